Source: an optimization exercise on an open RTL-to-GDS flow (aim: small area and a short achievable clock period). Production flows keep margins and buffers that such runs may drop.
Where RTL was checked, it was by simulation tests only, not by an equivalence proof against the original.
The runs stand in the order in which they began. Some may have run side by side, so a run need not build on the results above it, and the first need not be the original design.
The series may have gaps, and a smaller design here may also do less where the tests do not look.
For run 2, only the layout was checked, not whether the RTL still works.
The flow treats the clock pin as an ideal source, which a real chip does not have.

<file path="flow/design.v">
package pixel_pkg;
    localparam int PIX_W = 44;
    localparam int OVF_W = 16;
    localparam int X_LSB = 34;
    localparam int X_MSB = 43;
    localparam int Y_LSB = 24;
    localparam int Y_MSB = 33;
    localparam int R_LSB = 16;
    localparam int R_MSB = 23;
    localparam int G_LSB = 8;
    localparam int G_MSB = 15;
    localparam int B_LSB = 0;
    localparam int B_MSB = 7;
    typedef struct packed {
        logic [9:0] x;
        logic [9:0] y;
        logic [7:0] r;
        logic [7:0] g;
        logic [7:0] b;
    } pixel_t;
    function automatic logic [PIX_W-1:0] pack_pixel(input pixel_t p);
        logic [PIX_W-1:0] w;
        w = '0;
        w[X_MSB:X_LSB] = p.x;
        w[Y_MSB:Y_LSB] = p.y;
        w[R_MSB:R_LSB] = p.r;
        w[G_MSB:G_LSB] = p.g;
        w[B_MSB:B_LSB] = p.b;
        pack_pixel = w;
    endfunction
    function automatic pixel_t unpack_pixel(input logic [PIX_W-1:0] w);
        pixel_t p;
        p.x = w[X_MSB:X_LSB];
        p.y = w[Y_MSB:Y_LSB];
        p.r = w[R_MSB:R_LSB];
        p.g = w[G_MSB:G_LSB];
        p.b = w[B_MSB:B_LSB];
        unpack_pixel = p;
    endfunction
endpackage
module pixel_fifo_ram
#(
    parameter int ADDR_W = 6,
    parameter int DATA_W = pixel_pkg::PIX_W
) (
    input  logic              clk_25,
    input  logic              reset,
    input  logic              wr_en,
    input  logic [ADDR_W-1:0] wr_addr,
    input  logic [DATA_W-1:0] wr_data,
    input  logic              rd_en,
    input  logic [ADDR_W-1:0] rd_addr,
    output logic [DATA_W-1:0] rd_data
);
    localparam int DEPTH = 2 ** ADDR_W;
    logic [DATA_W-1:0] mem [DEPTH];
    logic [DATA_W-1:0] rd_data_d;
    logic [DATA_W-1:0] rd_data_q;
    always_ff @(posedge clk_25) begin
        if (wr_en) begin
            mem[wr_addr] <= wr_data;
        end
    end
    always_comb begin
        rd_data_d = rd_data_q;
        if (rd_en) begin
            rd_data_d = mem[rd_addr];
        end
    end
    always_ff @(posedge clk_25) begin
        if (reset) begin
            rd_data_q <= '0;
        end else begin
            rd_data_q <= rd_data_d;
        end
    end
    assign rd_data = rd_data_q;
endmodule
module pixel_burst_fifo
#(
    parameter int ADDR_W    = 6,
    parameter int BURST_LEN = 8
) (
    input  logic              clk_25,
    input  logic              reset,
    input  logic              wrreq,
    input  logic [9:0]        x_i,
    input  logic [9:0]        y_i,
    input  logic [7:0]        red_i,
    input  logic [7:0]        green_i,
    input  logic [7:0]        blue_i,
    input  logic              rdreq,
    output logic              rd_valid,
    output logic [9:0]        x_o,
    output logic [9:0]        y_o,
    output logic [7:0]        red_o,
    output logic [7:0]        green_o,
    output logic [7:0]        blue_o,
    output logic [ADDR_W:0]   usedw,
    output logic              empty,
    output logic              full,
    output logic              burst_rdy,
    output logic [pixel_pkg::OVF_W-1:0]  ovf_cnt
);
    localparam int DEPTH    = 2 ** ADDR_W;
    localparam int USEDW_W  = ADDR_W + 1;
    function automatic logic [pixel_pkg::OVF_W-1:0] sat_inc(input logic [pixel_pkg::OVF_W-1:0] v);
        sat_inc = (v == {pixel_pkg::OVF_W{1'b1}}) ? v : v + 1'b1;
    endfunction
    logic [ADDR_W-1:0]  wr_ptr_d,   wr_ptr_q;
    logic [ADDR_W-1:0]  rd_ptr_d,   rd_ptr_q;
    logic [USEDW_W-1:0] usedw_d,    usedw_q;
    logic [pixel_pkg::OVF_W-1:0]   ovf_cnt_d,  ovf_cnt_q;
    logic               rd_valid_d, rd_valid_q;
    logic               wr_acc;
    logic               rd_acc;
    logic               wr_ovf;
    logic [pixel_pkg::PIX_W-1:0]   wr_word;
    logic [pixel_pkg::PIX_W-1:0]   rd_word;
    pixel_pkg::pixel_t             wr_pix;
    pixel_pkg::pixel_t             rd_pix;
    assign empty     = (usedw_q == '0);
    assign full      = (usedw_q == USEDW_W'(DEPTH));
    assign burst_rdy = (usedw_q >= USEDW_W'(BURST_LEN));
    assign wr_acc = wrreq & ~full;
    assign rd_acc = rdreq & ~empty;
    assign wr_ovf = wrreq & full;
    assign wr_pix.x = x_i;
    assign wr_pix.y = y_i;
    assign wr_pix.r = red_i;
    assign wr_pix.g = green_i;
    assign wr_pix.b = blue_i;
    assign wr_word  = pixel_pkg::pack_pixel(wr_pix);
    always_comb begin
        wr_ptr_d   = wr_ptr_q;
        rd_ptr_d   = rd_ptr_q;
        ovf_cnt_d  = ovf_cnt_q;
        rd_valid_d = rd_acc;
        usedw_d    = usedw_q + USEDW_W'(wr_acc) - USEDW_W'(rd_acc);
        if (wr_acc) begin
            wr_ptr_d = wr_ptr_q + 1'b1;
        end
        if (rd_acc) begin
            rd_ptr_d = rd_ptr_q + 1'b1;
        end
        if (wr_ovf) begin
            ovf_cnt_d = sat_inc(ovf_cnt_q);
        end
    end
    always_ff @(posedge clk_25) begin
        if (reset) begin
            wr_ptr_q   <= '0;
            rd_ptr_q   <= '0;
            usedw_q    <= '0;
            ovf_cnt_q  <= '0;
            rd_valid_q <= 1'b0;
        end else begin
            wr_ptr_q   <= wr_ptr_d;
            rd_ptr_q   <= rd_ptr_d;
            usedw_q    <= usedw_d;
            ovf_cnt_q  <= ovf_cnt_d;
            rd_valid_q <= rd_valid_d;
        end
    end
    pixel_fifo_ram #(
        .ADDR_W (ADDR_W),
        .DATA_W (pixel_pkg::PIX_W)
    ) u_ram (
        .clk_25  (clk_25),
        .reset   (reset),
        .wr_en   (wr_acc),
        .wr_addr (wr_ptr_q),
        .wr_data (wr_word),
        .rd_en   (rd_acc),
        .rd_addr (rd_ptr_q),
        .rd_data (rd_word)
    );
    assign rd_pix   = pixel_pkg::unpack_pixel(rd_word);
    assign x_o      = rd_pix.x;
    assign y_o      = rd_pix.y;
    assign red_o    = rd_pix.r;
    assign green_o  = rd_pix.g;
    assign blue_o   = rd_pix.b;
    assign rd_valid = rd_valid_q;
    assign usedw    = usedw_q;
    assign ovf_cnt  = ovf_cnt_q;
endmodule
</file>
<file path="flow/run.sh">
#!/bin/bash
# synth_recipe.tcl (not shown) runs the flow's synth.tcl, then flattens the netlist and writes it again
# the make line also repeats each setting of config.mk as NAME=value (left out here)
make -C /OpenROAD-flow-scripts/flow DESIGN_CONFIG=/design/flow/config.mk WORK_HOME=/design/flow/orfs CLKGATE_MAP_FILE= SYNTH_SCRIPT=/design/flow/synth_recipe.tcl finish
</file>
<file path="flow/config.mk">
export PLATFORM = sky130hd
export DESIGN_NAME = pixel_burst_fifo
export DESIGN_NICKNAME = pixel_burst_fifo
export VERILOG_FILES = /design/flow/design.v
export SDC_FILE = /design/flow/constraint.sdc
export NUM_CORES = 4
export LEC_CHECK = 0
export CAP_MARGIN = 20
export CORE_MARGIN = 2
export CORE_UTILIZATION = 40
export SLEW_MARGIN = 20
</file>
<file path="flow/constraint.sdc">
create_clock -name core_clock -period 4.5 [get_ports {clk_25}]
set_input_delay 0.9000 -clock core_clock [delete_from_list [all_inputs] [get_ports {clk_25}]]
set_output_delay 0.9000 -clock core_clock [all_outputs]
set_load 0.01 [all_outputs]
</file>
==> impl_metrics.yaml, run 1 <==
floorplanning:
  dieWidth_microns: 530
  number_of_top_level_pins: 119
  placement_rows: 193
  floorplan.initialDensity_pct: 40.1
  die-height_microns: 530
  floorplan.die_area_sq_um: 281000
  core_area_sq_um: 276000
worst_setup_path:
  cp_slowest_cell: "fa_1"
  max_stage_delay_ps: 420
  cell_count_of_the_worst_reg_to_reg_path: 17
  regToRegSetupSlack_ps: 1080
  worstSetupPathType: "flop to flop"
  critical_path_peak_fanout: 4
  worst_ep_required_time_ps: 5220
  worstSetupStartpointType: "flop"
  worstPathCellList: "inv_1 > ha_1 > and4bb_2 > and2_1 > nor2b_1 > inv_1 > ha_1 > inv_1 > ha_1 > inv_1 > fa_1 > nand2b_1 > a21oi_1 > o21ai_0 > a21oi_1 > or3_1 > a21oi_1"
  critPathCaptureType: "flop"
  regToRegStartpoint: "usedw_q[3]"
  cp.arrival_ps: 4140
  path_common_cell: "inv_1"
  terminus_of_the_critical_flop_to_flop_path: "usedw_q[6]"
  cp_top_family: "adder cells"
  crit_buf_inv: 4
timing:
  rsz0062_at_grt: "no"
  worst_hold_slack_ps: 357
  max_slew_margin_pct: 23.8
  final.period_utilization_pct: 75.9
  fin_max_slew_vios: 0
  skew_ps: 41.2
  final-hold-violation-count: 0
  final_period_minus_worst_setup_slack_ps: 3420
  fmax_mhz: 293
  setup_viol: 0
  worst_slew_pin_slew_ps: 1130
  setup_tns_ps: 0
clocking:
  h-tree-depth: 5
  tritoncts: "built"
  cts.hold.buffers_added: 0
  root_buffer: "clkbuf_16"
  cts-buffers-inserted: 303
  post_cts_resize_count: 0
  cts.sink_count: 2896
  cts_post_setup_buffers_inserted: 0
  cts_buffer_depth: 4
  insertion_delay_ps: 860
  cts.clk_slew.worst_paths_ps: 60
cells_and_area:
  net_count_of_the_finished_layout: 5535
  final_cells: 9411
  nFillCells: 22705
  final_layout_size_suffix_gt1_share_pct: 25.2
  area_overhead_vs_synth_pct: 15.0
grt:
  grt_start_max_net_pins: 84
  antenna_found_initial: 24
  global_route.usage.met1_pct: 28.8
  grtUsageMet2_pct: 32.1
  grt_first_pass_wirelength_mm: 407
  grtUsageTotal_pct: 20.1
  via_count_of_the_first_global_routing_pass: 54373
  globalRouteMet3Util_pct: 3.08
  global_route.overflow_total: 0
  most_crowded_layer_gr: "met2"
yosys:
  postSynthCellCount: 5089
  synth_cell_type_count: 50
  syn-mean-instance-area_sq_um: 21.8
  synth_top_cell_area_share_pct: 76.3
  seq_area_frac_synth_pct: 77.8
  synthesis.yosys.warnings: 2
  synth_top_flop_cell: "edfxtp_1"
  dominant_combinational_cell_family_by_area_after_synthesis: "multiplexers"
  number_of_flops_mapped_to_enable_cells_by_yosys: 2816
  ys_async_sr_fraction_pct: 0
  synth.mux.area_fraction_pct: 15.6
  synthAdderAreaFrac_pct: 0.199
  post_synth_instance_area_sq_um: 111000
  synth-compound-area-share_pct: 3.14
  yosys.area.top_type: "edfxtp_1"
  synth-seq-cells: 2896
  mappedNetlistNets: 5154
  leading_post_synthesis_cells_by_cell_area: "edfxtp_1 76%, mux4_2 12%, mux2i_1 2.9%"
  yosys.area_share.simple_pct: 1.61
  synth_xor_xnor_area_share_pct: 0.206
drt:
  detail_route.drc_violations: 0
  first_iter_violations: 6460
  vias_per_cell: 5.78
  ant_nets: 0
  number_of_detailed_route_iterations_in_the_first_pass: 7
  detail_route.wirelength_mm: 286
  via_count: 54374
  detail_route.wl_per_cell_microns: 30.4
placement:
  routabilityCongestion: 0.834
  buffer_ports.inserted: 118
  place.detailed.hpwl_mm: 165
  dp.cells: 8870
status:
  status: "complete, no violations"
min_path:
  min_path_type: "primary input to flop"
  timing.hold.worst_endpoint: "u_ram.mem[30][36]"
  timing.hold.worst.start: "x_i[2]"
  min_path_cells: 1
run:
  max_cap_violations: 0
## layout by cell type, fill, tap and decap left out, drive strengths merged, types with 3 or more instances in the layout
master and count:
a211oi 60, a21oi 121, a221oi 53, a22oi 67
a32oi 9, a41oi 5, and2 8, and3 3
and4 3, buf 291, bufinv 15, clkbuf 389
clkdlybuf4s50 74, clkinv 96, clkinvlp 12, dfxtp 80
diode 12, edfxtp 2816, ha 16, inv 35
mux2 32, mux2i 319, mux4 611, nand2 77
nand2b 6, nand3 55, nand3b 3, nand4 6
nor2 123, nor2b 71, nor3 3, nor4b 3
o211ai 49, o21ai 88, o221ai 54, or2 3
or3 4, xnor2 9, xor2 17
## metrics by stage
| step | util (%) | setup WS (ps) | instance area [sq um] |
|---|---|---|---|
| final | 46.2 | 1080 | 127000 |
| after global routing | 46.2 | 862 | 127000 |
| after CTS | 46.1 | 1040 | 127000 |
| after detailed placement | 42.7 | 819 | 118000 |
| after floorplan | - | 273 | 111000 |
| after global placement | 42.7 | 662 | 118000 |
## cell type report
cell class / instances / area (sq um) / share of cell area [%]
repair buffers: 365 / 3570 / 2.80
inverters: 18 / 67.6 / 0.0530
multi-input cells: 1886 / 23600 / 18.5
clock inverters: 140 / 1240 / 0.972
clock buffers: 389 / 8140 / 6.39
diodes: 12 / 30.0 / 0.0236
flip-flops and latches: 2896 / 86200 / 67.6
well taps: 3705 / 4640 / 3.64
## cells in the mapped netlist (6+ instances only)
cell and instances:
edfxtp_1 2816, mux4_2 611, mux2i_1 319, nor2_1 123, a21oi_1 120, clkbuf_1 110, buf_2 81, dfxtp_1 80
nand2_1 77, nor2b_1 71, a22oi_1 67, a211oi_1 60, o21ai_0 58, nand3_1 55, o221ai_1 54, a221oi_1 53
o211ai_1 49, buf_4 39, mux2_2 32, buf_6 30, o21ai_1 30, buf_1 29, inv_1 18, xor2_1 17
ha_1 16, a32oi_1 9, xnor2_1 9, and2_1 8, nand2b_1 6
## flip-flops by register name, indices dropped and copies added (netlist names)
signal,flops
u_ram.rd_data_q,44
u_ram.mem,2816
usedw_q,7
wr_ptr_q,6
rd_ptr_q,6
ovf_cnt_q,16
rd_valid_q,1
## worst max path at each step
stage	cells past startpoint	to	from	slack, ps
5_1_grt	17	usedw_q[6]	usedw_q[3]	860
3_5_place_dp	14	usedw_q[6]	wrreq	820
6_report	17	usedw_q[6]	usedw_q[3]	1080
4_1_cts	6	burst_rdy	usedw_q[4]	1040
2_1_floorplan	10	u_ram.mem[62][0]	usedw_q[3]	270
3_3_place_gp	14	usedw_q[6]	wrreq	660
## cells by family after synthesis
group | after synthesis
DFF | 2896
muxes | 962
AOI/OAI and AO/OA | 511
and+or+nand+nor | 370
buffers and inverters | 307
xor gates and xnor gates | 26
adders and majority gates | 17
## worst reg2reg max path, cell delays in order, from the launching register on
cell and delay (ps):
dfxtp_1 400, inv_1 110, ha_1 220, and4bb_2 240, and2_1 170, nor2b_1 210
inv_1 110, ha_1 280, inv_1 60, ha_1 160, inv_1 60, fa_1 420
nand2b_1 170, a21oi_1 210, o21ai_0 110, a21oi_1 170, or3_1 120, a21oi_1 60
## per-layer routing
layer  vias to the layer above  wire (microns)
met1                     29558          121000
met4                         8            7410
met3                       393           21200
li1                      22208               -
met5                         -              46
met2                      2207          137000
Power of run 1 is not shown: the default activity estimate is doubtful for this run.
==> inputs of run 2 (changes only) <==
--- a/flow/design.v
+++ b/flow/design.v
@@ -49,29 +49,37 @@
     input  logic [ADDR_W-1:0] wr_addr,
     input  logic [DATA_W-1:0] wr_data,
     input  logic              rd_en,
-    input  logic [ADDR_W-1:0] rd_addr,
+    input  logic [2**ADDR_W-1:0] rd_sel,
     output logic [DATA_W-1:0] rd_data
 );
     localparam int DEPTH = 2 ** ADDR_W;
     logic [DATA_W-1:0] mem [DEPTH];
-    logic [DATA_W-1:0] rd_data_d;
+    logic [DEPTH-1:0]  wr_sel;
+    logic [DATA_W-1:0] rd_word;
     logic [DATA_W-1:0] rd_data_q;
+    always_comb begin
+        for (int i = 0; i < DEPTH; i++) begin
+            wr_sel[i] = (wr_addr == ADDR_W'(i));
+        end
+    end
     always_ff @(posedge clk_25) begin
-        if (wr_en) begin
-            mem[wr_addr] <= wr_data;
+        for (int i = 0; i < DEPTH; i++) begin
+            if (wr_en && wr_sel[i]) begin
+                mem[i] <= wr_data;
+            end
         end
     end
     always_comb begin
-        rd_data_d = rd_data_q;
-        if (rd_en) begin
-            rd_data_d = mem[rd_addr];
+        rd_word = '0;
+        for (int i = 0; i < DEPTH; i++) begin
+            rd_word = rd_word | (mem[i] & {DATA_W{rd_sel[i]}});
         end
     end
     always_ff @(posedge clk_25) begin
         if (reset) begin
             rd_data_q <= '0;
-        end else begin
-            rd_data_q <= rd_data_d;
+        end else if (rd_en) begin
+            rd_data_q <= rd_word;
         end
     end
     assign rd_data = rd_data_q;
@@ -104,62 +112,63 @@
 );
     localparam int DEPTH    = 2 ** ADDR_W;
     localparam int USEDW_W  = ADDR_W + 1;
-    function automatic logic [pixel_pkg::OVF_W-1:0] sat_inc(input logic [pixel_pkg::OVF_W-1:0] v);
-        sat_inc = (v == {pixel_pkg::OVF_W{1'b1}}) ? v : v + 1'b1;
-    endfunction
-    logic [ADDR_W-1:0]  wr_ptr_d,   wr_ptr_q;
-    logic [ADDR_W-1:0]  rd_ptr_d,   rd_ptr_q;
-    logic [USEDW_W-1:0] usedw_d,    usedw_q;
-    logic [pixel_pkg::OVF_W-1:0]   ovf_cnt_d,  ovf_cnt_q;
-    logic               rd_valid_d, rd_valid_q;
+    logic [ADDR_W-1:0]  wr_ptr_q;
+    logic [DEPTH-1:0]   rd_sel_q;    
+    logic [USEDW_W-1:0] usedw_q;
+    logic               empty_q, full_q, burst_q;
+    logic [pixel_pkg::OVF_W-1:0]   ovf_cnt_q;
+    logic               rd_valid_q;
     logic               wr_acc;
     logic               rd_acc;
-    logic               wr_ovf;
+    logic               inc, dec;
+    logic [USEDW_W-1:0] usedw_p1, usedw_m1;
+    logic               ovf_sat;
     logic [pixel_pkg::PIX_W-1:0]   wr_word;
     logic [pixel_pkg::PIX_W-1:0]   rd_word;
     pixel_pkg::pixel_t             wr_pix;
     pixel_pkg::pixel_t             rd_pix;
-    assign empty     = (usedw_q == '0);
-    assign full      = (usedw_q == USEDW_W'(DEPTH));
-    assign burst_rdy = (usedw_q >= USEDW_W'(BURST_LEN));
-    assign wr_acc = wrreq & ~full;
-    assign rd_acc = rdreq & ~empty;
-    assign wr_ovf = wrreq & full;
+    assign empty     = empty_q;
+    assign full      = full_q;
+    assign burst_rdy = burst_q;
+    assign wr_acc = wrreq & ~full_q;
+    assign rd_acc = rdreq & ~empty_q;
+    assign inc    = wr_acc & ~rd_acc;
+    assign dec    = rd_acc & ~wr_acc;
+    assign usedw_p1 = usedw_q + 1'b1;
+    assign usedw_m1 = usedw_q - 1'b1;
+    assign ovf_sat  = &ovf_cnt_q;
     assign wr_pix.x = x_i;
     assign wr_pix.y = y_i;
     assign wr_pix.r = red_i;
     assign wr_pix.g = green_i;
     assign wr_pix.b = blue_i;
     assign wr_word  = pixel_pkg::pack_pixel(wr_pix);
-    always_comb begin
-        wr_ptr_d   = wr_ptr_q;
-        rd_ptr_d   = rd_ptr_q;
-        ovf_cnt_d  = ovf_cnt_q;
-        rd_valid_d = rd_acc;
-        usedw_d    = usedw_q + USEDW_W'(wr_acc) - USEDW_W'(rd_acc);
-        if (wr_acc) begin
-            wr_ptr_d = wr_ptr_q + 1'b1;
-        end
-        if (rd_acc) begin
-            rd_ptr_d = rd_ptr_q + 1'b1;
-        end
-        if (wr_ovf) begin
-            ovf_cnt_d = sat_inc(ovf_cnt_q);
-        end
-    end
     always_ff @(posedge clk_25) begin
         if (reset) begin
             wr_ptr_q   <= '0;
-            rd_ptr_q   <= '0;
+            rd_sel_q   <= DEPTH'(1);
             usedw_q    <= '0;
+            empty_q    <= 1'b1;
+            full_q     <= 1'b0;
+            burst_q    <= 1'b0;
             ovf_cnt_q  <= '0;
             rd_valid_q <= 1'b0;
         end else begin
-            wr_ptr_q   <= wr_ptr_d;
-            rd_ptr_q   <= rd_ptr_d;
-            usedw_q    <= usedw_d;
-            ovf_cnt_q  <= ovf_cnt_d;
-            rd_valid_q <= rd_valid_d;
+            rd_valid_q <= rd_acc;
+            if (wr_acc) wr_ptr_q <= wr_ptr_q + 1'b1;
+            if (rd_acc) rd_sel_q <= {rd_sel_q[DEPTH-2:0], rd_sel_q[DEPTH-1]};
+            if (inc) begin
+                usedw_q <= usedw_p1;
+                empty_q <= 1'b0;
+                full_q  <= (usedw_q == USEDW_W'(DEPTH - 1));
+                burst_q <= (usedw_q >= USEDW_W'(BURST_LEN - 1));
+            end else if (dec) begin
+                usedw_q <= usedw_m1;
+                empty_q <= (usedw_q == USEDW_W'(1));
+                full_q  <= 1'b0;
+                burst_q <= (usedw_q >= USEDW_W'(BURST_LEN + 1));
+            end
+            if (wrreq && full_q && !ovf_sat) ovf_cnt_q <= ovf_cnt_q + 1'b1;
         end
     end
     pixel_fifo_ram #(
@@ -172,7 +181,7 @@
         .wr_addr (wr_ptr_q),
         .wr_data (wr_word),
         .rd_en   (rd_acc),
-        .rd_addr (rd_ptr_q),
+        .rd_sel  (rd_sel_q),
         .rd_data (rd_word)
     );
     assign rd_pix   = pixel_pkg::unpack_pixel(rd_word);
==> flow/flow/run.sh (new file) <==
#!/bin/bash
# Standard ORFS layout, except that the port buffers are plain buf_4 cells
# instead of the default pick, so they can drive the pins quickly.
set -euo pipefail
cat >> config.mk <<'EOC'
export BUFFER_PORTS_ARGS = -buffer_cell sky130_fd_sc_hd__buf_4
EOC
bash standard.sh synth > synth.log 2>&1
bash standard.sh finish > layout.log 2>&1
==> flow/standard.sh (new file) <==
#!/bin/bash
# synth_recipe.tcl (not shown) runs the flow's synth.tcl, then flattens the netlist and writes it again
# the make line also repeats each setting of config.mk as NAME=value (left out here)
make -C /OpenROAD-flow-scripts/flow DESIGN_CONFIG=/design/flow/config.mk WORK_HOME=/design/flow/orfs CLKGATE_MAP_FILE= SYNTH_SCRIPT=/design/flow/synth_recipe.tcl "${@:-finish}"
--- a/flow/config.mk
+++ b/flow/config.mk
@@ -7,5 +7,11 @@
 export LEC_CHECK = 0
 export CAP_MARGIN = 20
 export CORE_MARGIN = 2
-export CORE_UTILIZATION = 40
+export CORE_UTILIZATION = 65
+export CTS_BUF_LIST = sky130_fd_sc_hd__clkbuf_8 sky130_fd_sc_hd__clkbuf_16
+export CTS_CLUSTER_DIAMETER = 120
+export CTS_CLUSTER_SIZE = 30
+export PLACE_DENSITY = 0.75
+export SETUP_SLACK_MARGIN = 2.0
 export SLEW_MARGIN = 20
+export BUFFER_PORTS_ARGS = -buffer_cell sky130_fd_sc_hd__buf_4
removed: flow/run.sh
==> impl_metrics.yaml, run 2 <==
status:
  status: "complete, no violations"
yosys:
  synthesis.yosys.warnings: 3
  yosys-top-cells-count: "2816 x edfxtp_1, 1122 x a22oi_1, 304 x nand4_1"
  yosys.area.top_type: "edfxtp_1"
  ys_async_sr_fraction_pct: 0
  synth_top_flop_cell: "edfxtp_1"
  post_synth_instance_area_sq_um: 105000
  mappedNetlistNets: 5762
  seq_area_frac_synth_pct: 83.0
  syn-mean-instance-area_sq_um: 18.4
  synth-compound-area-share_pct: 11.1
  postSynthCellCount: 5705
  synth_cell_type_count: 51
  number_of_flops_mapped_to_enable_cells_by_yosys: 2816
  synth-seq-cells: 2957
  synth_xor_xnor_area_share_pct: 0.191
  yosysMostFrequentCell: "edfxtp_1"
  dominant_combinational_cell_family_by_area_after_synthesis: "compound AO/OA/AOI/OAI gates"
  synth_top_cell_area_share_pct: 80.3
  yosys.area_share.simple_pct: 3.97
  leading_post_synthesis_cells_by_cell_area: "edfxtp_1 80%, a22oi_1 8.0%, dfxtp_1 2.7%"
  synth.mux.area_fraction_pct: 0.0190
  synthAdderAreaFrac_pct: 0.107
cells_and_area:
  nFillCells: 9564
  max_reg_flops: 2816
  final_common_cell: "edfxtp_1"
  top_register: "u_ram.mem"
  layout_top_registers: "u_ram.mem x2816, rd_sel_q x64, u_ram.rd_data_q x44"
  final_layout_size_suffix_gt1_share_pct: 11.8
  area_overhead_vs_synth_pct: 8.88
  net_count_of_the_finished_layout: 5898
  most-common-layout-cells: "2816 x edfxtp_1, 1120 x a22oi_1, 307 x buf_4"
timing:
  max_slew_margin_pct: 17.0
  final.period_utilization_pct: 60.4
  setup_tns_ps: 0
  skew_ps: 58.8
  setup_viol: 0
  rsz0062_at_grt: "yes"
  worst_slew_pin_slew_ps: 1240
  fmax_mhz: 368
  final-hold-violation-count: 0
  fin_max_slew_vios: 0
  final_period_minus_worst_setup_slack_ps: 2720
worst_setup_path:
  critical_path_peak_fanout: 25
  worstSetupPathType: "flop to flop"
  worstSetupStartpointType: "flop"
  cp.arrival_ps: 3460
  worst_ep_required_time_ps: 5240
  critPathCaptureType: "flop"
floorplanning:
  floorplan.initialDensity_pct: 65.5
  core_area_sq_um: 161000
  placement_rows: 147
  dieWidth_microns: 406
  number_of_top_level_pins: 119
  die-height_microns: 406
  floorplan.die_area_sq_um: 165000
drt:
  vias_per_cell: 8.75
  first_iter_violations: 19892
  detail_route.wl_per_cell_microns: 52.6
  via_count: 71394
  ant_nets: 0
  number_of_detailed_route_iterations_in_the_first_pass: 10
  detail_route.wirelength_mm: 430
  detail_route.drc_violations: 0
grt:
  grt_first_pass_wirelength_mm: 547
  grtUsageTotal_pct: 50.7
  antenna_found_initial: 54
  grt_start_max_net_pins: 109
  via_count_of_the_first_global_routing_pass: 63104
  global_route.overflow_total: 0
placement:
  buffer_ports.inserted: 118
  place.detailed.hpwl_mm: 223
  routabilityCongestion: 0.920
clocking:
  insertion_delay_ps: 860
  tritoncts: "built"
  cts.sink_count: 2957
  root_buffer: "clkbuf_16"
  cts.clk_slew.worst_paths_ps: 120
  cts-buffers-inserted: 108
  cts_buffer_depth: 3
  h-tree-depth: 3
run:
  max_cap_violations: 0
min_path:
  min_path_type: "flop to flop"
-- run 2: final cells by class --
type	instances	area, sq um	share of cell area, %
flip-flops and latches	2957	87700	76.5
multi-input cells	2362	16800	14.7
repair buffers	402	4060	3.54
clock buffers	109	2730	2.38
well taps	2160	2700	2.36
clock inverters	94	440	0.384
diodes	68	170	0.148
inverters	10	45.0	0.0393
-- run 2: repair_timing --
action                                  4_1_cts  5_1_grt
endpoints found under the setup margin      713      595
pin swaps                                     9       16
hold buffers                                  0        0
gates resized for setup                      41       34
setup buffers                                22       42
-- run 2: layer usage --
metal	vias up	global-route usage, %	share of wire [%]	wire [microns]
met4	45	40.8	11	49000
met5	-	0.387	0.13	546
met1	33803	62.5	27	117000
met3	2924	24.8	22	94100
met2	10469	68.0	39	169000
li1	24153	-	-	-
-- run 2: worst max-delay path, cell delays in order, from the launching register on --
cell	delay, ps
dfxtp_4	920
buf_4	670
a22oi_1	200
nand4_1	490
nor4_2	110
a211oi_1	250
-- run 2: metrics by stage --
stage / util [%] / setup slack (ps) / instances / hold slack [ps] / cell area, sq um
2_1_floorplan: - / 1430 / 5705 / 496 / 106000
3_3_place_gp: 68.5 / 1160 / 7824 / 483 / 110000
3_5_place_dp: 68.5 / 1130 / 7825 / 476 / 110000
4_1_cts: 70.7 / 1900 / 8050 / 494 / 114000
5_1_grt: 71.2 / 1890 / 8106 / 515 / 114000
6_report: 71.3 / 1780 / 8162 / 494 / 115000
-- run 2: final timing paths --
kind                         endpoint  depth (start not counted)   startpoint  slack (ps)
setup / recovery  u_ram.rd_data_q[10]                          5  rd_sel_q[8]        1780
hold / removal                burst_q                          2      burst_q         490
setup reg to reg  u_ram.rd_data_q[10]                          5  rd_sel_q[8]        1780
hold reg to reg               burst_q                          2      burst_q         490
-- run 2: cell families (layout without fill, tap and decap cells) --
group                    after synthesis  count (layout)
adder cells (fa/ha/maj)                9               9
other                                  0              68
AND/OR/NAND/NOR                      787             787
buffers and inverters                386             615
multiplexers                           2               2
XOR/XNOR                              23              23
flip-flops                          2957            2957
AO/OA/AOI/OAI                       1541            1541
Power of run 2 is not shown: the default activity estimate is doubtful for this run.
==> inputs of run 3 (changes only) <==
--- a/flow/design.v
+++ b/flow/design.v
@@ -46,22 +46,17 @@
     input  logic              clk_25,
     input  logic              reset,
     input  logic              wr_en,
-    input  logic [ADDR_W-1:0] wr_addr,
+    input  logic [2**ADDR_W-1:0] wr_sel,
     input  logic [DATA_W-1:0] wr_data,
     input  logic              rd_en,
     input  logic [2**ADDR_W-1:0] rd_sel,
+    input  logic [2**ADDR_W-1:0] rd_sel_b,
     output logic [DATA_W-1:0] rd_data
 );
     localparam int DEPTH = 2 ** ADDR_W;
     logic [DATA_W-1:0] mem [DEPTH];
-    logic [DEPTH-1:0]  wr_sel;
     logic [DATA_W-1:0] rd_word;
     logic [DATA_W-1:0] rd_data_q;
-    always_comb begin
-        for (int i = 0; i < DEPTH; i++) begin
-            wr_sel[i] = (wr_addr == ADDR_W'(i));
-        end
-    end
     always_ff @(posedge clk_25) begin
         for (int i = 0; i < DEPTH; i++) begin
             if (wr_en && wr_sel[i]) begin
@@ -72,7 +67,10 @@
     always_comb begin
         rd_word = '0;
         for (int i = 0; i < DEPTH; i++) begin
-            rd_word = rd_word | (mem[i] & {DATA_W{rd_sel[i]}});
+            rd_word[DATA_W/2-1:0] = rd_word[DATA_W/2-1:0] |
+                (mem[i][DATA_W/2-1:0] & {(DATA_W/2){rd_sel[i]}});
+            rd_word[DATA_W-1:DATA_W/2] = rd_word[DATA_W-1:DATA_W/2] |
+                (mem[i][DATA_W-1:DATA_W/2] & {(DATA_W-DATA_W/2){rd_sel_b[(i+DEPTH/2)%DEPTH]}});
         end
     end
     always_ff @(posedge clk_25) begin
@@ -112,8 +110,9 @@
 );
     localparam int DEPTH    = 2 ** ADDR_W;
     localparam int USEDW_W  = ADDR_W + 1;
-    logic [ADDR_W-1:0]  wr_ptr_q;
+    logic [DEPTH-1:0]   wr_sel_q;    
     logic [DEPTH-1:0]   rd_sel_q;    
+    logic [DEPTH-1:0]   rd_sel_bq;   
     logic [USEDW_W-1:0] usedw_q;
     logic               empty_q, full_q, burst_q;
     logic [pixel_pkg::OVF_W-1:0]   ovf_cnt_q;
@@ -145,8 +144,9 @@
     assign wr_word  = pixel_pkg::pack_pixel(wr_pix);
     always_ff @(posedge clk_25) begin
         if (reset) begin
-            wr_ptr_q   <= '0;
+            wr_sel_q   <= DEPTH'(1);
             rd_sel_q   <= DEPTH'(1);
+            rd_sel_bq  <= DEPTH'(1) << (DEPTH/2);
             usedw_q    <= '0;
             empty_q    <= 1'b1;
             full_q     <= 1'b0;
@@ -155,8 +155,11 @@
             rd_valid_q <= 1'b0;
         end else begin
             rd_valid_q <= rd_acc;
-            if (wr_acc) wr_ptr_q <= wr_ptr_q + 1'b1;
-            if (rd_acc) rd_sel_q <= {rd_sel_q[DEPTH-2:0], rd_sel_q[DEPTH-1]};
+            if (wr_acc) wr_sel_q <= {wr_sel_q[DEPTH-2:0], wr_sel_q[DEPTH-1]};
+            if (rd_acc) begin
+                rd_sel_q  <= {rd_sel_q[DEPTH-2:0], rd_sel_q[DEPTH-1]};
+                rd_sel_bq <= {rd_sel_bq[DEPTH-2:0], rd_sel_bq[DEPTH-1]};
+            end
             if (inc) begin
                 usedw_q <= usedw_p1;
                 empty_q <= 1'b0;
@@ -178,10 +181,11 @@
         .clk_25  (clk_25),
         .reset   (reset),
         .wr_en   (wr_acc),
-        .wr_addr (wr_ptr_q),
+        .wr_sel  (wr_sel_q),
         .wr_data (wr_word),
         .rd_en   (rd_acc),
         .rd_sel  (rd_sel_q),
+        .rd_sel_b(rd_sel_bq),
         .rd_data (rd_word)
     );
     assign rd_pix   = pixel_pkg::unpack_pixel(rd_word);
--- a/flow/config.mk
+++ b/flow/config.mk
@@ -7,11 +7,11 @@
 export LEC_CHECK = 0
 export CAP_MARGIN = 20
 export CORE_MARGIN = 2
-export CORE_UTILIZATION = 65
+export CORE_UTILIZATION = 50
 export CTS_BUF_LIST = sky130_fd_sc_hd__clkbuf_8 sky130_fd_sc_hd__clkbuf_16
 export CTS_CLUSTER_DIAMETER = 120
-export CTS_CLUSTER_SIZE = 30
-export PLACE_DENSITY = 0.75
+export CTS_CLUSTER_SIZE = 24
+export PLACE_DENSITY = 0.65
 export SETUP_SLACK_MARGIN = 2.0
 export SLEW_MARGIN = 20
 export BUFFER_PORTS_ARGS = -buffer_cell sky130_fd_sc_hd__buf_4
==> impl_metrics.yaml, run 3 <==
grt:
  via_count_of_the_first_global_routing_pass: 65930
  grt_first_pass_wirelength_mm: 588
  grtUsageTotal_pct: 39.7
  grt_start_max_net_pins: 173
  antenna_found_initial: 19
  global_route.overflow_total: 0
timing:
  rsz0062_at_grt: "yes"
  final_period_minus_worst_setup_slack_ps: 2660
  setup_tns_ps: 0
  fmax_mhz: 375
  max_slew_margin_pct: 8.83
  setup_viol: 0
  worst_slew_pin_slew_ps: 1370
  final-hold-violation-count: 0
  fin_max_slew_vios: 0
  skew_ps: 36.7
  final.period_utilization_pct: 59.2
clocking:
  insertion_delay_ps: 880
  cts-buffers-inserted: 146
  h-tree-depth: 4
  root_buffer: "clkbuf_16"
  cts.clk_slew.worst_paths_ps: 90
  cts.sink_count: 3079
  tritoncts: "built"
  cts_buffer_depth: 3
cells_and_area:
  net_count_of_the_finished_layout: 6441
  max_reg_flops: 2816
  area_overhead_vs_synth_pct: 11.0
  final_layout_size_suffix_gt1_share_pct: 13.1
  top_register: "u_ram.mem"
  nFillCells: 16477
  final_common_cell: "edfxtp_1"
  most-common-layout-cells: "2816 x edfxtp_1, 1124 x a22oi_1, 391 x nand2_1"
yosys:
  leading_post_synthesis_cells_by_cell_area: "edfxtp_1 78%, a22oi_1 7.8%, dfxtp_1 4.9%"
  mappedNetlistNets: 6178
  ys_async_sr_fraction_pct: 0
  synth_top_flop_cell: "edfxtp_1"
  post_synth_instance_area_sq_um: 109000
  yosysMostFrequentCell: "edfxtp_1"
  yosys.area.top_type: "edfxtp_1"
  number_of_flops_mapped_to_enable_cells_by_yosys: 2816
  synthesis.yosys.warnings: 3
  yosys-top-cells-count: "2816 x edfxtp_1, 1125 x a22oi_1, 391 x nand2_1"
  synth_cell_type_count: 44
  postSynthCellCount: 6125
  syn-mean-instance-area_sq_um: 17.7
  synth_top_cell_area_share_pct: 77.9
  seq_area_frac_synth_pct: 82.8
  synth-seq-cells: 3079
placement:
  place.detailed.hpwl_mm: 249
  routabilityCongestion: 0.914
  buffer_ports.inserted: 118
drt:
  detail_route.drc_violations: 0
  ant_nets: 0
  first_iter_violations: 17355
  number_of_detailed_route_iterations_in_the_first_pass: 9
  via_count: 72101
  detail_route.wl_per_cell_microns: 47.9
  detail_route.wirelength_mm: 449
  vias_per_cell: 7.69
worst_setup_path:
  worstSetupPathType: "flop to flop"
  regToRegSetupSlack_ps: 1840
  critical_path_peak_fanout: 35
  worst_ep_required_time_ps: 5080
  worstSetupStartpointType: "flop"
  critPathCaptureType: "flop"
  cp.arrival_ps: 3240
floorplanning:
  floorplan.die_area_sq_um: 221000
  core_area_sq_um: 217000
  die-height_microns: 470
  floorplan.initialDensity_pct: 50.1
  number_of_top_level_pins: 119
  dieWidth_microns: 470
  placement_rows: 171
run:
  max_cap_violations: 0
status:
  status: "complete, no violations"
min_path:
  min_path_type: "flop to flop"
-- run 3: changes by cell type after synthesis, sizes merged, moves of 68 or more --
cell | previous run | this run
nand2 | 155 | 391
a21oi | 119 | 243
buf | 232 | 38
nor2 | 139 | 71
dfxtp | 141 | 263
clkbuf | 144 | 303
-- run 3: worst max-delay path, stage by stage, from the launching register on --
cell and delay (ps):
dfxtp_1 450, nand2b_2 220, inv_6 120, buf_4 220
nand2_1 140, clkinvlp_4 700, buf_12 490
-- run 3: final cells by class --
type | count | area, sq um | share of cell area, %
Sequential cell | 3079 | 90000 | 74.7
Multi-Input combinational cell | 2634 | 17300 | 14.3
Timing Repair Buffer | 454 | 4800 | 3.99
Clock buffer | 151 | 3780 | 3.14
Tap cell | 2854 | 3570 | 2.96
Inverter | 71 | 515 | 0.428
Clock inverter | 114 | 470 | 0.390
Antenna cell | 17 | 42.5 | 0.0353
Timing Repair inverter | 2 | 15.0 | 0.0125
-- run 3: layer usage --
| metal | routed length [microns] | track usage [%] |
|---|---|---|
| met5 | 146 | 0.281 |
| met4 | 34300 | 23.3 |
| met3 | 88300 | 16.7 |
| met2 | 181000 | 54.2 |
| met1 | 145000 | 53.1 |
-- run 3: worst paths after layout --
check,startpoint,end,cells after the start
worst max-delay path,full_q,u_ram.mem[9][27],6
worst min-delay path,wr_sel_q[40],wr_sel_q[40],2
worst max register to register,full_q,u_ram.mem[9][27],6
worst min register to register,wr_sel_q[40],wr_sel_q[40],2
-- run 3: kinds of logic after synthesis --
kind of cell,share of synthesized area (%)
flip-flops,82.8
AO/OA/AOI/OAI,11.3
AND/OR/NAND/NOR,4.37
buffers and inverters,1.43
XOR/XNOR,0.113
adder cells (fa/ha/maj),0.0576
multiplexers,0.0184
-- run 3: timing repair --
action | in CTS | in global routing
hold buffers | 0 | 0
resized for setup | 40 | 17
cloned | 1 | 1
setup buffers | 55 | 27
pin swaps | 2 | 3
endpoints found under the setup margin | 1381 | 435
-- run 3: stage by stage --
stage                     hold WS (ps)  setup WS [ps]  util, %  area, sq um  instances
final                              465           1840     55.7       121000       9376
after floorplan                    432           1990        -       109000       6125
after global routing               482           1780     55.6       120000       9361
after CTS                          462           1800     55.5       120000       9330
after detailed placement           447           1080     53.1       115000       9009
after global placement             446           1070     53.1       115000       9008
Power of run 3 is not shown: the default activity estimate is doubtful for this run.
==> inputs of run 4 (changes only) <==
--- a/flow/config.mk
+++ b/flow/config.mk
@@ -12,6 +12,6 @@
 export CTS_CLUSTER_DIAMETER = 120
 export CTS_CLUSTER_SIZE = 24
 export PLACE_DENSITY = 0.65
-export SETUP_SLACK_MARGIN = 2.0
+export SETUP_SLACK_MARGIN = 2.3
 export SLEW_MARGIN = 20
 export BUFFER_PORTS_ARGS = -buffer_cell sky130_fd_sc_hd__buf_4
==> impl_metrics.yaml, run 4 <==
floorplanning:
  number_of_top_level_pins: 119
  die-height_microns: 470
  placement_rows: 171
  floorplan.initialDensity_pct: 50.1
  floorplan.die_area_sq_um: 221000
  dieWidth_microns: 470
  core_area_sq_um: 217000
yosys:
  seq_area_frac_synth_pct: 82.8
  leading_post_synthesis_cells_by_cell_area: "edfxtp_1 78%, a22oi_1 7.8%, dfxtp_1 4.9%"
  mappedNetlistNets: 6178
  number_of_flops_mapped_to_enable_cells_by_yosys: 2816
  postSynthCellCount: 6125
  post_synth_instance_area_sq_um: 109000
  yosysMostFrequentCell: "edfxtp_1"
  synth-seq-cells: 3079
  ys_async_sr_fraction_pct: 0
  syn-mean-instance-area_sq_um: 17.7
  synth_top_cell_area_share_pct: 77.9
  yosys.area.top_type: "edfxtp_1"
  synth_cell_type_count: 44
  yosys-top-cells-count: "2816 x edfxtp_1, 1125 x a22oi_1, 391 x nand2_1"
  synthesis.yosys.warnings: 3
  synth_top_flop_cell: "edfxtp_1"
grt:
  antenna_found_initial: 20
  grtUsageTotal_pct: 40.8
  global_route.overflow_total: 0
  grt_first_pass_wirelength_mm: 600
  via_count_of_the_first_global_routing_pass: 66116
  grt_start_max_net_pins: 90
worst_setup_path:
  worst_ep_required_time_ps: 3600
  worstSetupStartpointType: "flop"
  critical_path_peak_fanout: 2
  worstSetupPathType: "flop to primary output"
  worstPathCellList: "buf_6"
  levels_on_crit_path: 1
  cp.arrival_ps: 1560
  critPathCaptureType: "primary output"
  cp_top_family: "flip-flops"
  crit_buf_inv: 1
  cp_slowest_cell: "dfxtp_4"
  max_stage_delay_ps: 530
  cell_count_of_the_worst_reg_to_reg_path: 7
cells_and_area:
  final_layout_size_suffix_gt1_share_pct: 16.7
  finish.utilization_pct: 56.7
  net_count_of_the_finished_layout: 6525
  area_of_all_placed_cells_without_fillers_sq_um: 123000
  area_overhead_vs_synth_pct: 13.2
  most-common-layout-cells: "2816 x edfxtp_1, 1117 x a22oi_1, 332 x nand2_1"
  max_reg_flops: 2816
  nFillCells: 16206
  final_common_cell: "edfxtp_1"
  top_register: "u_ram.mem"
status:
  status: "complete, no violations"
timing:
  fmax_mhz: 407
  worst_slew_pin_slew_ps: 1260
  setup_viol: 0
  final_period_minus_worst_setup_slack_ps: 2460
  final-hold-violation-count: 0
  setup_tns_ps: 0
  final.period_utilization_pct: 54.6
  skew_ps: 48.8
  fin_max_slew_vios: 0
  max_slew_margin_pct: 16.3
  rsz0062_at_grt: "yes"
drt:
  detail_route.drc_violations: 0
  via_count: 73408
  number_of_detailed_route_iterations_in_the_first_pass: 9
  detail_route.wirelength_mm: 464
  first_iter_violations: 17834
  vias_per_cell: 7.76
  detail_route.wl_per_cell_microns: 49.1
  ant_nets: 0
run:
  max_cap_violations: 0
clocking:
  cts.sink_count: 3079
  insertion_delay_ps: 900
  cts.hold.buffers_added: 0
  cts.clk_slew.worst_paths_ps: 100
  tritoncts: "built"
  cts-buffers-inserted: 146
  cts_buffer_depth: 3
  root_buffer: "clkbuf_16"
  h-tree-depth: 4
placement:
  place.detailed.hpwl_mm: 250
  placedInstanceArea_sq_um: 115000
  buffer_ports.inserted: 118
  routabilityCongestion: 0.920
min_path:
  min_path_type: "flop to flop"
  min_path_cells: 2
## run 4: cell counts after synthesis
No cell type changed its count.
## run 4: stage by stage
stage	instances	hold slack (ps)	setup WS [ps]
2_1_floorplan	6125	432	2090
3_3_place_gp	9003	440	1040
3_5_place_dp	9003	449	1010
4_1_cts	9405	463	2080
5_1_grt	9446	480	2040
6_report	9464	465	2040
## run 4: cell families (layout without fill, tap and decap cells)
| logic type | after synthesis | after routing | synth area share, % |
|---|---|---|---|
| multiplexers | 2 | 2 | 0.0184 |
| flip-flops | 3079 | 3079 | 82.8 |
| buffers and inverters | 412 | 877 | 1.43 |
| AO/OA/AOI/OAI | 1664 | 1664 | 11.3 |
| AND/OR/NAND/NOR | 949 | 950 | 4.37 |
| other | 0 | 19 | 0 |
| XOR/XNOR | 14 | 14 | 0.113 |
| adder cells (fa/ha/maj) | 5 | 5 | 0.0576 |
## run 4: cell type report
cell class | count | area (sq um) | share of cell area, %
Tap cell | 2854 | 3570 | 2.91
Timing Repair Buffer | 529 | 5870 | 4.78
Multi-Input combinational cell | 2635 | 18100 | 14.7
Sequential cell | 3079 | 90300 | 73.5
Clock inverter | 117 | 544 | 0.443
Inverter | 71 | 546 | 0.444
Antenna cell | 19 | 47.5 | 0.0387
Timing Repair inverter | 10 | 82.6 | 0.0672
Clock buffer | 150 | 3750 | 3.06
## run 4: layer usage
metal | wire [microns] | vias up | track usage (%)
met5 | 339 | - | 0.260
met4 | 35100 | 26 | 22.8
met3 | 95900 | 1871 | 19.5
met2 | 188000 | 9196 | 56.4
met1 | 145000 | 36420 | 52.7
li1 | - | 25895 | -
## run 4: final timing paths
kind,startpoint,end,slack (ps)
max,u_ram.rd_data_q[43],x_o[9],2040
min,wr_sel_q[61],wr_sel_q[61],460
max reg2reg,rd_sel_q[37],u_ram.rd_data_q[20],2170
min reg2reg,wr_sel_q[61],wr_sel_q[61],460
## run 4: repair_timing
item                                    4_1_cts  5_1_grt
setup buffers                               124       34
resized for setup                           298       89
gates cloned                                 11        6
endpoints found under the setup margin     2409      238
pin swaps                                    31       35
Power of run 4 is not shown: the default activity estimate is doubtful for this run.
==> inputs of run 5 (changes only) <==
--- a/flow/design.v
+++ b/flow/design.v
@@ -50,7 +50,6 @@
     input  logic [DATA_W-1:0] wr_data,
     input  logic              rd_en,
     input  logic [2**ADDR_W-1:0] rd_sel,
-    input  logic [2**ADDR_W-1:0] rd_sel_b,
     output logic [DATA_W-1:0] rd_data
 );
     localparam int DEPTH = 2 ** ADDR_W;
@@ -67,10 +66,7 @@
     always_comb begin
         rd_word = '0;
         for (int i = 0; i < DEPTH; i++) begin
-            rd_word[DATA_W/2-1:0] = rd_word[DATA_W/2-1:0] |
-                (mem[i][DATA_W/2-1:0] & {(DATA_W/2){rd_sel[i]}});
-            rd_word[DATA_W-1:DATA_W/2] = rd_word[DATA_W-1:DATA_W/2] |
-                (mem[i][DATA_W-1:DATA_W/2] & {(DATA_W-DATA_W/2){rd_sel_b[(i+DEPTH/2)%DEPTH]}});
+            rd_word = rd_word | (mem[i] & {DATA_W{rd_sel[i]}});
         end
     end
     always_ff @(posedge clk_25) begin
@@ -112,7 +108,6 @@
     localparam int USEDW_W  = ADDR_W + 1;
     logic [DEPTH-1:0]   wr_sel_q;    
     logic [DEPTH-1:0]   rd_sel_q;    
-    logic [DEPTH-1:0]   rd_sel_bq;   
     logic [USEDW_W-1:0] usedw_q;
     logic               empty_q, full_q, burst_q;
     logic [pixel_pkg::OVF_W-1:0]   ovf_cnt_q;
@@ -146,7 +141,6 @@
         if (reset) begin
             wr_sel_q   <= DEPTH'(1);
             rd_sel_q   <= DEPTH'(1);
-            rd_sel_bq  <= DEPTH'(1) << (DEPTH/2);
             usedw_q    <= '0;
             empty_q    <= 1'b1;
             full_q     <= 1'b0;
@@ -156,10 +150,7 @@
         end else begin
             rd_valid_q <= rd_acc;
             if (wr_acc) wr_sel_q <= {wr_sel_q[DEPTH-2:0], wr_sel_q[DEPTH-1]};
-            if (rd_acc) begin
-                rd_sel_q  <= {rd_sel_q[DEPTH-2:0], rd_sel_q[DEPTH-1]};
-                rd_sel_bq <= {rd_sel_bq[DEPTH-2:0], rd_sel_bq[DEPTH-1]};
-            end
+            if (rd_acc) rd_sel_q <= {rd_sel_q[DEPTH-2:0], rd_sel_q[DEPTH-1]};
             if (inc) begin
                 usedw_q <= usedw_p1;
                 empty_q <= 1'b0;
@@ -185,7 +176,6 @@
         .wr_data (wr_word),
         .rd_en   (rd_acc),
         .rd_sel  (rd_sel_q),
-        .rd_sel_b(rd_sel_bq),
         .rd_data (rd_word)
     );
     assign rd_pix   = pixel_pkg::unpack_pixel(rd_word);
==> impl_metrics.yaml, run 5 <==
yosys:
  number_of_flops_mapped_to_enable_cells_by_yosys: 2816
  yosysMostFrequentCell: "edfxtp_1"
  yosys.area.top_type: "edfxtp_1"
  mappedNetlistNets: 5958
  leading_post_synthesis_cells_by_cell_area: "edfxtp_1 79%, a22oi_1 7.9%, dfxtp_1 3.7%"
  synth_top_cell_area_share_pct: 79.2
  post_synth_instance_area_sq_um: 107000
  synth_cell_type_count: 42
  syn-mean-instance-area_sq_um: 18.1
  postSynthCellCount: 5905
  synth_top_flop_cell: "edfxtp_1"
  synth-seq-cells: 3015
  synthesis.yosys.warnings: 3
  ys_async_sr_fraction_pct: 0
  yosys-top-cells-count: "2816 x edfxtp_1, 1118 x a22oi_1, 304 x nand4_1"
  seq_area_frac_synth_pct: 83.0
drt:
  number_of_detailed_route_iterations_in_the_first_pass: 16
  detail_route.wl_per_cell_microns: 54.3
  via_count: 77462
  ant_nets: 0
  first_iter_violations: 21109
  vias_per_cell: 8.20
  detail_route.drc_violations: 0
  detail_route.wirelength_mm: 513
timing:
  max_slew_margin_pct: 4.78
  worst_hold_slack_ps: 495
  skew_ps: 48.3
  final.period_utilization_pct: 58.4
  final-hold-violation-count: 0
  setup_viol: 0
  setup_tns_ps: 0
  fin_max_slew_vios: 0
  rsz0062_at_grt: "yes"
  fmax_mhz: 380
  final_period_minus_worst_setup_slack_ps: 2630
  worst_slew_pin_slew_ps: 1430
min_path:
  min_path_type: "primary input to flop"
floorplanning:
  die-height_microns: 466
  placement_rows: 169
  core_area_sq_um: 212000
  floorplan.die_area_sq_um: 217000
  floorplan.initialDensity_pct: 50.3
  dieWidth_microns: 466
  number_of_top_level_pins: 119
cells_and_area:
  most-common-layout-cells: "2816 x edfxtp_1, 1091 x a22oi_1, 390 x buf_4"
  area_overhead_vs_synth_pct: 16.3
  max_reg_flops: 2816
  layout_top_registers: "u_ram.mem x2816, rd_sel_q x64, wr_sel_q x64"
  area_of_all_placed_cells_without_fillers_sq_um: 124000
  final_common_cell: "edfxtp_1"
  net_count_of_the_finished_layout: 6461
  nFillCells: 15287
  top_register: "u_ram.mem"
  final_layout_size_suffix_gt1_share_pct: 19.5
worst_setup_path:
  max_stage_delay_ps: 1010
  cp_slowest_cell: "a222oi_1"
  worst_ep_required_time_ps: 5220
  critPathCaptureType: "flop"
  regToRegSetupSlack_ps: 1870
  critical_path_peak_fanout: 5
  worstPathCellList: "buf_12 > a222oi_1 > nand4_1 > nor4_4 > a211oi_1"
  cp.arrival_ps: 3350
  worstSetupPathType: "flop to flop"
  worstSetupStartpointType: "flop"
placement:
  buffer_ports.inserted: 118
  place.detailed.hpwl_mm: 247
  placedInstanceArea_sq_um: 113000
  routabilityCongestion: 0.914
grt:
  antenna_found_initial: 60
  via_count_of_the_first_global_routing_pass: 66678
  grt_start_max_net_pins: 110
  grtUsageTotal_pct: 45.6
  grt_first_pass_wirelength_mm: 643
  global_route.overflow_total: 0
status:
  status: "complete, no violations"
clocking:
  cts_buffer_depth: 3
  cts.hold.buffers_added: 0
  cts.sink_count: 3015
  tritoncts: "built"
  root_buffer: "clkbuf_16"
  cts.clk_slew.worst_paths_ps: 100
  cts-buffers-inserted: 144
  insertion_delay_ps: 870
  h-tree-depth: 4
run:
  max_cap_violations: 0
==> run 5: changes by cell type after synthesis, sizes merged, moves of 3 or more <==
cell	previous run	this run
a22oi	1125	1118
nand2	391	261
a21oi	243	182
clkbuf	303	174
a221oi	98	101
nor2	71	68
nand3	15	19
xor2	5	9
buf	38	209
dfxtp	263	199
a22o	98	101
==> run 5: critical path: cells and delay by family (launching register included) <==
family,cells,cell delay [ps]
AOI/OAI and AO/OA,2,1130
and+or+nand+nor,2,790
DFF,1,400
buffers and inverters,1,150
==> run 5: logic make-up after synthesis <==
group           synth area share (%)
compound gates                  11.2
xor+xnor                       0.148
fa+ha+maj                     0.0586
buf+inv                         1.70
flops                           83.0
mux                           0.0188
simple gates                    3.95
==> run 5: layer usage <==
metal / routed length (microns) / vias up / share of wire [%] / GRT usage [%]
met2: 198000 / 11159 / 39 / 59.3
met1: 151000 / 37759 / 29 / 54.9
met3: 109000 / 2905 / 21 / 25.9
met4: 54200 / 60 / 11 / 36.6
met5: 1140 / - / 0.22 / 0.988
li1: - / 25579 / - / -
==> run 5: stage by stage <==
| step | utilization [%] | worst slack, ps | cells |
|---|---|---|---|
| after floorplan | - | 1560 | 5905 |
| final | 58.5 | 1870 | 9452 |
| after global placement | 53.3 | 1100 | 8674 |
| after global routing | 58.4 | 2020 | 9361 |
| after CTS | 57.8 | 2080 | 9274 |
| after detailed placement | 53.3 | 1080 | 8674 |
==> run 5: area by class of cell <==
class	instances	area, sq um	share of cell area [%]
Sequential cell	3015	89000	71.7
Multi-Input combinational cell	2439	17700	14.2
Timing Repair Buffer	735	8890	7.16
Clock buffer	150	3750	3.02
Tap cell	2821	3530	2.84
Inverter	69	517	0.416
Clock inverter	114	489	0.394
Antenna cell	105	263	0.212
Timing Repair inverter	4	30.0	0.0242
==> run 5: path summary, 6_finish.rpt <==
check,start,end,cells after the start
hold reg to reg,wr_sel_q[4],wr_sel_q[4],2
hold / removal,wrreq,ovf_cnt_q[1],5
setup / recovery,rd_sel_q[40],u_ram.rd_data_q[30],5
setup reg to reg,rd_sel_q[40],u_ram.rd_data_q[30],5
==> run 5: repair_timing <==
action | CTS | global route
setup endpoints to repair | 2424 | 455
pin swaps | 38 | 54
resized for setup | 352 | 86
cloned | 8 | 7
setup buffers | 328 | 66
Power of run 5 is not shown: the default activity estimate is doubtful for this run.
==> inputs of run 6 (changes only) <==
--- a/flow/design.v
+++ b/flow/design.v
@@ -50,6 +50,7 @@
     input  logic [DATA_W-1:0] wr_data,
     input  logic              rd_en,
     input  logic [2**ADDR_W-1:0] rd_sel,
+    input  logic [2**ADDR_W-1:0] rd_sel_b,
     output logic [DATA_W-1:0] rd_data
 );
     localparam int DEPTH = 2 ** ADDR_W;
@@ -66,7 +67,10 @@
     always_comb begin
         rd_word = '0;
         for (int i = 0; i < DEPTH; i++) begin
-            rd_word = rd_word | (mem[i] & {DATA_W{rd_sel[i]}});
+            rd_word[DATA_W/2-1:0] = rd_word[DATA_W/2-1:0] |
+                (mem[i][DATA_W/2-1:0] & {(DATA_W/2){rd_sel[i]}});
+            rd_word[DATA_W-1:DATA_W/2] = rd_word[DATA_W-1:DATA_W/2] |
+                (mem[i][DATA_W-1:DATA_W/2] & {(DATA_W-DATA_W/2){rd_sel_b[(i+DEPTH/2)%DEPTH]}});
         end
     end
     always_ff @(posedge clk_25) begin
@@ -106,8 +110,13 @@
 );
     localparam int DEPTH    = 2 ** ADDR_W;
     localparam int USEDW_W  = ADDR_W + 1;
-    logic [DEPTH-1:0]   wr_sel_q;    
+    localparam int WSUB     = 8;                
+    localparam int WGRP     = DEPTH / WSUB;
+    logic [WSUB-1:0]    wr_sub_q;    
+    logic [WGRP-1:0]    wr_grp_q;    
+    logic [DEPTH-1:0]   wr_sel;
     logic [DEPTH-1:0]   rd_sel_q;    
+    logic [DEPTH-1:0]   rd_sel_bq;   
     logic [USEDW_W-1:0] usedw_q;
     logic               empty_q, full_q, burst_q;
     logic [pixel_pkg::OVF_W-1:0]   ovf_cnt_q;
@@ -137,10 +146,17 @@
     assign wr_pix.g = green_i;
     assign wr_pix.b = blue_i;
     assign wr_word  = pixel_pkg::pack_pixel(wr_pix);
+    always_comb begin
+        for (int i = 0; i < DEPTH; i++) begin
+            wr_sel[i] = wr_grp_q[i / WSUB] & wr_sub_q[i % WSUB];
+        end
+    end
     always_ff @(posedge clk_25) begin
         if (reset) begin
-            wr_sel_q   <= DEPTH'(1);
+            wr_sub_q   <= WSUB'(1);
+            wr_grp_q   <= WGRP'(1);
             rd_sel_q   <= DEPTH'(1);
+            rd_sel_bq  <= DEPTH'(1) << (DEPTH/2);
             usedw_q    <= '0;
             empty_q    <= 1'b1;
             full_q     <= 1'b0;
@@ -149,8 +165,14 @@
             rd_valid_q <= 1'b0;
         end else begin
             rd_valid_q <= rd_acc;
-            if (wr_acc) wr_sel_q <= {wr_sel_q[DEPTH-2:0], wr_sel_q[DEPTH-1]};
-            if (rd_acc) rd_sel_q <= {rd_sel_q[DEPTH-2:0], rd_sel_q[DEPTH-1]};
+            if (wr_acc) begin
+                wr_sub_q <= {wr_sub_q[WSUB-2:0], wr_sub_q[WSUB-1]};
+                if (wr_sub_q[WSUB-1]) wr_grp_q <= {wr_grp_q[WGRP-2:0], wr_grp_q[WGRP-1]};
+            end
+            if (rd_acc) begin
+                rd_sel_q  <= {rd_sel_q[DEPTH-2:0], rd_sel_q[DEPTH-1]};
+                rd_sel_bq <= {rd_sel_bq[DEPTH-2:0], rd_sel_bq[DEPTH-1]};
+            end
             if (inc) begin
                 usedw_q <= usedw_p1;
                 empty_q <= 1'b0;
@@ -172,10 +194,11 @@
         .clk_25  (clk_25),
         .reset   (reset),
         .wr_en   (wr_acc),
-        .wr_sel  (wr_sel_q),
+        .wr_sel  (wr_sel),
         .wr_data (wr_word),
         .rd_en   (rd_acc),
         .rd_sel  (rd_sel_q),
+        .rd_sel_b(rd_sel_bq),
         .rd_data (rd_word)
     );
     assign rd_pix   = pixel_pkg::unpack_pixel(rd_word);
==> impl_metrics.yaml, run 6 <==
status:
  status: "complete, no violations"
min_path:
  timing.hold.worst_endpoint: "ovf_cnt_q[1]"
  min_path_cells: 5
  min_path_type: "primary input to flop"
  timing.hold.worst.start: "wrreq"
grt:
  grt_first_pass_wirelength_mm: 612
  antenna_found_initial: 38
  grt_start_max_net_pins: 108
  grtUsageTotal_pct: 42.7
  global_route.overflow_total: 0
  via_count_of_the_first_global_routing_pass: 66017
timing:
  skew_ps: 51.1
  setup_viol: 0
  final.period_utilization_pct: 56.8
  setup_tns_ps: 0
  max_slew_margin_pct: 9.78
  rsz0062_at_grt: "yes"
  final-hold-violation-count: 0
  fmax_mhz: 391
  worst_slew_pin_slew_ps: 1350
  fin_max_slew_vios: 0
  final_period_minus_worst_setup_slack_ps: 2550
drt:
  detail_route.drc_violations: 0
  ant_nets: 0
  detail_route.wirelength_mm: 480
  number_of_detailed_route_iterations_in_the_first_pass: 18
  detail_route.wl_per_cell_microns: 51.5
  first_iter_violations: 18441
  via_count: 74106
  vias_per_cell: 7.95
yosys:
  yosys-top-cells-count: "2816 x edfxtp_1, 1122 x a22oi_1, 305 x nand4_1"
  post_synth_instance_area_sq_um: 107000
  seq_area_frac_synth_pct: 82.8
  leading_post_synthesis_cells_by_cell_area: "edfxtp_1 79%, a22oi_1 7.8%, dfxtp_1 4.0%"
  synth_cell_type_count: 45
  ys_async_sr_fraction_pct: 0
  syn-mean-instance-area_sq_um: 18.1
  postSynthCellCount: 5917
  synthesis.yosys.warnings: 3
  synth-seq-cells: 3031
  synth_top_flop_cell: "edfxtp_1"
  yosys.area.top_type: "edfxtp_1"
  mappedNetlistNets: 5970
  yosysMostFrequentCell: "edfxtp_1"
  number_of_flops_mapped_to_enable_cells_by_yosys: 2816
  synth_top_cell_area_share_pct: 78.8
floorplanning:
  floorplan.die_area_sq_um: 218000
  die-height_microns: 467
  core_area_sq_um: 214000
  number_of_top_level_pins: 119
  floorplan.initialDensity_pct: 50.2
  placement_rows: 170
  dieWidth_microns: 467
placement:
  place.detailed.hpwl_mm: 259
  routabilityCongestion: 0.959
  buffer_ports.inserted: 118
clocking:
  root_buffer: "clkbuf_16"
  tritoncts: "built"
  cts-buffers-inserted: 144
  insertion_delay_ps: 880
  cts.clk_slew.worst_paths_ps: 100
  h-tree-depth: 4
  cts.sink_count: 3031
  cts.hold.buffers_added: 0
  cts_buffer_depth: 3
cells_and_area:
  area_overhead_vs_synth_pct: 13.8
  max_reg_flops: 2816
  net_count_of_the_finished_layout: 6383
  layout_top_registers: "u_ram.mem x2816, rd_sel_bq x64, rd_sel_q x64"
  top_register: "u_ram.mem"
  most-common-layout-cells: "2816 x edfxtp_1, 1107 x a22oi_1, 320 x buf_4"
  final_layout_size_suffix_gt1_share_pct: 17.9
  multiInputGateArea_sq_um: 18600
  final_common_cell: "edfxtp_1"
  area_occupied_by_registers_sq_um: 89500
  nFillCells: 15922
worst_setup_path:
  regToRegSetupSlack_ps: 1950
  critical_path_peak_fanout: 24
  worstSetupStartpointType: "flop"
  cell_count_of_the_worst_reg_to_reg_path: 5
  critPathCaptureType: "flop"
  regToRegStartpoint: "rd_sel_q[41]"
  terminus_of_the_critical_flop_to_flop_path: "u_ram.rd_data_q[12]"
  worst_ep_required_time_ps: 5240
  cp.arrival_ps: 3290
  worstSetupPathType: "flop to flop"
run:
  max_cap_violations: 0
==> run 6: final cells by class <==
cell class	count	share of cell area (%)
tap	2838	2.91
timing repair buffer	547	4.98
inverter	13	0.0891
clock buffer	150	3.07
antenna	31	0.0635
sequential	3031	73.2
timing repair inverter	1	0.00922
multi-input combinational	2592	15.3
clock inverter	114	0.390
==> run 6: logic make-up after synthesis <==
logic type	share of synthesized area, %
simple gates	4.40
flops	82.8
xor+xnor	0.147
compound gates	11.2
fa+ha+maj	0.0583
mux	0.0280
buf+inv	1.36
==> run 6: worst max path at each step <==
stage	slack, ps	from	cells after the start	to
after detailed placement	1170	wrreq	6	u_ram.mem[41][26]
after CTS	2000	full_q	5	u_ram.mem[48][27]
after global placement	1120	wrreq	5	u_ram.mem[5][43]
final	1950	rd_sel_q[41]	5	u_ram.rd_data_q[12]
after global routing	2070	rd_sel_q[57]	5	u_ram.rd_data_q[12]
after floorplan	1960	wrreq	12	burst_q
==> run 6: per-stage QoR <==
| stage | hold slack, ps | cells | instance area, sq um | util (%) | worst slack (ps) |
|---|---|---|---|---|---|
| floorplan | 454 | 5917 | 108000 | - | 1960 |
| CTS | 429 | 9187 | 121000 | 56.4 | 2000 |
| global route | 485 | 9289 | 122000 | 57.1 | 2070 |
| finish | 455 | 9317 | 122000 | 57.1 | 1950 |
| detailed placement | 484 | 8758 | 113000 | 52.9 | 1170 |
| global placement | 487 | 8735 | 113000 | 52.7 | 1120 |
==> run 6: worst max-delay path, cell delays in order (launching register included) <==
cell	delay, ps
dfxtp_2	320
buf_4	310
a22oi_2	310
nand4_1	770
nor3_4	560
a211oi_1	140
==> run 6: timing repair <==
item | 4_1_cts | 5_1_grt
endpoints found under the hold margin | 0 | 0
setup buffers | 119 | 90
cloned | 46 | 8
endpoints found under the setup margin | 2530 | 748
resized for setup | 392 | 131
pin swaps | 58 | 62
==> run 6: routing by layer <==
| layer | routed length [microns] | vias to the layer above | GRT usage [%] |
|---|---|---|---|
| met3 | 92500 | 2380 | 19.7 |
| met2 | 194000 | 9771 | 58.9 |
| met5 | 621 | - | 0.856 |
| li1 | - | 25568 | - |
| met4 | 49600 | 45 | 34.0 |
| met1 | 143000 | 36342 | 51.4 |
Power of run 6 is not shown: the default activity estimate is doubtful for this run.
==> inputs of run 7 (changes only) <==
==> flow/flow/run.sh (replaced) <==
#!/bin/bash
# Standard ORFS layout with two changes:
#  - the port buffers are plain buf_4 cells instead of the default pick;
#  - the pins are placed by flow/io.tcl: each data bit's input and output pin
#    side by side along the top and bottom edges, so each bit's storage column
#    sits next to its pins.
set -euo pipefail
cat >> config.mk <<EOC
export BUFFER_PORTS_ARGS = -buffer_cell sky130_fd_sc_hd__buf_4
export PRE_IO_PLACEMENT_TCL = $(pwd)/flow/io.tcl
EOC
bash standard.sh synth > synth.log 2>&1
bash standard.sh finish > layout.log 2>&1
==> flow/flow/io.tcl (new file) <==
# Pin placement: each data bit's input and output pins side by side, the low
# half of the word spread along the top edge and the high half along the
# bottom edge, in bit order; requests, reset and clock on the left edge and
# the status outputs on the right edge.
proc pix_port {dir k} {
  if {$k < 8}  { return "blue_${dir}\[$k\]" }
  if {$k < 16} { return "green_${dir}\[[expr {$k-8}]\]" }
  if {$k < 24} { return "red_${dir}\[[expr {$k-16}]\]" }
  if {$k < 34} { return "y_${dir}\[[expr {$k-24}]\]" }
  return "x_${dir}\[[expr {$k-34}]\]"
}
set die [[ord::get_db_block] getDieArea]
set dbu [[ord::get_db_tech] getDbUnitsPerMicron]
set w [expr {double([$die xMax]) / $dbu}]
set h [expr {double([$die yMax]) / $dbu}]
set m 10.0
set half 22
for {set j 0} {$j < $half} {incr j} {
  set x0 [expr {$m + ($w - 2*$m) * $j / $half}]
  set x1 [expr {$m + ($w - 2*$m) * ($j + 1) / $half}]
  set_io_pin_constraint -pin_names [list [pix_port i $j] [pix_port o $j]] -region [format "top:%.2f-%.2f" $x0 $x1]
  set k [expr {$j + $half}]
  set_io_pin_constraint -pin_names [list [pix_port i $k] [pix_port o $k]] -region [format "bottom:%.2f-%.2f" $x0 $x1]
}
set_io_pin_constraint -pin_names {wrreq rdreq reset clk_25} -region [format "left:%.2f-%.2f" [expr {$h/2 - 20}] [expr {$h/2 + 20}]]
set st {rd_valid empty full burst_rdy}
for {set k 0} {$k < 7} {incr k} { lappend st "usedw\[$k\]" }
for {set k 0} {$k < 16} {incr k} { lappend st "ovf_cnt\[$k\]" }
set_io_pin_constraint -pin_names $st -region [format "right:%.2f-%.2f" [expr {$h/2 - 40}] [expr {$h/2 + 40}]]
--- a/flow/config.mk
+++ b/flow/config.mk
@@ -15,3 +15,4 @@
 export SETUP_SLACK_MARGIN = 2.3
 export SLEW_MARGIN = 20
 export BUFFER_PORTS_ARGS = -buffer_cell sky130_fd_sc_hd__buf_4
+export PRE_IO_PLACEMENT_TCL = /design/flow/flow/io.tcl
==> impl_metrics.yaml, run 7 <==
placement:
  placedInstanceArea_sq_um: 113000
  buffer_ports.inserted: 118
  pre_cts_slack_ps: 1050
  dp.cells: 8756
  place.detailed.hpwl_mm: 257
  routabilityCongestion: 0.952
min_path:
  min_path_type: "primary input to flop"
  min_path_cells: 5
grt:
  most_crowded_layer_gr: "met2"
  grt_first_pass_wirelength_mm: 609
  grt_start_max_net_pins: 75
  global_route.overflow_total: 0
  via_count_of_the_first_global_routing_pass: 65230
  globalRouteMet3Util_pct: 20.2
  global_route.usage.met1_pct: 53.6
  grtUsageTotal_pct: 42.2
  grtUsageMet2_pct: 57.3
  antenna_found_initial: 37
worst_setup_path:
  worst_ep_required_time_ps: 3600
  critPathCaptureType: "primary output"
  cell_count_of_the_worst_reg_to_reg_path: 2
  crit_buf_inv: 1
  levels_on_crit_path: 1
  worstPathCellList: "buf_6"
  cp_top_family: "flip-flops"
  worstSetupPathType: "flop to primary output"
  cp_slowest_cell: "dfxtp_4"
  worstSetupStartpointType: "flop"
  max_stage_delay_ps: 510
  cp.arrival_ps: 1530
  critical_path_peak_fanout: 3
timing:
  final-hold-violation-count: 0
  rsz0062_at_grt: "yes"
  worst_slew_pin_slew_ps: 1180
  setup_viol: 0
  max_slew_margin_pct: 21.4
  skew_ps: 42.7
  fmax_mhz: 411
  final_period_minus_worst_setup_slack_ps: 2430
  fin_max_slew_vios: 0
  final.period_utilization_pct: 54.0
  worst_slack_ps: 2070
  setup_tns_ps: 0
drt:
  via_count: 73563
  detail_route.drc_violations: 0
  vias_per_cell: 7.93
  ant_nets: 0
  detail_route.wirelength_mm: 473
  number_of_detailed_route_iterations_in_the_first_pass: 10
  detail_route.wl_per_cell_microns: 51.0
  first_iter_violations: 18744
cells_and_area:
  max_reg_flops: 2816
  multiInputGateArea_sq_um: 18300
  area_occupied_by_registers_sq_um: 89500
  final_layout_size_suffix_gt1_share_pct: 17.6
  final_cells: 9279
  net_count_of_the_finished_layout: 6362
  nFillCells: 15974
  final_common_cell: "edfxtp_1"
  top_register: "u_ram.mem"
  most-common-layout-cells: "2816 x edfxtp_1, 1098 x a22oi_1, 322 x buf_4"
  area_of_all_placed_cells_without_fillers_sq_um: 122000
  layout_top_registers: "u_ram.mem x2816, rd_sel_bq x64, rd_sel_q x64"
  area_overhead_vs_synth_pct: 13.4
yosys:
  synth_cell_type_count: 45
  synthesis.yosys.warnings: 3
  leading_post_synthesis_cells_by_cell_area: "edfxtp_1 79%, a22oi_1 7.8%, dfxtp_1 4.0%"
  synth_top_flop_cell: "edfxtp_1"
  postSynthCellCount: 5917
  number_of_flops_mapped_to_enable_cells_by_yosys: 2816
  synth-seq-cells: 3031
  mappedNetlistNets: 5970
  yosys-top-cells-count: "2816 x edfxtp_1, 1122 x a22oi_1, 305 x nand4_1"
  synth_top_cell_area_share_pct: 78.8
  syn-mean-instance-area_sq_um: 18.1
  yosys.area.top_type: "edfxtp_1"
  ys_async_sr_fraction_pct: 0
  seq_area_frac_synth_pct: 82.8
  yosysMostFrequentCell: "edfxtp_1"
  post_synth_instance_area_sq_um: 107000
run:
  max_cap_violations: 0
floorplanning:
  number_of_top_level_pins: 119
  dieWidth_microns: 467
  placement_rows: 170
  floorplan.initialDensity_pct: 50.2
  die-height_microns: 467
  floorplan.die_area_sq_um: 218000
  core_area_sq_um: 214000
clocking:
  cts.sink_count: 3031
  tritoncts: "built"
  h-tree-depth: 4
  cts-buffers-inserted: 145
  insertion_delay_ps: 890
  root_buffer: "clkbuf_16"
  cts_buffer_depth: 3
  cts.clk_slew.worst_paths_ps: 100
status:
  status: "complete, no violations"
-- run 7: cell counts after synthesis --
Identical to the previous run, type by type.
-- run 7: logic make-up after synthesis --
group / synth area share [%]
buffers and inverters: 1.36
XOR/XNOR: 0.147
flip-flops: 82.8
AND/OR/NAND/NOR: 4.40
AO/OA/AOI/OAI: 11.2
multiplexers: 0.0280
adder cells (fa/ha/maj): 0.0583
-- run 7: layer usage --
layer  up-vias  wire length (microns)  share of wire (%)
met4        34                  42100                8.9
met2      9600                 189000                 40
met1     36313                 145000                 31
li1      25506                      -                  -
met5         -                    258              0.054
met3      2110                  97200                 21
-- run 7: final cells by class --
cell class              instances  share of cell area [%]
diodes                         22                  0.0452
clock buffers                 152                    3.13
clock inverters               105                   0.382
inverters                      13                   0.105
multi-input cells            2580                    15.0
flip-flops and latches       3031                    73.5
well taps                    2838                    2.92
repair buffers                536                    4.86
repair inverters                2                  0.0144
-- run 7: stage by stage --
stage	hold WS [ps]	utilization, %
after detailed placement	512	53.0
after floorplan	454	-
after global placement	496	52.7
final	479	56.9
after global routing	481	56.9
after CTS	465	56.3
-- run 7: worst paths after layout --
kind / startpoint / endpoint / slack, ps
worst max-delay path: u_ram.rd_data_q[39] / x_o[5] / 2070
worst min-delay path: wrreq / ovf_cnt_q[1] / 480
worst max register to register: wr_grp_q[6] / u_ram.mem[50][21] / 2120
worst min register to register: rd_sel_q[47] / rd_sel_q[47] / 510
-- run 7: what timing repair did --
item / CTS / global route
setup buffers: 114 / 86
endpoints found under the setup margin: 2757 / 450
gates cloned: 41 / 3
pin swaps: 61 / 52
hold buffers: 0 / 0
resized for setup: 370 / 111
Power of run 7 is not shown: the default activity estimate is doubtful for this run.
==> inputs of run 8 (changes only) <==
--- a/flow/design.v
+++ b/flow/design.v
@@ -49,6 +49,8 @@
     input  logic [2**ADDR_W-1:0] wr_sel,
     input  logic [DATA_W-1:0] wr_data,
     input  logic              rd_en,
+    input  logic              empty,
+    input  logic              ge2,
     input  logic [2**ADDR_W-1:0] rd_sel,
     input  logic [2**ADDR_W-1:0] rd_sel_b,
     output logic [DATA_W-1:0] rd_data
@@ -56,6 +58,7 @@
     localparam int DEPTH = 2 ** ADDR_W;
     logic [DATA_W-1:0] mem [DEPTH];
     logic [DATA_W-1:0] rd_word;
+    logic [DATA_W-1:0] head_q;
     logic [DATA_W-1:0] rd_data_q;
     always_ff @(posedge clk_25) begin
         for (int i = 0; i < DEPTH; i++) begin
@@ -68,16 +71,23 @@
         rd_word = '0;
         for (int i = 0; i < DEPTH; i++) begin
             rd_word[DATA_W/2-1:0] = rd_word[DATA_W/2-1:0] |
-                (mem[i][DATA_W/2-1:0] & {(DATA_W/2){rd_sel[i]}});
+                (mem[i][DATA_W/2-1:0] & {(DATA_W/2){rd_sel[(i+DEPTH-1)%DEPTH]}});
             rd_word[DATA_W-1:DATA_W/2] = rd_word[DATA_W-1:DATA_W/2] |
-                (mem[i][DATA_W-1:DATA_W/2] & {(DATA_W-DATA_W/2){rd_sel_b[(i+DEPTH/2)%DEPTH]}});
+                (mem[i][DATA_W-1:DATA_W/2] & {(DATA_W-DATA_W/2){rd_sel_b[(i+DEPTH/2-1)%DEPTH]}});
+        end
+    end
+    always_ff @(posedge clk_25) begin
+        if (rd_en) begin
+            head_q <= ge2 ? rd_word : wr_data;
+        end else if (empty) begin
+            head_q <= wr_data;
         end
     end
     always_ff @(posedge clk_25) begin
         if (reset) begin
             rd_data_q <= '0;
         end else if (rd_en) begin
-            rd_data_q <= rd_word;
+            rd_data_q <= head_q;
         end
     end
     assign rd_data = rd_data_q;
@@ -119,6 +129,7 @@
     logic [DEPTH-1:0]   rd_sel_bq;   
     logic [USEDW_W-1:0] usedw_q;
     logic               empty_q, full_q, burst_q;
+    logic               ge2_q;       
     logic [pixel_pkg::OVF_W-1:0]   ovf_cnt_q;
     logic               rd_valid_q;
     logic               wr_acc;
@@ -159,6 +170,7 @@
             rd_sel_bq  <= DEPTH'(1) << (DEPTH/2);
             usedw_q    <= '0;
             empty_q    <= 1'b1;
+            ge2_q      <= 1'b0;
             full_q     <= 1'b0;
             burst_q    <= 1'b0;
             ovf_cnt_q  <= '0;
@@ -176,11 +188,13 @@
             if (inc) begin
                 usedw_q <= usedw_p1;
                 empty_q <= 1'b0;
+                ge2_q   <= ~empty_q;
                 full_q  <= (usedw_q == USEDW_W'(DEPTH - 1));
                 burst_q <= (usedw_q >= USEDW_W'(BURST_LEN - 1));
             end else if (dec) begin
                 usedw_q <= usedw_m1;
                 empty_q <= (usedw_q == USEDW_W'(1));
+                ge2_q   <= (usedw_q >= USEDW_W'(3));
                 full_q  <= 1'b0;
                 burst_q <= (usedw_q >= USEDW_W'(BURST_LEN + 1));
             end
@@ -197,6 +211,8 @@
         .wr_sel  (wr_sel),
         .wr_data (wr_word),
         .rd_en   (rd_acc),
+        .empty   (empty_q),
+        .ge2     (ge2_q),
         .rd_sel  (rd_sel_q),
         .rd_sel_b(rd_sel_bq),
         .rd_data (rd_word)
==> impl_metrics.yaml, run 8 <==
status:
  status: "complete, no violations"
cells_and_area:
  final_layout_size_suffix_gt1_share_pct: 20.0
  most-common-layout-cells: "2860 x edfxtp_1, 696 x a22oi_1, 377 x nand2_1"
  area_overhead_vs_synth_pct: 15.7
  max_reg_flops: 2816
  top_register: "u_ram.mem"
  layout_top_registers: "u_ram.mem x2816, rd_sel_bq x64, rd_sel_q x64"
  net_count_of_the_finished_layout: 6630
  final_common_cell: "edfxtp_1"
yosys:
  synthesis.yosys.warnings: 3
  synth-seq-cells: 3076
  number_of_flops_mapped_to_enable_cells_by_yosys: 2860
  leading_post_synthesis_cells_by_cell_area: "edfxtp_1 79%, a22oi_1 4.8%, dfxtp_1 4.0%"
  seq_area_frac_synth_pct: 82.5
  synth_top_cell_area_share_pct: 78.6
  syn-mean-instance-area_sq_um: 18.0
  ys_async_sr_fraction_pct: 0
  post_synth_instance_area_sq_um: 109000
  yosys.area.top_type: "edfxtp_1"
  mappedNetlistNets: 6122
  postSynthCellCount: 6069
  synth_cell_type_count: 48
  yosysMostFrequentCell: "edfxtp_1"
  yosys-top-cells-count: "2860 x edfxtp_1, 704 x a22oi_1, 386 x nand2_1"
  synth_top_flop_cell: "edfxtp_1"
timing:
  final-hold-violation-count: 0
  worst_hold_slack_ps: 466
  max_slew_margin_pct: 24.1
  skew_ps: 41.3
  fmax_mhz: 387
  final_period_minus_worst_setup_slack_ps: 2590
  worst_slew_pin_slew_ps: 1140
  setup_tns_ps: 0
  fin_max_slew_vios: 0
  rsz0062_at_grt: "yes"
  final.period_utilization_pct: 57.5
  setup_viol: 0
grt:
  grt_start_max_net_pins: 95
  global_route.overflow_total: 0
  antenna_found_initial: 31
  via_count_of_the_first_global_routing_pass: 67666
  grt_first_pass_wirelength_mm: 625
  grtUsageTotal_pct: 42.5
worst_setup_path:
  regToRegStartpoint: "rd_sel_bq[1]"
  max_stage_delay_ps: 580
  worstSetupPathType: "flop to flop"
  critical_path_peak_fanout: 9
  cell_count_of_the_worst_reg_to_reg_path: 6
  worstSetupStartpointType: "flop"
  regToRegSetupSlack_ps: 1910
  worstPathCellList: "buf_4 > a22o_1 > a221oi_2 > nand4_1 > nor4_4 > a21oi_2"
  cp.arrival_ps: 3180
  terminus_of_the_critical_flop_to_flop_path: "u_ram.head_q[42]"
  cp_top_family: "simple AND/OR/NAND/NOR gates"
  critPathCaptureType: "flop"
  cp_slowest_cell: "nor4_4"
  worst_ep_required_time_ps: 5090
  crit_buf_inv: 1
floorplanning:
  number_of_top_level_pins: 119
  floorplan.initialDensity_pct: 50.3
  die-height_microns: 472
  floorplan.die_area_sq_um: 222000
  dieWidth_microns: 472
  core_area_sq_um: 217000
  placement_rows: 171
drt:
  detail_route.wirelength_mm: 494
  detail_route.wl_per_cell_microns: 51.5
  detail_route.drc_violations: 0
  number_of_detailed_route_iterations_in_the_first_pass: 15
  ant_nets: 0
  first_iter_violations: 19998
  vias_per_cell: 8.03
  via_count: 76928
clocking:
  root_buffer: "clkbuf_16"
  insertion_delay_ps: 900
  tritoncts: "built"
  cts.sink_count: 3076
  h-tree-depth: 4
  cts.hold.buffers_added: 0
  cts-buffers-inserted: 147
  cts_buffer_depth: 3
  cts.clk_slew.worst_paths_ps: 100
run:
  max_cap_violations: 0
min_path:
  timing.hold.worst.start: "u_ram.rd_data_q[40]"
  timing.hold.worst_endpoint: "u_ram.rd_data_q[40]"
  min_path_cells: 2
  min_path_type: "flop to flop"
placement:
  place.detailed.hpwl_mm: 258
  routabilityCongestion: 0.929
  buffer_ports.inserted: 118
run 8: changes by cell type in the layout (fill, tap and decap cells not counted), sizes merged, moves of 91 or more:
| cell | delta |
|---|---|
| a22oi | -418 |
| a22o | +253 |
| buf | +102 |
| nand2 | +91 |
| nand3 | +121 |
| nand4 | -120 |
| a221oi | +253 |
run 8: worst register-to-register path, stage by stage (launching register included):
cell and delay (ps):
dfxtp_4 470, buf_4 250, a22o_1 230, a221oi_2 360
nand4_1 230, nor4_4 580, a21oi_2 170
run 8: timing repair:
| item | 4_1_cts | 5_1_grt |
|---|---|---|
| setup buffers | 172 | 96 |
| gates cloned | 49 | 19 |
| setup endpoints to repair | 2893 | 1427 |
| pin swaps | 36 | 36 |
| resized for setup | 485 | 166 |
run 8: cell families after synthesis:
kind of cell	synth area share, %
flops	82.5
compound gates	11.7
simple gates	4.26
fa+ha+maj	0.0572
xor+xnor	0.104
mux	0.0195
buf+inv	1.33
run 8: worst max-delay path by stage:
| stage | slack [ps] | start | cells after the start | end |
|---|---|---|---|---|
| after floorplan | 2020 | wrreq | 7 | u_ram.mem[55][0] |
| after global placement | 1050 | rdreq | 6 | u_ram.head_q[42] |
| after detailed placement | 1030 | rdreq | 6 | u_ram.head_q[42] |
| after CTS | 2010 | rd_sel_bq[52] | 7 | u_ram.head_q[42] |
| after global routing | 2000 | rd_sel_bq[1] | 6 | u_ram.head_q[42] |
| final | 1910 | rd_sel_bq[1] | 6 | u_ram.head_q[42] |
run 8: stage by stage:
step	util, %	cell area (sq um)	cells	setup slack, ps
2_1_floorplan	-	110000	6069	2020
3_3_place_gp	53.0	115000	8917	1050
3_5_place_dp	53.3	116000	8946	1030
4_1_cts	57.1	124000	9432	2010
5_1_grt	58.2	126000	9551	2000
6_report	58.2	126000	9579	1910
run 8: final cells by class:
type | instances | area [sq um]
Timing Repair inverter | 8 | 116
Inverter | 13 | 128
Clock buffer | 150 | 3750
Antenna cell | 32 | 80.1
Fill cell | 15626 | 90700
Multi-Input combinational cell | 2682 | 19800
Clock inverter | 115 | 564
Sequential cell | 3076 | 90700
Timing Repair Buffer | 649 | 7690
Tap cell | 2854 | 3570
run 8: per-layer routing:
metal  track usage (%)  share of wire, %  up-vias
met5              1.21              0.16        -
li1                  -                 -    26344
met4              30.1               9.5       35
met1              52.8                30    37738
met3              22.2                21     2582
met2              56.7                39    10229
Power of run 8 is not shown: the default activity estimate is doubtful for this run.
==> inputs of run 9 (changes only) <==
==> flow/design.v: back to that of run 6 <==
==> flow/flow/run.sh (replaced) <==
#!/bin/bash
# Standard ORFS layout with three changes:
#  - the port buffers are plain buf_4 cells instead of the default pick;
#  - the pins are placed by flow/io.tcl: each data bit's input and output pin
#    side by side along the top and bottom edges, so each bit's storage column
#    sits next to its pins;
#  - after clock tree synthesis, flow/postcts.tcl splits the top level of the
#    clock tree: the root buffer drives four buffers that share its old load.
set -euo pipefail
cat >> config.mk <<EOC
export BUFFER_PORTS_ARGS = -buffer_cell sky130_fd_sc_hd__buf_4
export PRE_IO_PLACEMENT_TCL = $(pwd)/flow/io.tcl
export POST_CTS_TCL = $(pwd)/flow/postcts.tcl
EOC
bash standard.sh synth > synth.log 2>&1
bash standard.sh finish > layout.log 2>&1
==> flow/flow/postcts.tcl (new file) <==
# After clock tree synthesis: split the load of the clock root buffer among
# four new root buffers, each placed near the middle of the branch buffers it
# drives, and all fed by one buffer at the old root's place. The tree keeps
# one root driven by the clock port and stays balanced; its top level no
# longer has one buffer driving every branch.
proc pix_split_clock_root {K} {
  set b [ord::get_db_block]
  set root [$b findInst clkbuf_0_clk_25]
  if {$root eq "NULL"} { puts "clock root not found, left as it is"; return }
  set master [$root getMaster]
  set outnet [[$root findITerm X] getNet]
  set innet [[$root findITerm A] getNet]
  set rb [$root getBBox]
  set loads {}
  foreach it [$outnet getITerms] {
    set inst [$it getInst]
    if {$inst eq $root} continue
    set bb [$inst getBBox]
    lappend loads [list $it [expr {([$bb xMin]+[$bb xMax])/2}] [expr {([$bb yMin]+[$bb yMax])/2}]]
  }
  set n [llength $loads]
  if {$n < 2*$K} { puts "clock root drives $n loads, left as it is"; return }
  set cx 0; set cy 0
  foreach l $loads { set cx [expr {$cx + [lindex $l 1]}]; set cy [expr {$cy + [lindex $l 2]}] }
  set cx [expr {$cx / $n}]; set cy [expr {$cy / $n}]
  set withang {}
  foreach l $loads { lappend withang [linsert $l end [expr {atan2([lindex $l 2]-$cy, [lindex $l 1]-$cx)}]] }
  set withang [lsort -real -index 3 $withang]
  # the old root buffer now drives the K new ones
  foreach it [$outnet getITerms] { if {[$it getInst] ne $root} { $it disconnect } }
  for {set g 0} {$g < $K} {incr g} {
    set grp [lrange $withang [expr {$g * $n / $K}] [expr {($g+1) * $n / $K - 1}]]
    set gx 0; set gy 0
    foreach l $grp { set gx [expr {$gx + [lindex $l 1]}]; set gy [expr {$gy + [lindex $l 2]}] }
    set gx [expr {$gx / [llength $grp]}]; set gy [expr {$gy / [llength $grp]}]
    set inst [odb::dbInst_create $b $master "clkbuf_split_${g}_clk_25"]
    set net [odb::dbNet_create $b "clknet_split_${g}_clk_25"]
    $net setSigType CLOCK
    [$inst findITerm A] connect $outnet
    [$inst findITerm X] connect $net
    $inst setLocation [expr {int(($gx + $cx) / 2)}] [expr {int(($gy + $cy) / 2)}]
    $inst setPlacementStatus PLACED
    foreach l $grp { [lindex $l 0] connect $net }
  }
  puts "clock root split: $n branch buffers among $K new root buffers"
}
pix_split_clock_root 4
detailed_placement
estimate_parasitics -placement
--- a/flow/config.mk
+++ b/flow/config.mk
@@ -7,12 +7,13 @@
 export LEC_CHECK = 0
 export CAP_MARGIN = 20
 export CORE_MARGIN = 2
-export CORE_UTILIZATION = 50
+export CORE_UTILIZATION = 60
 export CTS_BUF_LIST = sky130_fd_sc_hd__clkbuf_8 sky130_fd_sc_hd__clkbuf_16
 export CTS_CLUSTER_DIAMETER = 120
 export CTS_CLUSTER_SIZE = 24
-export PLACE_DENSITY = 0.65
+export PLACE_DENSITY = 0.72
 export SETUP_SLACK_MARGIN = 2.3
 export SLEW_MARGIN = 20
 export BUFFER_PORTS_ARGS = -buffer_cell sky130_fd_sc_hd__buf_4
 export PRE_IO_PLACEMENT_TCL = /design/flow/flow/io.tcl
+export POST_CTS_TCL = /design/flow/flow/postcts.tcl
==> impl_metrics.yaml, run 9 <==
timing:
  final_period_minus_worst_setup_slack_ps: 2420
  max_slew_margin_pct: 15.2
  final.period_utilization_pct: 53.8
  final-hold-violation-count: 0
  setup_tns_ps: 0
  fmax_mhz: 413
  fin_max_slew_vios: 0
  worst_slew_pin_slew_ps: 1270
  skew_ps: 55.6
  setup_viol: 0
  rsz0062_at_grt: "yes"
  worst_hold_slack_ps: 507
clocking:
  cts.sink_count: 3031
  insertion_delay_ps: 820
  cts.clk_slew.worst_paths_ps: 100
  tritoncts: "built"
worst_setup_path:
  worstSetupPathType: "flop to flop"
  worst_ep_required_time_ps: 4970
  critical_path_peak_fanout: 21
  regToRegStartpoint: "wr_sub_q[5]"
  worstSetupStartpointType: "flop"
  cell_count_of_the_worst_reg_to_reg_path: 2
  cp.arrival_ps: 2890
  regToRegSetupSlack_ps: 2080
  timing.critical_path.from: "wr_sub_q[5]"
  crit_path_end: "u_ram.mem[5][16]"
  critPathCaptureType: "flop"
  terminus_of_the_critical_flop_to_flop_path: "u_ram.mem[5][16]"
placement:
  place.detailed.hpwl_mm: 246
  routabilityCongestion: 0.957
  placedInstanceArea_sq_um: 113000
  buffer_ports.inserted: 118
min_path:
  min_path_type: "flop to flop"
yosys:
  postSynthCellCount: 5917
  synth-seq-cells: 3031
  yosys.area.top_type: "edfxtp_1"
  synth_top_cell_area_share_pct: 78.8
  synth_cell_type_count: 45
  ys_async_sr_fraction_pct: 0
  yosysMostFrequentCell: "edfxtp_1"
  syn-mean-instance-area_sq_um: 18.1
  synthesis.yosys.warnings: 3
  seq_area_frac_synth_pct: 82.8
  synth_top_flop_cell: "edfxtp_1"
  yosys-top-cells-count: "2816 x edfxtp_1, 1122 x a22oi_1, 305 x nand4_1"
  mappedNetlistNets: 5970
  post_synth_instance_area_sq_um: 107000
  leading_post_synthesis_cells_by_cell_area: "edfxtp_1 79%, a22oi_1 7.8%, dfxtp_1 4.0%"
  number_of_flops_mapped_to_enable_cells_by_yosys: 2816
floorplanning:
  number_of_top_level_pins: 119
  core_area_sq_um: 178000
  placement_rows: 155
  floorplan.initialDensity_pct: 60.3
  dieWidth_microns: 427
  floorplan.die_area_sq_um: 182000
  die-height_microns: 427
cells_and_area:
  finish.utilization_pct: 67.9
  net_count_of_the_finished_layout: 6373
  most-common-layout-cells: "2816 x edfxtp_1, 1116 x a22oi_1, 342 x buf_4"
  layout_top_registers: "u_ram.mem x2816, rd_sel_bq x64, rd_sel_q x64"
  area_of_all_placed_cells_without_fillers_sq_um: 121000
  area_overhead_vs_synth_pct: 12.7
  top_register: "u_ram.mem"
  max_reg_flops: 2816
  final_layout_size_suffix_gt1_share_pct: 17.3
  final_common_cell: "edfxtp_1"
  nFillCells: 11195
grt:
  grt_start_max_net_pins: 106
  antenna_found_initial: 47
  global_route.overflow_total: 0
  grtUsageTotal_pct: 50.0
  via_count_of_the_first_global_routing_pass: 67924
  grt_first_pass_wirelength_mm: 600
drt:
  via_count: 76566
  ant_nets: 0
  detail_route.wl_per_cell_microns: 52.6
  number_of_detailed_route_iterations_in_the_first_pass: 17
  detail_route.drc_violations: 0
  first_iter_violations: 21740
  detail_route.wirelength_mm: 466
  vias_per_cell: 8.64
status:
  status: "complete, no violations"
run:
  max_cap_violations: 0
[run 9: metrics by stage]
stage                     cells  setup WS (ps)
after detailed placement   8316           1060
after global routing       8796           2190
after global placement     8312           1120
final                      8863           2080
after floorplan            5917           1960
[run 9: how the worst min path moves through the flow]
stage | startpoint | end | slack (ps) | cells after the start
final | rd_sel_bq[28] | rd_sel_bq[28] | 510 | 2
after global routing | rd_sel_bq[28] | rd_sel_bq[28] | 530 | 2
after detailed placement | u_ram.rd_data_q[29] | u_ram.rd_data_q[29] | 490 | 2
after global placement | u_ram.rd_data_q[35] | u_ram.rd_data_q[35] | 490 | 2
after floorplan | wr_sub_q[7] | wr_sub_q[7] | 450 | 2
[run 9: cells by family (layout without fill, tap and decap cells)]
group           Yosys count  in the layout  share of synthesized area (%)
buf+inv                 343            826                           1.36
xor+xnor                 18             18                          0.147
other cells               0             70                              0
flops                  3031           3031                           82.8
simple gates            905            943                           4.40
compound gates         1612           1612                           11.2
mux                       3              3                         0.0280
fa+ha+maj                 5              5                         0.0583
[run 9: area by class of cell, without the clock buffers]
| class | count | area (sq um) | share of cell area (%) |
|---|---|---|---|
| diodes | 70 | 175 | 0.145 |
| plain buffers | 4 | 100 | 0.0828 |
| clock inverters | 116 | 485 | 0.401 |
| inverters | 13 | 114 | 0.0942 |
| multi-input cells | 2581 | 18200 | 15.1 |
| flip-flops and latches | 3031 | 89400 | 73.9 |
| well taps | 2355 | 2950 | 2.44 |
| repair buffers | 541 | 5760 | 4.76 |
| repair inverters | 4 | 40.0 | 0.0331 |
[run 9: critical path: stages (launching register included)]
cell and delay [ps]:
dfxtp_2 940, and3_4 790, buf_12 300
[run 9: per-layer routing]
metal / GRT usage, % / part of all wire [%]
met5: 1.77 / 0.25
met4: 36.8 / 11
met3: 32.1 / 23
met2: 64.3 / 38
met1: 59.9 / 28
Power of run 9 is not shown: the default activity estimate is doubtful for this run.
==> inputs of run 10 (changes only) <==
--- a/flow/design.v
+++ b/flow/design.v
@@ -110,11 +110,7 @@
 );
     localparam int DEPTH    = 2 ** ADDR_W;
     localparam int USEDW_W  = ADDR_W + 1;
-    localparam int WSUB     = 8;                
-    localparam int WGRP     = DEPTH / WSUB;
-    logic [WSUB-1:0]    wr_sub_q;    
-    logic [WGRP-1:0]    wr_grp_q;    
-    logic [DEPTH-1:0]   wr_sel;
+    logic [DEPTH-1:0]   wr_sel_q;    
     logic [DEPTH-1:0]   rd_sel_q;    
     logic [DEPTH-1:0]   rd_sel_bq;   
     logic [USEDW_W-1:0] usedw_q;
@@ -146,15 +142,9 @@
     assign wr_pix.g = green_i;
     assign wr_pix.b = blue_i;
     assign wr_word  = pixel_pkg::pack_pixel(wr_pix);
-    always_comb begin
-        for (int i = 0; i < DEPTH; i++) begin
-            wr_sel[i] = wr_grp_q[i / WSUB] & wr_sub_q[i % WSUB];
-        end
-    end
     always_ff @(posedge clk_25) begin
         if (reset) begin
-            wr_sub_q   <= WSUB'(1);
-            wr_grp_q   <= WGRP'(1);
+            wr_sel_q   <= DEPTH'(1);
             rd_sel_q   <= DEPTH'(1);
             rd_sel_bq  <= DEPTH'(1) << (DEPTH/2);
             usedw_q    <= '0;
@@ -165,10 +155,7 @@
             rd_valid_q <= 1'b0;
         end else begin
             rd_valid_q <= rd_acc;
-            if (wr_acc) begin
-                wr_sub_q <= {wr_sub_q[WSUB-2:0], wr_sub_q[WSUB-1]};
-                if (wr_sub_q[WSUB-1]) wr_grp_q <= {wr_grp_q[WGRP-2:0], wr_grp_q[WGRP-1]};
-            end
+            if (wr_acc) wr_sel_q <= {wr_sel_q[DEPTH-2:0], wr_sel_q[DEPTH-1]};
             if (rd_acc) begin
                 rd_sel_q  <= {rd_sel_q[DEPTH-2:0], rd_sel_q[DEPTH-1]};
                 rd_sel_bq <= {rd_sel_bq[DEPTH-2:0], rd_sel_bq[DEPTH-1]};
@@ -194,7 +181,7 @@
         .clk_25  (clk_25),
         .reset   (reset),
         .wr_en   (wr_acc),
-        .wr_sel  (wr_sel),
+        .wr_sel  (wr_sel_q),
         .wr_data (wr_word),
         .rd_en   (rd_acc),
         .rd_sel  (rd_sel_q),
==> impl_metrics.yaml, run 10 <==
worst_setup_path:
  critPathCaptureType: "primary output"
  worstSetupPathType: "flop to primary output"
  cp_slowest_cell: "dfxtp_4"
  cp_top_family: "flip-flops"
  regToRegSetupSlack_ps: 2210
  crit_buf_inv: 1
  worstPathCellList: "buf_6"
  critical_path_peak_fanout: 2
  worst_ep_required_time_ps: 3600
  max_stage_delay_ps: 460
  worstSetupStartpointType: "flop"
  cp.arrival_ps: 1400
cells_and_area:
  final_common_cell: "edfxtp_1"
  nFillCells: 11442
  most-common-layout-cells: "2816 x edfxtp_1, 1123 x a22oi_1, 332 x nand2_1"
  top_register: "u_ram.mem"
  area_overhead_vs_synth_pct: 11.9
  net_count_of_the_finished_layout: 6468
  final_layout_size_suffix_gt1_share_pct: 15.6
  finish.utilization_pct: 67.3
  max_reg_flops: 2816
  area_of_all_placed_cells_without_fillers_sq_um: 121000
grt:
  antenna_found_initial: 27
  grt_start_max_net_pins: 111
  grt_first_pass_wirelength_mm: 572
  global_route.overflow_total: 0
  grtUsageTotal_pct: 46.2
  via_count_of_the_first_global_routing_pass: 66934
placement:
  buffer_ports.inserted: 118
  placedInstanceArea_sq_um: 115000
  routabilityCongestion: 0.934
  place.detailed.hpwl_mm: 232
clocking:
  cts.sink_count: 3079
  cts.clk_slew.worst_paths_ps: 100
  insertion_delay_ps: 820
  tritoncts: "built"
drt:
  first_iter_violations: 19281
  ant_nets: 0
  detail_route.wl_per_cell_microns: 49.0
  vias_per_cell: 8.24
  number_of_detailed_route_iterations_in_the_first_pass: 14
  via_count: 73668
  detail_route.wirelength_mm: 438
  detail_route.drc_violations: 0
yosys:
  synthesis.yosys.warnings: 3
  syn-mean-instance-area_sq_um: 17.7
  postSynthCellCount: 6125
  ys_async_sr_fraction_pct: 0
  synth_top_cell_area_share_pct: 77.9
  synth-seq-cells: 3079
  seq_area_frac_synth_pct: 82.8
  number_of_flops_mapped_to_enable_cells_by_yosys: 2816
  synth_top_flop_cell: "edfxtp_1"
  yosys-top-cells-count: "2816 x edfxtp_1, 1125 x a22oi_1, 391 x nand2_1"
  yosysMostFrequentCell: "edfxtp_1"
  yosys.area.top_type: "edfxtp_1"
  leading_post_synthesis_cells_by_cell_area: "edfxtp_1 78%, a22oi_1 7.8%, dfxtp_1 4.9%"
  synth_cell_type_count: 44
  mappedNetlistNets: 6178
  post_synth_instance_area_sq_um: 109000
timing:
  setup_tns_ps: 0
  final_period_minus_worst_setup_slack_ps: 2300
  setup_viol: 0
  rsz0062_at_grt: "yes"
  worst_slew_pin_slew_ps: 1280
  max_slew_margin_pct: 14.5
  skew_ps: 44.7
  fmax_mhz: 434
  final.period_utilization_pct: 51.2
  final-hold-violation-count: 0
  fin_max_slew_vios: 0
floorplanning:
  floorplan.die_area_sq_um: 184000
  placement_rows: 156
  core_area_sq_um: 180000
  floorplan.initialDensity_pct: 60.2
  dieWidth_microns: 429
  number_of_top_level_pins: 119
  die-height_microns: 429
min_path:
  min_path_type: "flop to flop"
run:
  max_cap_violations: 0
status:
  status: "complete, no violations"
## run 10: logic make-up after synthesis
| kind of cell | share of synthesized area, % |
|---|---|
| AOI/OAI and AO/OA | 11.3 |
| xor gates and xnor gates | 0.113 |
| adders and majority gates | 0.0576 |
| buffers and inverters | 1.43 |
| DFF | 82.8 |
| muxes | 0.0184 |
| and+or+nand+nor | 4.37 |
## run 10: path summary, 6_finish.rpt
check / from / to / cells after the start
worst max-delay path: u_ram.rd_data_q[35] / x_o[1] / 1
worst min-delay path: wr_sel_q[60] / wr_sel_q[60] / 2
worst max register to register: rd_sel_bq[36] / u_ram.rd_data_q[29] / 5
worst min register to register: wr_sel_q[60] / wr_sel_q[60] / 2
## run 10: layout make-up, without the clock buffers
cell class	instances	area (sq um)	area share (%)
flip-flops and latches	3079	90300	74.3
multi-input cells	2635	17900	14.8
repair buffers	475	5210	4.29
well taps	2370	2970	2.44
clock inverters	120	559	0.460
inverters	71	546	0.449
plain buffers	4	100	0.0824
diodes	30	75.1	0.0618
repair inverters	3	33.8	0.0278
## run 10: through the flow
stage                     setup WS (ps)  hold slack, ps  std cells
after floorplan                    2090             432       6125
final                              2200             474       8937
after global routing               2220             483       8915
after global placement             1250             447       8518
after detailed placement           1230             450       8518
## run 10: worst register-to-register path, stage by stage (launching register included)
cell      delay, ps
dfxtp_2        1190
a22oi_1         280
and3_1          240
nand4_1         170
nor4_2           90
a211oi_1        230
## run 10: routing by layer
layer	track usage, %	wire, microns	vias up
li1	-	-	25792
met3	23.7	98300	2271
met1	59.8	128000	35572
met2	61.3	173000	10005
met5	0.572	427	-
met4	29.6	38500	28
Power of run 10 is not shown: the default activity estimate is doubtful for this run.
==> inputs of run 11 (changes only) <==
--- a/flow/design.v
+++ b/flow/design.v
@@ -110,7 +110,11 @@
 );
     localparam int DEPTH    = 2 ** ADDR_W;
     localparam int USEDW_W  = ADDR_W + 1;
-    logic [DEPTH-1:0]   wr_sel_q;    
+    localparam int WSUB     = 8;                
+    localparam int WGRP     = DEPTH / WSUB;
+    logic [WSUB-1:0]    wr_sub_q;    
+    logic [WGRP-1:0]    wr_grp_q;    
+    logic [DEPTH-1:0]   wr_sel;
     logic [DEPTH-1:0]   rd_sel_q;    
     logic [DEPTH-1:0]   rd_sel_bq;   
     logic [USEDW_W-1:0] usedw_q;
@@ -142,9 +146,15 @@
     assign wr_pix.g = green_i;
     assign wr_pix.b = blue_i;
     assign wr_word  = pixel_pkg::pack_pixel(wr_pix);
+    always_comb begin
+        for (int i = 0; i < DEPTH; i++) begin
+            wr_sel[i] = wr_grp_q[i / WSUB] & wr_sub_q[i % WSUB];
+        end
+    end
     always_ff @(posedge clk_25) begin
         if (reset) begin
-            wr_sel_q   <= DEPTH'(1);
+            wr_sub_q   <= WSUB'(1);
+            wr_grp_q   <= WGRP'(1);
             rd_sel_q   <= DEPTH'(1);
             rd_sel_bq  <= DEPTH'(1) << (DEPTH/2);
             usedw_q    <= '0;
@@ -155,7 +165,10 @@
             rd_valid_q <= 1'b0;
         end else begin
             rd_valid_q <= rd_acc;
-            if (wr_acc) wr_sel_q <= {wr_sel_q[DEPTH-2:0], wr_sel_q[DEPTH-1]};
+            if (wr_acc) begin
+                wr_sub_q <= {wr_sub_q[WSUB-2:0], wr_sub_q[WSUB-1]};
+                if (wr_sub_q[WSUB-1]) wr_grp_q <= {wr_grp_q[WGRP-2:0], wr_grp_q[WGRP-1]};
+            end
             if (rd_acc) begin
                 rd_sel_q  <= {rd_sel_q[DEPTH-2:0], rd_sel_q[DEPTH-1]};
                 rd_sel_bq <= {rd_sel_bq[DEPTH-2:0], rd_sel_bq[DEPTH-1]};
@@ -181,7 +194,7 @@
         .clk_25  (clk_25),
         .reset   (reset),
         .wr_en   (wr_acc),
-        .wr_sel  (wr_sel_q),
+        .wr_sel  (wr_sel),
         .wr_data (wr_word),
         .rd_en   (rd_acc),
         .rd_sel  (rd_sel_q),
--- a/flow/config.mk
+++ b/flow/config.mk
@@ -7,11 +7,11 @@
 export LEC_CHECK = 0
 export CAP_MARGIN = 20
 export CORE_MARGIN = 2
-export CORE_UTILIZATION = 60
+export CORE_UTILIZATION = 50
 export CTS_BUF_LIST = sky130_fd_sc_hd__clkbuf_8 sky130_fd_sc_hd__clkbuf_16
 export CTS_CLUSTER_DIAMETER = 120
 export CTS_CLUSTER_SIZE = 24
-export PLACE_DENSITY = 0.72
+export PLACE_DENSITY = 0.65
 export SETUP_SLACK_MARGIN = 2.3
 export SLEW_MARGIN = 20
 export BUFFER_PORTS_ARGS = -buffer_cell sky130_fd_sc_hd__buf_4
==> impl_metrics.yaml, run 11 <==
floorplanning:
  die-height_microns: 467
  placement_rows: 170
  core_area_sq_um: 214000
  floorplan.die_area_sq_um: 218000
  number_of_top_level_pins: 119
  dieWidth_microns: 467
  floorplan.initialDensity_pct: 50.2
worst_setup_path:
  cp.arrival_ps: 3040
  terminus_of_the_critical_flop_to_flop_path: "u_ram.rd_data_q[32]"
  critPathCaptureType: "flop"
  regToRegStartpoint: "rd_sel_bq[48]"
  timing.critical_path.from: "rd_sel_bq[48]"
  worstSetupPathType: "flop to flop"
  cell_count_of_the_worst_reg_to_reg_path: 5
  worst_ep_required_time_ps: 5150
  regToRegSetupSlack_ps: 2110
  worstSetupStartpointType: "flop"
  critical_path_peak_fanout: 13
  crit_path_end: "u_ram.rd_data_q[32]"
timing:
  final-hold-violation-count: 0
  rsz0062_at_grt: "yes"
  final_period_minus_worst_setup_slack_ps: 2390
  final.period_utilization_pct: 53.2
  setup_tns_ps: 0
  fin_max_slew_vios: 0
  setup_viol: 0
  max_slew_margin_pct: 13.8
  fmax_mhz: 418
  worst_slew_pin_slew_ps: 1290
  skew_ps: 43.9
yosys:
  synth-compound-area-share_pct: 11.2
  synthAdderAreaFrac_pct: 0.0583
  mappedNetlistNets: 5970
  yosys.area.top_type: "edfxtp_1"
  synthesis.yosys.warnings: 3
  synth_top_cell_area_share_pct: 78.8
  yosysMostFrequentCell: "edfxtp_1"
  post_synth_instance_area_sq_um: 107000
  yosys-top-cells-count: "2816 x edfxtp_1, 1122 x a22oi_1, 305 x nand4_1"
  synth.mux.area_fraction_pct: 0.0280
  leading_post_synthesis_cells_by_cell_area: "edfxtp_1 79%, a22oi_1 7.8%, dfxtp_1 4.0%"
  postSynthCellCount: 5917
  dominant_combinational_cell_family_by_area_after_synthesis: "compound AO/OA/AOI/OAI gates"
  synth_top_flop_cell: "edfxtp_1"
  synth_cell_type_count: 45
  syn-mean-instance-area_sq_um: 18.1
  synth_xor_xnor_area_share_pct: 0.147
  ys_async_sr_fraction_pct: 0
  number_of_flops_mapped_to_enable_cells_by_yosys: 2816
  synth-seq-cells: 3031
  seq_area_frac_synth_pct: 82.8
  yosys.area_share.simple_pct: 4.40
drt:
  vias_per_cell: 7.93
  detail_route.wl_per_cell_microns: 50.9
  detail_route.wirelength_mm: 471
  via_count: 73423
  ant_nets: 0
  first_iter_violations: 18841
  number_of_detailed_route_iterations_in_the_first_pass: 12
  detail_route.drc_violations: 0
status:
  status: "complete, no violations"
cells_and_area:
  nFillCells: 15996
  final_layout_size_suffix_gt1_share_pct: 17.3
  multiInputGateArea_sq_um: 18300
  net_count_of_the_finished_layout: 6343
  max_reg_flops: 2816
  most-common-layout-cells: "2816 x edfxtp_1, 1101 x a22oi_1, 308 x buf_4"
  area_overhead_vs_synth_pct: 13.2
  area_occupied_by_registers_sq_um: 89500
  final_common_cell: "edfxtp_1"
  top_register: "u_ram.mem"
  layout_top_registers: "u_ram.mem x2816, rd_sel_bq x64, rd_sel_q x64"
placement:
  buffer_ports.inserted: 118
  place.detailed.hpwl_mm: 257
  routabilityCongestion: 0.952
clocking:
  tritoncts: "built"
  insertion_delay_ps: 810
  cts.clk_slew.worst_paths_ps: 100
  cts.sink_count: 3031
min_path:
  min_path_type: "flop to flop"
  timing.hold.worst.start: "rd_sel_q[47]"
grt:
  grt_first_pass_wirelength_mm: 608
  global_route.overflow_total: 0
  via_count_of_the_first_global_routing_pass: 65195
  grtUsageTotal_pct: 42.0
  antenna_found_initial: 30
  grt_start_max_net_pins: 75
run:
  max_cap_violations: 0
[run 11: changes by cell type after synthesis, sizes merged, moves of 57 or more]
cell    change
nand2      -96
clkbuf     -78
buf        +67
inv        -58
and3       +57
[run 11: layout make-up, without the clock buffers]
class,count,share of cell area (%)
Inverter,13,0.0968
Buffer,4,0.0824
Timing Repair inverter,2,0.0144
Clock inverter,105,0.383
Multi-Input combinational cell,2580,15.1
Timing Repair Buffer,513,4.65
Tap cell,2838,2.92
Antenna cell,24,0.0494
Sequential cell,3031,73.6
[run 11: cells by family after synthesis]
logic type	Yosys count
buf+inv	343
compound gates	1612
mux	3
flops	3031
xor+xnor	18
simple gates	905
fa+ha+maj	5
[run 11: worst min path at each step]
stage,end,slack [ps],depth (start not counted)
after global placement,ovf_cnt_q[12],500,2
after global routing,rd_sel_bq[2],530,2
after detailed placement,wr_sub_q[7],510,2
after floorplan,wr_sub_q[7],450,2
final,rd_sel_q[47],510,2
[run 11: per-layer routing]
layer / share of wire [%] / up-vias / track usage, %
met2: 40 / 9608 / 57.0
li1: - / 25490 / -
met5: 0.035 / - / 0
met3: 20 / 2081 / 19.6
met1: 31 / 36220 / 53.6
met4: 8.9 / 24 / 28.3
[run 11: critical path, cell delays in order, from the launching register on]
cell and delay (ps):
dfxtp_4 490, buf_4 320, a22oi_1 250, nand4_1 460, nor4_4 540, a211oi_1 140
[run 11: through the flow]
stage	utilization [%]	instances	hold slack, ps	worst slack [ps]	instance area, sq um
6_report	56.8	9262	511	2110	122000
5_1_grt	56.8	9239	532	2160	121000
3_5_place_dp	53.0	8756	512	1050	113000
3_3_place_gp	52.7	8735	496	1060	113000
2_1_floorplan	-	5917	454	1960	108000
Power of run 11 is not shown: the default activity estimate is doubtful for this run.
==> inputs of run 12 (changes only) <==
--- a/flow/design.v
+++ b/flow/design.v
@@ -110,11 +110,7 @@
 );
     localparam int DEPTH    = 2 ** ADDR_W;
     localparam int USEDW_W  = ADDR_W + 1;
-    localparam int WSUB     = 8;                
-    localparam int WGRP     = DEPTH / WSUB;
-    logic [WSUB-1:0]    wr_sub_q;    
-    logic [WGRP-1:0]    wr_grp_q;    
-    logic [DEPTH-1:0]   wr_sel;
+    logic [DEPTH-1:0]   wr_sel_q;    
     logic [DEPTH-1:0]   rd_sel_q;    
     logic [DEPTH-1:0]   rd_sel_bq;   
     logic [USEDW_W-1:0] usedw_q;
@@ -146,15 +142,9 @@
     assign wr_pix.g = green_i;
     assign wr_pix.b = blue_i;
     assign wr_word  = pixel_pkg::pack_pixel(wr_pix);
-    always_comb begin
-        for (int i = 0; i < DEPTH; i++) begin
-            wr_sel[i] = wr_grp_q[i / WSUB] & wr_sub_q[i % WSUB];
-        end
-    end
     always_ff @(posedge clk_25) begin
         if (reset) begin
-            wr_sub_q   <= WSUB'(1);
-            wr_grp_q   <= WGRP'(1);
+            wr_sel_q   <= DEPTH'(1);
             rd_sel_q   <= DEPTH'(1);
             rd_sel_bq  <= DEPTH'(1) << (DEPTH/2);
             usedw_q    <= '0;
@@ -165,10 +155,7 @@
             rd_valid_q <= 1'b0;
         end else begin
             rd_valid_q <= rd_acc;
-            if (wr_acc) begin
-                wr_sub_q <= {wr_sub_q[WSUB-2:0], wr_sub_q[WSUB-1]};
-                if (wr_sub_q[WSUB-1]) wr_grp_q <= {wr_grp_q[WGRP-2:0], wr_grp_q[WGRP-1]};
-            end
+            if (wr_acc) wr_sel_q <= {wr_sel_q[DEPTH-2:0], wr_sel_q[DEPTH-1]};
             if (rd_acc) begin
                 rd_sel_q  <= {rd_sel_q[DEPTH-2:0], rd_sel_q[DEPTH-1]};
                 rd_sel_bq <= {rd_sel_bq[DEPTH-2:0], rd_sel_bq[DEPTH-1]};
@@ -194,7 +181,7 @@
         .clk_25  (clk_25),
         .reset   (reset),
         .wr_en   (wr_acc),
-        .wr_sel  (wr_sel),
+        .wr_sel  (wr_sel_q),
         .wr_data (wr_word),
         .rd_en   (rd_acc),
         .rd_sel  (rd_sel_q),
--- a/flow/config.mk
+++ b/flow/config.mk
@@ -7,11 +7,11 @@
 export LEC_CHECK = 0
 export CAP_MARGIN = 20
 export CORE_MARGIN = 2
-export CORE_UTILIZATION = 50
+export CORE_UTILIZATION = 60
 export CTS_BUF_LIST = sky130_fd_sc_hd__clkbuf_8 sky130_fd_sc_hd__clkbuf_16
-export CTS_CLUSTER_DIAMETER = 120
-export CTS_CLUSTER_SIZE = 24
-export PLACE_DENSITY = 0.65
+export CTS_CLUSTER_DIAMETER = 140
+export CTS_CLUSTER_SIZE = 28
+export PLACE_DENSITY = 0.72
 export SETUP_SLACK_MARGIN = 2.3
 export SLEW_MARGIN = 20
 export BUFFER_PORTS_ARGS = -buffer_cell sky130_fd_sc_hd__buf_4
==> impl_metrics.yaml, run 12 <==
drt:
  via_count: 73768
  m1WireLength_mm: 128
  vias_per_cell: 8.28
  detail_route.wl_per_cell_microns: 49.1
  detailroute.wirelength.met3_mm: 97.8
  ant_nets: 0
  detail_route.drc_violations: 0
  first_iter_violations: 18641
  detail_route.wirelength_mm: 437
  met2RoutedLength_mm: 172
  number_of_detailed_route_iterations_in_the_first_pass: 11
  dr.max_layer_used: "met5"
yosys:
  mappedNetlistNets: 6178
  yosys-top-cells-count: "2816 x edfxtp_1, 1125 x a22oi_1, 391 x nand2_1"
  number_of_flops_mapped_to_enable_cells_by_yosys: 2816
  synth_top_cell_area_share_pct: 77.9
  syn-mean-instance-area_sq_um: 17.7
  postSynthCellCount: 6125
  leading_post_synthesis_cells_by_cell_area: "edfxtp_1 78%, a22oi_1 7.8%, dfxtp_1 4.9%"
  yosys.area.top_type: "edfxtp_1"
  synth_top_flop_cell: "edfxtp_1"
  synthesis.yosys.warnings: 3
  seq_area_frac_synth_pct: 82.8
  synth-seq-cells: 3079
  synth_cell_type_count: 44
  yosysMostFrequentCell: "edfxtp_1"
  post_synth_instance_area_sq_um: 109000
  ys_async_sr_fraction_pct: 0
worst_setup_path:
  cell_count_of_the_worst_reg_to_reg_path: 6
  cp_top_family: "flip-flops"
  regToRegStartpoint: "rd_sel_bq[27]"
  critPathCaptureType: "primary output"
  regToRegSetupSlack_ps: 2170
  worst_ep_required_time_ps: 3600
  worstSetupStartpointType: "flop"
  worstPathCellList: "buf_6"
  crit_buf_inv: 1
  critical_path_peak_fanout: 2
  cp_slowest_cell: "dfxtp_4"
  worstSetupPathType: "flop to primary output"
  terminus_of_the_critical_flop_to_flop_path: "u_ram.rd_data_q[38]"
  max_stage_delay_ps: 440
  cp.arrival_ps: 1450
cells_and_area:
  max_reg_flops: 2816
  most-common-layout-cells: "2816 x edfxtp_1, 1123 x a22oi_1, 332 x nand2_1"
  area_overhead_vs_synth_pct: 11.1
  net_count_of_the_finished_layout: 6451
  final_common_cell: "edfxtp_1"
  final_layout_size_suffix_gt1_share_pct: 15.3
  final_cells: 8905
  top_register: "u_ram.mem"
  finish.utilization_pct: 66.9
grt:
  antenna_found_initial: 26
  grt_start_max_net_pins: 173
  via_count_of_the_first_global_routing_pass: 66580
  global_route.overflow_total: 0
  grt_first_pass_wirelength_mm: 569
  grtUsageTotal_pct: 46.0
min_path:
  timing.hold.worst.start: "wr_sel_q[59]"
  timing.hold.worst_endpoint: "wr_sel_q[59]"
  min_path_type: "flop to flop"
  min_path_cells: 2
timing:
  final-hold-violation-count: 0
  setup_viol: 0
  fmax_mhz: 426
  final.period_utilization_pct: 52.2
  final_period_minus_worst_setup_slack_ps: 2350
  setup_tns_ps: 0
  worst_slew_pin_slew_ps: 1290
  skew_ps: 42.1
  rsz0062_at_grt: "yes"
  fin_max_slew_vios: 0
  worst_hold_slack_ps: 476
  max_slew_margin_pct: 14.3
floorplanning:
  dieWidth_microns: 429
  die-height_microns: 429
  core_area_sq_um: 180000
  placement_rows: 156
  number_of_top_level_pins: 119
  floorplan.initialDensity_pct: 60.2
  floorplan.die_area_sq_um: 184000
clocking:
  cts.clk_slew.worst_paths_ps: 110
  tritoncts: "built"
  insertion_delay_ps: 880
  cts.sink_count: 3079
placement:
  routabilityCongestion: 0.934
  buffer_ports.inserted: 118
  dp.cells: 8518
  place.detailed.hpwl_mm: 232
status:
  status: "complete, no violations"
run:
  max_cap_violations: 0
-- run 12: cell count changes in the layout (fill, tap and decap cells not counted), sizes merged, moves of 4 or more --
cell      before  now
xor2           9    5
diode         24   31
dfxtp        215  263
clkbuf       157  125
and3         140   46
nand2        295  391
a21oi        195  243
clkinvlp       7   63
inv          109  114
buf          511  484
-- run 12: worst register-to-register path: stages, from the launching register on --
cell and delay [ps]:
dfxtp_2 830, buf_4 500, a22oi_1 130, and3_1 220
nand4_1 190, nor4_2 100, a211oi_1 250
-- run 12: worst max-delay path by stage --
stage / end / cells after the start / slack (ps) / startpoint
after global routing: y_o[0] / 1 / 2160 / u_ram.rd_data_q[24]
final: y_o[7] / 1 / 2150 / u_ram.rd_data_q[31]
after floorplan: u_ram.mem[29][0] / 6 / 2090 / wrreq
after detailed placement: u_ram.mem[11][8] / 7 / 1230 / wrreq
after global placement: u_ram.mem[57][23] / 7 / 1250 / wrreq
-- run 12: kinds of logic (layout without fill, tap and decap cells) --
| group | after synthesis | after routing | synth area share (%) |
|---|---|---|---|
| flip-flops | 3079 | 3079 | 82.8 |
| AO/OA/AOI/OAI | 1664 | 1664 | 11.3 |
| AND/OR/NAND/NOR | 949 | 950 | 4.37 |
| buffers and inverters | 412 | 790 | 1.43 |
| XOR/XNOR | 14 | 14 | 0.113 |
| adder cells (fa/ha/maj) | 5 | 5 | 0.0576 |
| multiplexers | 2 | 2 | 0.0184 |
| other | 0 | 31 | 0 |
-- run 12: cell type report, without the clock buffers --
class | count | area [sq um]
diodes | 31 | 77.6
plain buffers | 4 | 100
clock inverters | 107 | 465
fillers | 11558 | 59700
inverters | 71 | 546
multi-input cells | 2635 | 18000
flip-flops and latches | 3079 | 90300
well taps | 2370 | 2970
repair buffers | 485 | 5220
repair inverters | 3 | 31.3
-- run 12: metrics by stage --
step / setup WS, ps / cell area [sq um]
5_1_grt: 2160 / 121000
3_3_place_gp: 1250 / 115000
3_5_place_dp: 1230 / 115000
6_report: 2150 / 121000
2_1_floorplan: 2090 / 109000
-- run 12: per-layer routing --
layer,up-vias,GRT usage (%)
met5,-,0.260
met4,16,29.2
met3,2327,22.9
met2,10173,61.6
met1,35541,59.6
li1,25711,-
Power of run 12 is not shown: the default activity estimate is doubtful for this run.

static timing again, ports no longer ideal:
The results above use ideal ports. As a check the final layouts listed here were re-extracted and re-timed, cells and wires unchanged.
Step 1 sets driving cells, clkbuf_16 on the clock port and buf_2 on the other inputs (assumed; they add their load-dependent delay and slew).
Step 2, shift: input delay + t, output delay - t, t = (earliest + latest rising clock arrival at the registers) / 2. This alone moves slack from input paths to output paths.
Slacks: ideal / step 1 / step 2; pairs: ideal / step 1.
run | t, ns | setup slack, ns | clock arrival spread, ns | slew at the worst register clock pin (ns) | cell pins on the clock port's net
run 1 | 0.943 | 1.083 / 1.035 / 0.800 | 0.050 / 0.051 | 0.06 / 0.06 | 1
run 2 | 0.925 | 1.781 / 1.781 / 1.382 | 0.065 / 0.066 | 0.12 / 0.12 | 1
run 3 | 0.953 | 1.836 / 1.836 / 1.333 | 0.038 / 0.039 | 0.11 / 0.11 | 1
run 4 | 0.964 | 2.042 / 1.948 / 1.672 | 0.053 / 0.053 | 0.10 / 0.10 | 1
run 5 | 0.956 | 1.870 / 1.870 / 1.534 | 0.054 / 0.053 | 0.11 / 0.11 | 1
run 6 | 0.964 | 1.946 / 1.946 / 1.647 | 0.053 / 0.053 | 0.11 / 0.11 | 1
run 7 | 0.936 | 2.069 / 2.000 / 1.263 | 0.044 / 0.043 | 0.10 / 0.10 | 1
run 8 | 0.954 | 1.914 / 1.914 / 1.566 | 0.050 / 0.051 | 0.11 / 0.11 | 1
run 9 | 0.861 | 2.079 / 2.079 / 1.387 | 0.059 / 0.059 | 0.11 / 0.11 | 1
run 10 | 0.867 | 2.195 / 2.129 / 1.358 | 0.048 / 0.048 | 0.11 / 0.11 | 1
run 11 | 0.863 | 2.107 / 2.068 / 1.321 | 0.050 / 0.050 | 0.11 / 0.11 | 1
run 12 | 0.926 | 2.153 / 2.087 / 1.328 | 0.047 / 0.047 | 0.12 / 0.12 | 1
After both steps every run listed still meets setup and hold. For run 10, which loses most, drivers alone change the setup slack by -0.066 ns; drivers and shift together by -0.837 ns.
